What follows belongs to an exercise in optimizing a design on an open flow for small area; a production flow would make more cautious choices. RTL that was checked went through simulation tests only; none was proved equivalent to the original. The runs stand in the order in which they began. Some may have run side by side, so a run need not build on the results above it, and the first need not be the original design. Not every run is shown, and edits may drop behaviour that the tests do not exercise. Only the layout flow was run in runs 1 to 5; the RTL was not checked for function there. Power and IR drop assume default switching activity.

## flow/design.v

```verilog
module imem_loader #(
  parameter int N = 32
) (
  input  logic         clk,
  input  logic         reset,
  input  logic         start,
  input  logic [6:0]   count,
  input  logic         byte_valid,
  input  logic [7:0]   byte_data,
  output logic         byte_ready,
  output logic         busy,
  output logic         done,
  output logic         err,
  input  logic [5:0]   addr,
  output logic [N-1:0] q
);
  logic [N-1:0]    r_ring [16][4];
  logic [1:0]      r_ph;           
  logic [N-1:0]    r_pend;         
  logic [5:0]      r_paddr;        
  logic            r_pv;           
  logic            r_busy;         
  logic            r_chk;          
  logic            r_done;
  logic            r_err;
  logic [6:0]      r_rem;          
  logic [5:0]      r_wptr;
  logic [1:0]      r_bidx;
  logic [23:0]     r_asm;
  logic [7:0]      r_sum;
  logic            w_xfer;
  logic            w_we;
  logic            w_ins;
  logic [N-1:0]    w_word;
  assign w_xfer = r_busy && !r_chk && byte_valid;
  assign w_we   = reset && w_xfer && (r_bidx == 2'd3);
  assign w_word = {byte_data, r_asm};
  assign w_ins  = r_pv && (r_paddr[1:0] == r_ph);
  always_ff @(posedge clk) begin
    r_ph <= r_ph + 2'd1;
    for (int g = 0; g < 16; g++) begin
      for (int j = 0; j < 3; j++) r_ring[g][j] <= r_ring[g][j+1];
      r_ring[g][3] <= (w_ins && r_paddr[5:2] == 4'(g)) ? r_pend : r_ring[g][0];
    end
  end
  always_ff @(posedge clk) begin
    if (w_we) begin
      r_pend  <= w_word;
      r_paddr <= r_wptr;
      r_pv    <= 1'b1;
    end else if (w_ins) begin
      r_pv    <= 1'b0;
    end
  end
  always_ff @(posedge clk) begin
    if (!reset) begin
      r_busy <= 1'b0;
      r_chk  <= 1'b0;
      r_done <= 1'b0;
      r_err  <= 1'b0;
    end else begin
      r_done <= 1'b0;
      r_err  <= 1'b0;
      if (!r_busy && !r_done) begin
        if (start) begin
          r_busy <= 1'b1;
          r_chk  <= 1'b0;
        end
      end else if (r_busy && r_chk) begin
        if (byte_valid) begin
          r_err  <= (byte_data != r_sum);
          r_busy <= 1'b0;
          r_done <= 1'b1;
        end
      end else if (w_we && r_rem == 7'd0) begin
        r_chk <= 1'b1;
      end
    end
  end
  always_ff @(posedge clk) begin
    if (!r_busy) begin
      r_rem  <= (count == 7'd0) ? 7'd63 : count - 7'd1;
      r_wptr <= 6'd0;
      r_bidx <= 2'd0;
      r_sum  <= 8'd0;
    end else if (w_xfer) begin
      r_sum  <= r_sum + byte_data;
      r_bidx <= r_bidx + 2'd1;
      if (r_bidx == 2'd3) begin
        r_wptr <= r_wptr + 6'd1;
        r_rem  <= r_rem - 7'd1;
      end else begin
        r_asm <= {byte_data, r_asm[23:8]};
      end
    end
  end
  assign byte_ready = r_busy;
  assign busy       = r_busy;
  assign done       = r_done;
  assign err        = r_err;
  logic [3:0] w_g;
  logic [1:0] w_pos;
  assign w_g   = addr[5:2];
  assign w_pos = addr[1:0] - r_ph;
  assign q = (r_pv && r_paddr == addr) ? r_pend : r_ring[w_g][w_pos];
endmodule
```

## flow/run.sh

```bash
#!/bin/bash
# synth_recipe.tcl (not shown) runs the flow's synth.tcl, then flattens the netlist and writes it again
# the make line also repeats each setting of config.mk as NAME=value (left out here)
make -C /OpenROAD-flow-scripts/flow DESIGN_CONFIG=/design/flow/config.mk WORK_HOME=/design/flow/orfs CLKGATE_MAP_FILE= SYNTH_SCRIPT=/design/flow/synth_recipe.tcl finish
```

## flow/config.mk

```make
export PLATFORM = sky130hd
export DESIGN_NAME = imem_loader
export DESIGN_NICKNAME = imem_loader
export VERILOG_FILES = /design/flow/design.v
export SDC_FILE = /design/flow/constraint.sdc
export NUM_CORES = 4
export LEC_CHECK = 0
export CAP_MARGIN = 20
export CORE_MARGIN = 2
export CORE_UTILIZATION = 50
export SLEW_MARGIN = 20
```

## flow/constraint.sdc

```tcl
create_clock -name core_clock -period 10.0 [get_ports {clk}]
set_input_delay 2.0000 -clock core_clock [delete_from_list [all_inputs] [get_ports {clk}]]
set_output_delay 2.0000 -clock core_clock [all_outputs]
set_load 0.01 [all_outputs]
```

==> flow_metrics.env, run 1 <==
export IMPL_timing_rr_end="r_ring[7][2]"
export IMPL_top_usage_layer="met2"
export IMPL_drc=0
export IMPL_synth_cell_area_mm2=0.06656
export IMPL_drive_above_1_share=0.2056
export IMPL_net_switching_power_mw=3.757
export IMPL_clk_latency_ns=0.85
export IMPL_post_synth_top_area_cell="dfxtp_1"
export IMPL_skew_ns=0.03271
export IMPL_synthMostInstantiatedCell="dfxtp_1"
export IMPL_hold_viol=0
export IMPL_grt_pass1_wl_um=351400
export IMPL_cp_max_fo=19
export IMPL_max_freq_mhz=108.3
export IMPL_p_leak_nw=28.55
export IMPL_route_detailed_vias_per_inst=6.658
export IMPL_cts_tree="done"
export IMPL_slew_headroom=0.1569
export IMPL_nNetsFinal=5376
export IMPL_use_met2=0.5432
export IMPL_max_vdd_ir_drop_v=0.0001945
export IMPL_yosys_area_top_type_share=0.6229
export IMPL_timing_worst_setup_path_type="in -> out"
export IMPL_hold_start="r_ring[45][8]"
export IMPL_synth_area_leaders="dfxtp_1 62%, mux2_2 9.3%, a22oi_1 3.6%"
export IMPL_whs_endpoint="r_ring[44][8]"
export IMPL_yosysUniqueCellTypes=89
export IMPL_setup_violations=0
export IMPL_rr_startpoint="r_paddr[1]"
export IMPL_drv_cap=0
export IMPL_antenna_left=0
export IMPL_rsz0062_at_grt="false"
export IMPL_via_count=48330
export IMPL_hold_path_class="reg -> reg"
export IMPL_yosys_warnings=2
export IMPL_fin_crit_sh=0.9231
export IMPL_cts_path_max_buffers=3
export IMPL_p_int_mw=13.18
export IMPL_met3_usage=0.08890
export IMPL_syn_area_per_cell_um2=12.53
export IMPL_first_iter_violations=7300
export IMPL_gr_total_overflow=0
export IMPL_grtUsageTotal=0.3598
export IMPL_first_pass_iters=7
export IMPL_powerDensity_mw_per_mm2=222.0
export IMPL_synth_edf_count=69
export IMPL_synth_cells=5310
export IMPL_r2r_cells=6
export IMPL_area_growth_pct=14.65
export IMPL_synth_seq_cells=2140
export IMPL_ctsHoldBuffers=0
export IMPL_combPwrFrac=0.038
export IMPL_synthTopCellsByCount="2071 x dfxtp_1, 551 x mux2_2, 317 x a22oi_1"
export IMPL_place_congestion=0.9216
export IMPL_grt_pass1_vias=47100
export IMPL_dp_cells=6888
export IMPL_root_buffer="clkbuf_16"
export IMPL_synth_async_reset_ratio=0
export IMPL_core_area_mm2=0.1318
export IMPL_instances_no_fill=7259
export IMPL_antenna_found_initial=11
export IMPL_cts_setup_buffers=0
export IMPL_dieArea_mm2=0.1360
export IMPL_chipHeight_um=368.8
export IMPL_wire_per_inst_um=34.60
export IMPL_clock_sinks=2140
export IMPL_start_util=0.5050
export IMPL_report_final_slew_viol_count=0
export IMPL_cts_htree_levels=4
export IMPL_num_fill_cells=10820
export IMPL_cp_data_arrival_time_ns=7.23
export IMPL_required_ns=8.00
export IMPL_placed_area_mm2=0.06964
export IMPL_status="timing/DRC/antenna clean"
export IMPL_fin_area_mm2=0.07631
export IMPL_dp_hpwl_um=145700
export IMPL_die_w_um=368.8
export IMPL_use_met1=0.4767
export IMPL_cts_buffers=202
export IMPL_seqPwrFrac=0.507
export IMPL_grt_max_degree=120
export IMPL_tns_ns=0
export IMPL_worst_setup_path_end_kind="output pin"
export IMPL_rows=133
export IMPL_timing_reg2reg_setup_slack_ns=6.50
export IMPL_clk_pin_slew_ns=0.07
export IMPL_p_clk_frac=0.455
export IMPL_ys_flop_type="dfxtp_1"
export IMPL_io_pins=61
export IMPL_swShare=0.2217
export IMPL_fin_crit_ns=9.231
export IMPL_startpoint="addr[0]"
export IMPL_ys_seq_area_frac=0.6541
export IMPL_hold_depth=0
export IMPL_port_buffers=60
export IMPL_worstMarginPinSlew_ns=1.255
export IMPL_critPathLaunchType="input port"
export IMPL_post_cts_resize_count=0
export IMPL_routed_wl_um=251200
[kinds of logic (layout without fill, tap and decap cells)]
kind of cell / count (synthesis) / after routing / share of synthesized area
and+or+nand+nor: 748 / 748 / 0.05728
muxes: 601 / 601 / 0.1015
xor gates and xnor gates: 32 / 32 / 0.004681
buffers and inverters: 450 / 640 / 0.02925
adders and majority gates: 14 / 14 / 0.002707
DFF: 2140 / 2140 / 0.6541
AOI/OAI and AO/OA: 1325 / 1325 / 0.1505
other: 0 / 4 / 0
[worst max-delay path by stage]
stage | cells past startpoint | slack [ns] | end
after global routing | 13 | 0.60 | q[12]
after detailed placement | 13 | 0.81 | q[12]
final | 12 | 0.77 | q[4]
after floorplan | 15 | 3.36 | q[7]
after global placement | 12 | 0.77 | q[25]
after CTS | 13 | 0.76 | q[12]
[power by group through the flow]
stage | Clock, mW | Sequential [mW] | Combinational [mW]
after detailed placement | 0 | 8.78 | 0.616
after global routing | 8.09 | 8.58 | 0.648
after global placement | 0 | 8.78 | 0.616
after CTS | 7.73 | 8.59 | 0.619
final | 7.71 | 8.59 | 0.638
after floorplan | 0 | 8.77 | 0.304
[cells in the final DEF (no fill, tap or decap), drive strengths merged, types with 24 or more instances in the layout]
| cell type | Yosys | routed |
|---|---|---|
| and3 | 36 | 36 |
| a32oi | 53 | 53 |
| nand2 | 184 | 184 |
| dfxtp | 2071 | 2071 |
| a21oi | 199 | 199 |
| o31ai | 24 | 24 |
| nand4 | 52 | 52 |
| a221o | 27 | 27 |
| clkbuf | 222 | 318 |
| nor3 | 62 | 62 |
| edfxtp | 69 | 69 |
| clkdlybuf4s50 | 0 | 57 |
| o21ai | 89 | 89 |
| a221oi | 155 | 155 |
| inv | 22 | 28 |
| buf | 203 | 192 |
| nor2 | 140 | 140 |
| a222oi | 109 | 109 |
| nor4 | 49 | 49 |
| a22oi | 317 | 317 |
| o211ai | 37 | 37 |
| nand3 | 150 | 150 |
| a31oi | 45 | 45 |
| mux2i | 46 | 46 |
| o22ai | 36 | 36 |
| clkinv | 3 | 30 |
| mux2 | 551 | 551 |
| a22o | 69 | 69 |
[routing by layer]
layer	routed length, um	vias up
met5	116	-
met4	14160	16
met3	27670	711
met2	108900	3286
met1	100300	24230
li1	-	20080
[sequential cells by signal (all words and copies together) (netlist names)]
signal,flops
r_paddr,6
r_ring,2048
r_rem,7
r_err,1
r_bidx,2
r_sum,8
r_busy,1
r_pv,1
r_pend,32
r_done,1
r_wptr,6
r_chk,1
r_ph,2
r_asm,24
[through the flow]
stage,setup WS (ns),hold WS (ns),util,total power [mW]
6_report,0.7691,0.3367,0.5790,16.94
5_1_grt,0.5988,0.3474,0.5789,17.32
4_1_cts,0.7600,0.3375,0.5788,16.94
3_5_place_dp,0.8057,0.3301,0.5284,9.395
3_3_place_gp,0.7674,0.3260,0.5283,9.394
2_1_floorplan,3.360,0.3231,-,9.078
[worst max-delay path, cell delays in order]
cell             delay [ns]
clkdlybuf4s50_1        0.59
inv_1                  0.12
ha_1                   0.56
nand2b_1               0.52
buf_4                  0.32
buf_4                  0.16
nor4_4                 0.94
a221oi_1               0.30
a21oi_1                0.21
and4bb_1               0.22
o31ai_1                0.62
clkdlybuf4s50_1        0.67
[final cells by class]
class	count	area (um^2)	share of cell area
diodes	4	10.01	0.0001312
clock buffers	318	6056	0.07936
well taps	1755	2196	0.02878
inverters	25	103.9	0.001361
flip-flops and latches	2140	43530	0.5705
multi-input cells	2720	21520	0.2821
clock inverters	48	595.6	0.007805
repair buffers	249	2291	0.03002
==> inputs of run 2 (changes only) <==
--- a/flow/design.v
+++ b/flow/design.v
@@ -98,9 +98,60 @@
   assign busy       = r_busy;
   assign done       = r_done;
   assign err        = r_err;
-  logic [3:0] w_g;
-  logic [1:0] w_pos;
-  assign w_g   = addr[5:2];
+  logic [1:0]  w_pos;
+  logic        w_hit;
+  logic [65:0] w_sel;
   assign w_pos = addr[1:0] - r_ph;
-  assign q = (r_pv && r_paddr == addr) ? r_pend : r_ring[w_g][w_pos];
+  assign w_hit = r_pv && (r_paddr == addr);
+  always_comb begin
+    for (int i = 0; i < 64; i++)
+      w_sel[i] = !w_hit && ({addr[5:2], w_pos} == 6'(i));
+    w_sel[64] = w_hit;
+    w_sel[65] = 1'b0;
+  end
+  for (genvar b = 0; b < N; b++) begin : g_rd
+    logic [65:0] w_d;
+    always_comb begin
+      for (int i = 0; i < 16; i++)
+        for (int j = 0; j < 4; j++) w_d[4*i+j] = r_ring[i][j][b];
+      w_d[64] = r_pend[b];
+      w_d[65] = 1'b0;
+    end
+    il_rdbit u_rd (.s(w_sel), .d(w_d), .q(q[b]));
+  end
 endmodule
+module il_rdbit (
+  input  logic [65:0] s,
+  input  logic [65:0] d,
+  output logic        q
+);
+  logic [21:0] t;
+  logic [5:0]  u;
+  logic [2:0]  v;
+  for (genvar i = 0; i < 22; i++) begin : g_a
+    il_aoi222 u_a (.a1(s[3*i]), .a2(d[3*i]), .b1(s[3*i+1]), .b2(d[3*i+1]),
+                   .c1(s[3*i+2]), .c2(d[3*i+2]), .y(t[i]));
+  end
+  il_nand4 u_n0 (.a(t[0]),  .b(t[1]),  .c(t[2]),  .d(t[3]),  .y(u[0]));
+  il_nand4 u_n1 (.a(t[4]),  .b(t[5]),  .c(t[6]),  .d(t[7]),  .y(u[1]));
+  il_nand4 u_n2 (.a(t[8]),  .b(t[9]),  .c(t[10]), .d(t[11]), .y(u[2]));
+  il_nand4 u_n3 (.a(t[12]), .b(t[13]), .c(t[14]), .d(t[15]), .y(u[3]));
+  il_nand3 u_n4 (.a(t[16]), .b(t[17]), .c(t[18]), .y(u[4]));
+  il_nand3 u_n5 (.a(t[19]), .b(t[20]), .c(t[21]), .y(u[5]));
+  il_nor2  u_o0 (.a(u[0]), .b(u[1]), .y(v[0]));
+  il_nor2  u_o1 (.a(u[2]), .b(u[3]), .y(v[1]));
+  il_nor2  u_o2 (.a(u[4]), .b(u[5]), .y(v[2]));
+  il_nand3 u_f  (.a(v[0]), .b(v[1]), .c(v[2]), .y(q));
+endmodule
+module il_aoi222 (input logic a1, a2, b1, b2, c1, c2, output logic y);
+  assign y = ~((a1 & a2) | (b1 & b2) | (c1 & c2));
+endmodule
+module il_nand4 (input logic a, b, c, d, output logic y);
+  assign y = ~(a & b & c & d);
+endmodule
+module il_nand3 (input logic a, b, c, output logic y);
+  assign y = ~(a & b & c);
+endmodule
+module il_nor2 (input logic a, b, output logic y);
+  assign y = ~(a | b);
+endmodule
--- a/flow/config.mk
+++ b/flow/config.mk
@@ -8,4 +8,6 @@
 export CAP_MARGIN = 20
 export CORE_MARGIN = 2
 export CORE_UTILIZATION = 50
+export CTS_BUF_LIST = sky130_fd_sc_hd__clkbuf_4
 export SLEW_MARGIN = 20
+export SYNTH_HIERARCHICAL = 1
==> run 2 against run 1 <==
Critical path depth shrank 1. Cell area shrank 7.2%. Sequential power barely moved. Register-to-register slack gained 0.81 ns. First-iteration DRC count down 20%. Largest cell class unchanged. Largest power group unchanged.
==> flow_metrics.env, run 2 <==
export IMPL_fin_ws_ns=0.9667
export IMPL_pre_cts_slack_ns=1.095
export IMPL_dp_hpwl_um=102800
export IMPL_syn_area_per_cell_um2=14.82
export IMPL_drc=0
export IMPL_regMostFlops="r_ring"
export IMPL_layout_common_cells="2071 x dfxtp_1, 764 x clkbuf_4, 704 x a222oi_1"
export IMPL_worst_setup_path_end_kind="output pin"
export IMPL_cp_data_arrival_time_ns=7.03
export IMPL_grtUsageTotal=0.2875
export IMPL_clk_pin_slew_ns=0.07
export IMPL_cts_path_max_buffers=4
export IMPL_cts_buffers=545
export IMPL_yosysUniqueCellTypes=57
export IMPL_critPathLaunchType="input port"
export IMPL_clk_latency_ns=1.25
export IMPL_synthTopCellsByCount="2071 x dfxtp_1, 704 x a222oi_1, 294 x mux2_2"
export IMPL_synth_edf_count=69
export IMPL_chipHeight_um=351.1
export IMPL_grt_pass1_wl_um=263000
export IMPL_required_ns=8.00
export IMPL_synth_area_leaders="dfxtp_1 69%, a222oi_1 12%, mux2_2 5.5%"
export IMPL_ys_seq_area_frac=0.7225
export IMPL_num_fill_cells=9707
export IMPL_yosys_area_top_type_share=0.6881
export IMPL_dieArea_mm2=0.1233
export IMPL_placed_area_mm2=0.06422
export IMPL_largest_register_ffs=2048
export IMPL_final_common_cell="dfxtp_1"
export IMPL_dp_cells=5821
export IMPL_hold_viol=0
export IMPL_rsz0062_at_grt="false"
export IMPL_synthMostInstantiatedCell="dfxtp_1"
export IMPL_root_buffer="clkbuf_4"
export IMPL_critPathMaxStageDelay_ns=0.96
export IMPL_ctsHoldBuffers=0
export IMPL_area_growth_pct=17.48
export IMPL_post_cts_resize_count=0
export IMPL_ys_flop_type="dfxtp_1"
export IMPL_max_vdd_ir_drop_v=0.0001300
export IMPL_grt_max_degree=40
export IMPL_setup_violations=0
export IMPL_cts_tree="done"
export IMPL_slew_headroom=0.2736
export IMPL_worstMarginPinSlew_ns=1.090
export IMPL_synth_async_reset_ratio=0
export IMPL_tns_ns=0
export IMPL_status="timing/DRC/antenna clean"
export IMPL_core_area_mm2=0.1198
export IMPL_regArea_mm2=0.04353
export IMPL_nNetsFinal=4796
export IMPL_cpMaxStageDelayCell="o311ai_4"
export IMPL_antenna_found_initial=10
export IMPL_io_pins=61
export IMPL_report_final_slew_viol_count=0
export IMPL_drv_cap=0
export IMPL_grt_pass1_vias=41490
export IMPL_timing_worst_setup_path_type="in -> out"
export IMPL_cts_htree_levels=6
export IMPL_synth_cells=4067
export IMPL_die_w_um=351.1
export IMPL_place_congestion=0.7891
export IMPL_skew_ns=0.05932
export IMPL_routed_wl_um=179300
export IMPL_hold_path_class="reg -> reg"
export IMPL_clock_sinks=2140
export IMPL_start_util=0.5029
export IMPL_powerDensity_mw_per_mm2=225.1
export IMPL_gr_total_overflow=0
export IMPL_max_freq_mhz=110.7
export IMPL_rows=127
export IMPL_fin_crit_ns=9.033
export IMPL_first_iter_violations=5808
export IMPL_route_detailed_vias_per_inst=6.046
export IMPL_fin_area_mm2=0.07078
export IMPL_p_leak_nw=27.95
export IMPL_cts_setup_buffers=0
export IMPL_yosys_warnings=8
export IMPL_reg_top3="r_ring (2048), r_pend (32), r_asm (24)"
export IMPL_drive_above_1_share=0.2562
export IMPL_port_buffers=60
export IMPL_path_cells="clkdlybuf4s50_1 -> xnor2_1 -> nand4_1 -> o311ai_4 -> nor2_4 -> buf_4 -> a222oi_1 -> nand4_1 -> nor2_1 -> nand3_1 -> clkdlybuf4s50_1"
export IMPL_instances_no_fill=6716
export IMPL_cp_max_fo=20
export IMPL_synth_seq_cells=2140
export IMPL_synth_cell_area_mm2=0.06025
export IMPL_first_pass_iters=7
export IMPL_via_count=40610
export IMPL_fin_crit_sh=0.9033
export IMPL_multi_input_area_mm2=0.01709
export IMPL_wire_per_inst_um=26.70
export IMPL_final_util=0.5908
export IMPL_antenna_left=0
export IMPL_post_synth_top_area_cell="dfxtp_1"
-- run 2: cell types whose count changed after synthesis, moves of 109 or more --
| cell | delta |
|---|---|
| a21oi_1 | -194 |
| a22oi_1 | -312 |
| clkbuf_1 | -168 |
| a222oi_1 | +595 |
| buf_2 | -109 |
| mux2_1 | +218 |
| a221oi_1 | -155 |
| nand2_1 | -147 |
| mux2_2 | -257 |
-- run 2: modules after synthesis, one instance, submodules excluded, excerpt --
module | cells inside | times used
il_nor2 | 1 | 96
il_nand3 | 1 | 96
il_nand4 | 1 | 128
il_aoi222 | 1 | 704
imem_loader | 3043 | 1
-- run 2: layout make-up --
type / instances / share of cell area
diodes: 10 / 0.0003535
multi-input cells: 1879 / 0.2415
well taps: 1612 / 0.02849
clock inverters: 121 / 0.01131
flip-flops and latches: 2140 / 0.6150
inverters: 9 / 0.0004773
repair buffers: 181 / 0.02185
clock buffers: 764 / 0.08103
-- run 2: kinds of logic after synthesis --
group                    synth area share
buffers and inverters            0.008099
flip-flops                         0.7225
AO/OA/AOI/OAI                      0.1227
AND/OR/NAND/NOR                   0.04274
multiplexers                      0.09619
adder cells (fa/ha/maj)          0.003240
XOR/XNOR                         0.004485
other                          0.00006224
-- run 2: power by group --
part | switching (mW) | internal (mW) | total, mW | leakage, nW
clock network | 3.33 | 3.83 | 7.16 | 3.93
logic | 0.127 | 0.0606 | 0.188 | 6.73
registers | 0.00794 | 8.58 | 8.58 | 17.3
-- run 2: routing by layer --
| layer | wire [um] | track usage |
|---|---|---|
| met3 | 15470 | 0.06726 |
| met1 | 76570 | 0.3852 |
| met4 | 6116 | 0.1306 |
| met5 | 0 | 0 |
| met2 | 81180 | 0.4427 |
-- run 2: final timing paths --
path | start | endpoint | slack, ns | cells past startpoint
setup / recovery | addr[4] | q[16] | 0.97 | 11
hold / removal | r_ring[9][23] | r_ring[8][23] | 0.30 | 0
setup reg to reg | r_busy | r_pend[6] | 7.31 | 4
hold reg to reg | r_ring[9][23] | r_ring[8][23] | 0.30 | 0
-- run 2: critical path, delay by kind of cell --
family | cells | cell delay (ns)
and+or+nand+nor | 5 | 1.91
xor gates and xnor gates | 1 | 0.16
AOI/OAI and AO/OA | 2 | 1.35
buffers and inverters | 3 | 1.56
-- run 2: stage by stage --
step | hold slack [ns] | power [mW]
after floorplan | 0.3298 | 8.861
after global placement | 0.3308 | 8.961
after detailed placement | 0.3346 | 8.962
after CTS | 0.2946 | 16.08
after global routing | 0.2988 | 16.57
final | 0.3001 | 15.93
==> inputs of run 3 (changes only) <==
--- a/flow/config.mk
+++ b/flow/config.mk
@@ -8,6 +8,7 @@
 export CAP_MARGIN = 20
 export CORE_MARGIN = 2
 export CORE_UTILIZATION = 50
-export CTS_BUF_LIST = sky130_fd_sc_hd__clkbuf_4
+export CTS_BUF_LIST = sky130_fd_sc_hd__clkbuf_2 sky130_fd_sc_hd__clkbuf_4 sky130_fd_sc_hd__clkbuf_8
+export CTS_CLUSTER_SIZE = 20
 export SLEW_MARGIN = 20
 export SYNTH_HIERARCHICAL = 1
==> run 3 against run 2 <==
Combinational power about the same. Die area is the same. Critical path type unchanged. Still clean on timing, DRC and antenna. Synthesized cell count stayed put. Critical endpoint unchanged. First-iteration DRC count increased by 4.2%. Largest cell class unchanged. Sequential share of layout area shrank 0.40 points. Clock power increased by 5.9%. Via count fell by 3.5%. Highest routed layer unchanged.
==> flow_metrics.env, run 3 <==
export IMPL_grtUsageTotal=0.2847
export IMPL_first_pass_iters=9
export IMPL_wire_per_inst_um=27.82
export IMPL_dp_cells=5821
export IMPL_startpoint="addr[4]"
export IMPL_ys_flop_type="dfxtp_1"
export IMPL_cp_data_arrival_time_ns=7.02
export IMPL_timing_rr_end="r_pend[18]"
export IMPL_chipHeight_um=351.1
export IMPL_drc=0
export IMPL_synth_async_reset_ratio=0
export IMPL_num_fill_cells=9468
export IMPL_post_synth_top_area_cell="dfxtp_1"
export IMPL_worstMarginPinSlew_ns=1.083
export IMPL_pre_cts_slack_ns=1.095
export IMPL_grt_pass1_vias=39800
export IMPL_report_final_slew_viol_count=0
export IMPL_final_common_cell="dfxtp_1"
export IMPL_cp_max_fo=20
export IMPL_hold_viol=0
export IMPL_route_detailed_vias_per_inst=6.124
export IMPL_p_leak_nw=27.75
export IMPL_clk_latency_ns=1.00
export IMPL_antenna_left=0
export IMPL_synth_edf_count=69
export IMPL_skew_ns=0.07238
export IMPL_fin_crit_ns=9.023
export IMPL_routed_wl_um=177900
export IMPL_cts_htree_levels=5
export IMPL_first_iter_violations=6050
export IMPL_die_w_um=351.1
export IMPL_fin_crit_sh=0.9023
export IMPL_antenna_found_initial=9
export IMPL_timing_worst_setup_path_type="in -> out"
export IMPL_via_count=39180
export IMPL_yosysUniqueCellTypes=57
export IMPL_max_vdd_ir_drop_v=0.0001440
export IMPL_dp_hpwl_um=102800
export IMPL_post_cts_resize_count=0
export IMPL_reg_top3="r_ring (2048), r_pend (32), r_asm (24)"
export IMPL_tns_ns=0
export IMPL_synth_area_leaders="dfxtp_1 69%, a222oi_1 12%, mux2_2 5.5%"
export IMPL_fin_ws_ns=0.9766
export IMPL_hold_start="r_ring[10][22]"
export IMPL_timing_reg2reg_setup_slack_ns=7.32
export IMPL_rows=127
export IMPL_clk_pin_slew_ns=0.06
export IMPL_grt_pass1_wl_um=259600
export IMPL_grt_max_degree=40
export IMPL_whs_endpoint="r_ring[9][22]"
export IMPL_largest_register_ffs=2048
export IMPL_root_buffer="clkbuf_8"
export IMPL_max_freq_mhz=110.8
export IMPL_layout_common_cells="2071 x dfxtp_1, 704 x a222oi_1, 426 x clkbuf_8"
export IMPL_final_util=0.5946
export IMPL_synthTopCellsByCount="2071 x dfxtp_1, 704 x a222oi_1, 294 x mux2_2"
export IMPL_required_ns=8.00
export IMPL_cts_buffers=339
export IMPL_powerDensity_mw_per_mm2=229.6
export IMPL_critPathLaunchType="input port"
export IMPL_cts_path_max_buffers=4
export IMPL_place_congestion=0.7891
export IMPL_dieArea_mm2=0.1233
export IMPL_synth_cell_area_mm2=0.06025
export IMPL_gr_total_overflow=0
export IMPL_area_growth_pct=18.24
export IMPL_rsz0062_at_grt="false"
export IMPL_synth_cells=4067
export IMPL_ctsHoldBuffers=0
export IMPL_synth_seq_cells=2140
export IMPL_status="timing/DRC/antenna clean"
export IMPL_ys_seq_area_frac=0.7225
export IMPL_rr_startpoint="r_busy"
export IMPL_worst_setup_path_end_kind="output pin"
export IMPL_drv_cap=0
export IMPL_synthMostInstantiatedCell="dfxtp_1"
export IMPL_whs_ns=0.3081
export IMPL_slew_headroom=0.2783
export IMPL_yosys_warnings=8
export IMPL_hold_depth=0
export IMPL_setup_violations=0
export IMPL_clock_sinks=2140
export IMPL_io_pins=61
export IMPL_hold_path_class="reg -> reg"
export IMPL_cts_tree="done"
export IMPL_cts_setup_buffers=0
export IMPL_core_area_mm2=0.1198
export IMPL_yosys_area_top_type_share=0.6881
export IMPL_syn_area_per_cell_um2=14.82
export IMPL_regMostFlops="r_ring"
export IMPL_instances_no_fill=6397
export IMPL_r2r_cells=4
export IMPL_port_buffers=60
export IMPL_start_util=0.5029
export IMPL_nNetsFinal=4590
export IMPL_drive_above_1_share=0.2236
run 3: cell counts after synthesis:
Identical to the previous run, type by type.
run 3: per-stage QoR:
step	power (mW)	cell area (um^2)
final	16.36	71240
after CTS	16.46	71230
after global placement	8.961	64200
after detailed placement	8.962	64220
after global routing	16.86	71230
after floorplan	8.861	60490
run 3: power breakdown:
| part | leakage, nW | internal [mW] | total [mW] | switching, mW |
|---|---|---|---|---|
| Combinational | 6.73 | 0.0606 | 0.188 | 0.128 |
| Sequential | 17.3 | 8.58 | 8.59 | 0.00778 |
| Clock | 3.73 | 4.35 | 7.58 | 3.23 |
run 3: area by class of cell:
cell class | instances | area (um^2) | area share
clock buffer | 540 | 6719 | 0.09431
sequential | 2140 | 43530 | 0.6110
clock inverter | 31 | 290.3 | 0.004074
antenna | 5 | 12.51 | 0.0001756
inverter | 9 | 33.78 | 0.0004742
tap | 1612 | 2017 | 0.02831
multi-input combinational | 1879 | 17090 | 0.2399
timing repair buffer | 181 | 1546 | 0.02171
run 3: how the worst max path moves through the flow:
| stage | to | depth (start not counted) |
|---|---|---|
| floorplan | q[0] | 8 |
| finish | q[16] | 11 |
| global route | q[17] | 12 |
| CTS | q[17] | 12 |
| global placement | q[17] | 12 |
| detailed placement | q[17] | 12 |
run 3: modules after synthesis (local to each module, per instance), a selection:
module | flip-flops and latches | times used
il_nand4 | 0 | 128
imem_loader | 2140 | 1
il_aoi222 | 0 | 704
il_nor2 | 0 | 96
il_nand3 | 0 | 96
run 3: logic make-up after synthesis:
logic type / Yosys count / synth area share
flip-flops: 2140 / 0.7225
multiplexers: 515 / 0.09619
other: 1 / 0.00006224
buffers and inverters: 111 / 0.008099
AO/OA/AOI/OAI: 747 / 0.1227
XOR/XNOR: 30 / 0.004485
adder cells (fa/ha/maj): 15 / 0.003240
AND/OR/NAND/NOR: 508 / 0.04274
run 3: layer usage:
layer / global-route usage / part of all wire / up-vias
met5: 0 / 0 / -
met1: 0.3892 / 0.43 / 19690
li1: - / - / 17330
met2: 0.4430 / 0.45 / 1803
met4: 0.1195 / 0.036 / 0
met3: 0.05447 / 0.083 / 364
run 3: critical path, stage by stage:
cell             delay (ns)
clkdlybuf4s50_1        0.68
xnor2_1                0.17
nand4_1                0.45
o311ai_4               0.95
nor2_4                 0.30
buf_4                  0.35
a222oi_1               0.38
nand4_1                0.15
nor2_1                 0.72
nand3_1                0.28
clkdlybuf4s50_1        0.55
==> inputs of run 4 (changes only) <==
--- a/flow/config.mk
+++ b/flow/config.mk
@@ -8,7 +8,8 @@
 export CAP_MARGIN = 20
 export CORE_MARGIN = 2
 export CORE_UTILIZATION = 50
-export CTS_BUF_LIST = sky130_fd_sc_hd__clkbuf_2 sky130_fd_sc_hd__clkbuf_4 sky130_fd_sc_hd__clkbuf_8
-export CTS_CLUSTER_SIZE = 20
+export CTS_BUF_LIST = sky130_fd_sc_hd__clkbuf_16
+export CTS_CLUSTER_DIAMETER = 60
+export CTS_CLUSTER_SIZE = 24
 export SLEW_MARGIN = 20
 export SYNTH_HIERARCHICAL = 1
==> run 4 against run 3 <==
Synthesized cell count unchanged. Cell area down 3.5%. Still clean. Sequential power about the same. Via count down 2.7%.
==> flow_metrics.env, run 4 <==
export IMPL_routed_wl_um=173900
export IMPL_synthMostInstantiatedCell="dfxtp_1"
export IMPL_cts_path_max_buffers=3
export IMPL_synth_cell_area_mm2=0.06025
export IMPL_setup_violations=0
export IMPL_synth_seq_cells=2140
export IMPL_syn_area_per_cell_um2=14.82
export IMPL_r2r_cells=4
export IMPL_synth_area_leaders="dfxtp_1 69%, a222oi_1 12%, mux2_2 5.5%"
export IMPL_worstMarginPinSlew_ns=1.098
export IMPL_regMostFlops="r_ring"
export IMPL_post_cts_resize_count=0
export IMPL_worst_setup_path_end_kind="output pin"
export IMPL_cts_setup_buffers=0
export IMPL_tns_ns=0
export IMPL_ys_flop_type="dfxtp_1"
export IMPL_first_iter_violations=6265
export IMPL_hold_depth=0
export IMPL_chipHeight_um=351.1
export IMPL_cp_max_fo=20
export IMPL_wire_per_inst_um=28.68
export IMPL_required_ns=8.00
export IMPL_synth_fa_ha_area_frac=0.003239
export IMPL_status="timing/DRC/antenna clean"
export IMPL_num_fill_cells=9612
export IMPL_antenna_found_initial=9
export IMPL_report_final_slew_viol_count=0
export IMPL_dieArea_mm2=0.1233
export IMPL_synth_area_mux_share=0.09619
export IMPL_powerDensity_mw_per_mm2=213.7
export IMPL_max_vdd_ir_drop_v=0.0001682
export IMPL_yosys_warnings=8
export IMPL_final_common_cell="dfxtp_1"
export IMPL_nNetsFinal=4387
export IMPL_route_detailed_vias_per_inst=6.283
export IMPL_clk_latency_ns=0.76
export IMPL_critPathLaunchType="input port"
export IMPL_drc=0
export IMPL_ys_seq_area_frac=0.7225
export IMPL_layout_common_cells="2071 x dfxtp_1, 704 x a222oi_1, 294 x mux2_2"
export IMPL_synth_compound_area_frac=0.1227
export IMPL_synth_edf_count=69
export IMPL_clock_sinks=2140
export IMPL_antenna_left=0
export IMPL_gr_total_overflow=0
export IMPL_cts_htree_levels=4
export IMPL_fin_crit_ns=8.980
export IMPL_place_congestion=0.7891
export IMPL_first_pass_iters=7
export IMPL_area_growth_pct=14.12
export IMPL_rsz0062_at_grt="false"
export IMPL_ctsHoldBuffers=0
export IMPL_final_util=0.5739
export IMPL_hold_viol=0
export IMPL_synthTopCellsByCount="2071 x dfxtp_1, 704 x a222oi_1, 294 x mux2_2"
export IMPL_synth_comb_area_leader="compound AO/OA/AOI/OAI gates"
export IMPL_p_leak_nw=26.27
export IMPL_slew_headroom=0.2681
export IMPL_synth_cells=4067
export IMPL_yosys_area_top_type_share=0.6881
export IMPL_grt_max_degree=40
export IMPL_grtUsageTotal=0.2781
export IMPL_port_buffers=60
export IMPL_core_area_mm2=0.1198
export IMPL_fin_crit_sh=0.8980
export IMPL_cts_buffers=136
export IMPL_post_synth_top_area_cell="dfxtp_1"
export IMPL_synth_async_reset_ratio=0
export IMPL_pre_cts_slack_ns=1.095
export IMPL_cp_data_arrival_time_ns=6.98
export IMPL_skew_ns=0.02514
export IMPL_synth_simple_gate_area_share=0.04274
export IMPL_instances_no_fill=6064
export IMPL_io_pins=61
export IMPL_yosysUniqueCellTypes=57
export IMPL_root_buffer="clkbuf_16"
export IMPL_synthXorXnorAreaFrac=0.004485
export IMPL_reg_top3="r_ring (2048), r_pend (32), r_asm (24)"
export IMPL_timing_reg2reg_setup_slack_ns=7.33
export IMPL_cts_tree="done"
export IMPL_hold_path_class="reg -> reg"
export IMPL_drv_cap=0
export IMPL_rows=127
export IMPL_timing_worst_setup_path_type="in -> out"
export IMPL_start_util=0.5029
export IMPL_die_w_um=351.1
export IMPL_clk_pin_slew_ns=0.09
export IMPL_largest_register_ffs=2048
export IMPL_drive_above_1_share=0.1633
export IMPL_grt_pass1_wl_um=252900
export IMPL_grt_pass1_vias=37610
export IMPL_fin_ws_ns=1.020
export IMPL_via_count=38100
export IMPL_max_freq_mhz=111.4
export IMPL_dp_cells=5821
export IMPL_dp_hpwl_um=102800
==> run 4: cell counts after synthesis <==
No cell type changed its count.
==> run 4: cells by family (layout without fill, tap and decap cells) <==
logic type / count (synthesis) / count (layout)
flops: 2140 / 2140
compound gates: 747 / 747
mux: 515 / 515
simple gates: 508 / 508
buf+inv: 111 / 432
xor+xnor: 30 / 30
fa+ha+maj: 15 / 15
other cells: 1 / 65
==> run 4: final cells by class <==
class	count	area, um^2	area share
Antenna cell	1	2.502	0.00003639
Clock inverter	102	1033	0.01503
Tap cell	1612	2017	0.02933
Sequential cell	2140	43530	0.6331
Inverter	9	33.78	0.0004913
Timing Repair Buffer	181	1546	0.02249
Clock buffer	140	3503	0.05095
Multi-Input combinational cell	1879	17090	0.2486
==> run 4: path summary, 6_finish.rpt <==
kind | start | to
setup / recovery | addr[4] | q[16]
hold / removal | r_ring[19][1] | r_ring[18][1]
setup reg to reg | r_busy | r_pend[11]
hold reg to reg | r_ring[19][1] | r_ring[18][1]
==> run 4: power by group <==
part / internal [mW] / leakage (nW) / switching, mW / total, mW
registers: 8.57 / 17.3 / 0.00780 / 8.58
logic: 0.0606 / 6.73 / 0.127 / 0.187
clock network: 2.93 / 2.25 / 3.00 / 5.93
==> run 4: per-stage QoR <==
step	power, mW	cell area, um^2	hold slack (ns)
4_1_cts	14.78	68760	0.3349
6_report	14.69	68760	0.3358
2_1_floorplan	8.861	60490	0.3298
5_1_grt	15.11	68760	0.3417
3_5_place_dp	8.962	64220	0.3346
3_3_place_gp	8.961	64200	0.3308
==> run 4: modules after synthesis (local to each module, per instance), a selection <==
module,flip-flops and latches,cell area [um^2],cells inside,copies in the design
il_nor2,0,3.754,1,96
il_aoi222,0,10.01,1,704
il_nand4,0,6.256,1,128
il_nand3,0,5.005,1,96
imem_loader,2140,51560,3043,1
==> run 4: worst max-delay path, cell delays in order <==
cell             delay (ns)
clkdlybuf4s50_1        0.67
xnor2_1                0.16
nand4_1                0.45
o311ai_4               0.96
nor2_4                 0.30
buf_4                  0.35
a222oi_1               0.38
nand4_1                0.15
nor2_1                 0.70
nand3_1                0.28
clkdlybuf4s50_1        0.55
==> run 4: routing by layer <==
layer | up-vias | global-route usage | wire [um]
met5 | - | 0 | 0
met4 | 0 | 0.1014 | 5797
met3 | 306 | 0.04511 | 14130
met2 | 1695 | 0.4385 | 78700
met1 | 19260 | 0.3868 | 75300
li1 | 16840 | - | -
==> inputs of run 5 (changes only) <==
--- a/flow/config.mk
+++ b/flow/config.mk
@@ -8,8 +8,8 @@
 export CAP_MARGIN = 20
 export CORE_MARGIN = 2
 export CORE_UTILIZATION = 50
-export CTS_BUF_LIST = sky130_fd_sc_hd__clkbuf_16
-export CTS_CLUSTER_DIAMETER = 60
-export CTS_CLUSTER_SIZE = 24
+export CTS_BUF_LIST = sky130_fd_sc_hd__clkbuf_8
+export CTS_CLUSTER_DIAMETER = 50
+export CTS_CLUSTER_SIZE = 14
 export SLEW_MARGIN = 20
 export SYNTH_HIERARCHICAL = 1
==> run 5 against run 4 <==
Utilization down 1.2 points. Die area did not move. Sequential power barely moved. Clock skew increased by 0.012 ns. Critical path depth did not move. Cell count grew 0.21%.
==> flow_metrics.env, run 5 <==
export IMPL_synth_cells=4067
export IMPL_final_util=0.5617
export IMPL_fin_crit_sh=0.8992
export IMPL_place_congestion=0.7891
export IMPL_io_pins=61
export IMPL_cts_tree="done"
export IMPL_max_freq_mhz=111.2
export IMPL_synth_seq_cells=2140
export IMPL_cts_setup_buffers=0
export IMPL_tns_ns=0
export IMPL_rows=127
export IMPL_fin_ws_ns=1.008
export IMPL_antenna_left=0
export IMPL_synth_area_mux_share=0.09619
export IMPL_post_cts_resize_count=0
export IMPL_placed_area_mm2=0.06422
export IMPL_synthXorXnorAreaFrac=0.004485
export IMPL_reg_top3="r_ring (2048), r_pend (32), r_asm (24)"
export IMPL_grt_pass1_wl_um=253500
export IMPL_final_common_cell="dfxtp_1"
export IMPL_drc=0
export IMPL_grt_max_degree=40
export IMPL_net_switching_power_mw=2.848
export IMPL_fin_area_mm2=0.06730
export IMPL_seqPwrFrac=0.642
export IMPL_hold_start="r_ring[34][4]"
export IMPL_synth_compound_area_frac=0.1227
export IMPL_crit_buf_inv=3
export IMPL_cp_data_arrival_time_ns=6.99
export IMPL_die_w_um=351.1
export IMPL_hold_viol=0
export IMPL_synth_async_reset_ratio=0
export IMPL_worstMarginPinSlew_ns=1.066
export IMPL_clk_pin_slew_ns=0.09
export IMPL_yosys_area_top_type_share=0.6881
export IMPL_ys_seq_area_frac=0.7225
export IMPL_post_synth_top_area_cell="dfxtp_1"
export IMPL_dp_hpwl_um=102800
export IMPL_hold_path_class="reg -> reg"
export IMPL_chipHeight_um=351.1
export IMPL_report_final_slew_viol_count=0
export IMPL_cp_max_fo=20
export IMPL_synthTopCellsByCount="2071 x dfxtp_1, 704 x a222oi_1, 294 x mux2_2"
export IMPL_status="timing/DRC/antenna clean"
export IMPL_p_clk_frac=0.343
export IMPL_wire_per_inst_um=28.63
export IMPL_finalPower_mw=13.35
export IMPL_combPwrFrac=0.014
export IMPL_yosys_warnings=8
export IMPL_synth_simple_gate_area_share=0.04274
export IMPL_slew_headroom=0.2894
export IMPL_first_iter_violations=5709
export IMPL_p_int_mw=10.50
export IMPL_dieArea_mm2=0.1233
export IMPL_first_pass_iters=10
export IMPL_pre_cts_slack_ns=1.095
export IMPL_area_growth_pct=11.70
export IMPL_drive_above_1_share=0.1623
export IMPL_gr_total_overflow=0
export IMPL_rr_startpoint="r_busy"
export IMPL_crit_family="simple AND/OR/NAND/NOR gates"
export IMPL_synth_edf_count=69
export IMPL_layout_common_cells="2071 x dfxtp_1, 704 x a222oi_1, 294 x mux2_2"
export IMPL_timing_worst_setup_path_type="in -> out"
export IMPL_synth_comb_area_leader="compound AO/OA/AOI/OAI gates"
export IMPL_fin_crit_ns=8.992
export IMPL_ys_flop_type="dfxtp_1"
export IMPL_path_cells="clkdlybuf4s50_1 -> xnor2_1 -> nand4_1 -> o311ai_4 -> nor2_4 -> buf_4 -> a222oi_1 -> nand4_1 -> nor2_1 -> nand3_1 -> clkdlybuf4s50_1"
export IMPL_clk_latency_ns=0.91
export IMPL_swShare=0.2134
export IMPL_required_ns=8.00
export IMPL_powerDensity_mw_per_mm2=198.3
export IMPL_clock_sinks=2140
export IMPL_largest_register_ffs=2048
export IMPL_nNetsFinal=4430
export IMPL_cts_htree_levels=4
export IMPL_regMostFlops="r_ring"
export IMPL_ctsHoldBuffers=0
export IMPL_via_count=38070
export IMPL_skew_ns=0.03695
export IMPL_cpMaxStageDelayCell="o311ai_4"
export IMPL_max_vdd_ir_drop_v=0.0001422
export IMPL_synth_area_leaders="dfxtp_1 69%, a222oi_1 12%, mux2_2 5.5%"
export IMPL_route_detailed_vias_per_inst=6.265
export IMPL_start_util=0.5029
export IMPL_antenna_found_initial=10
export IMPL_p_leak_nw=25.72
export IMPL_port_buffers=60
export IMPL_worst_setup_path_end_kind="output pin"
export IMPL_critPathLaunchType="input port"
export IMPL_rsz0062_at_grt="false"
export IMPL_drv_cap=0
export IMPL_synthMostInstantiatedCell="dfxtp_1"
export IMPL_startpoint="addr[4]"
export IMPL_synth_cell_area_mm2=0.06025
export IMPL_yosysUniqueCellTypes=57
export IMPL_grtUsageTotal=0.2788
export IMPL_cts_buffers=179
export IMPL_setup_violations=0
export IMPL_cts_path_max_buffers=3
export IMPL_num_fill_cells=9741
export IMPL_synth_fa_ha_area_frac=0.003239
export IMPL_grt_pass1_vias=37970
export IMPL_syn_area_per_cell_um2=14.82
export IMPL_routed_wl_um=174000
export IMPL_critPathMaxStageDelay_ns=0.96
export IMPL_root_buffer="clkbuf_8"
export IMPL_core_area_mm2=0.1198
[run 5: cell counts after synthesis]
Identical to the previous run, type by type.
[run 5: path summary, 6_finish.rpt]
kind,to,cells past startpoint,slack (ns)
setup / recovery,q[16],11,1.01
hold / removal,r_ring[33][4],0,0.34
setup reg to reg,r_pend[11],4,7.31
hold reg to reg,r_ring[33][4],0,0.34
[run 5: per-stage QoR]
step	hold WS (ns)	std cells
2_1_floorplan	0.3298	4130
3_3_place_gp	0.3308	5820
3_5_place_dp	0.3346	5821
4_1_cts	0.3355	6073
5_1_grt	0.3387	6074
6_report	0.3358	6077
[run 5: cells by family (layout without fill, tap and decap cells)]
group	after synthesis	in the layout
simple gates	508	508
fa+ha+maj	15	15
compound gates	747	747
flops	2140	2140
buf+inv	111	442
other cells	1	68
xor+xnor	30	30
mux	515	515
[run 5: power by group through the flow]
stage / registers (mW) / logic (mW) / clock network, mW
final: 8.58 / 0.187 / 4.58
after global routing: 8.58 / 0.201 / 4.99
after CTS: 8.58 / 0.186 / 4.68
after detailed placement: 8.78 / 0.185 / 0
after global placement: 8.78 / 0.184 / 0
after floorplan: 8.78 / 0.0862 / 0
[run 5: per-layer routing]
layer,share of wire,track usage,vias up
li1,-,-,16840
met1,0.43,0.3869,19270
met2,0.45,0.4347,1634
met3,0.083,0.04875,327
met4,0.034,0.1086,0
met5,0,0,-
[run 5: cell type report]
cell class / count / area, um^2 / share of cell area
multi-input cells: 1879 / 17090 / 0.2540
inverters: 9 / 33.78 / 0.0005020
clock inverters: 51 / 302.8 / 0.004499
clock buffers: 201 / 2766 / 0.04110
well taps: 1612 / 2017 / 0.02997
flip-flops and latches: 2140 / 43530 / 0.6468
repair buffers: 181 / 1546 / 0.02298
diodes: 4 / 10.01 / 0.0001487
[run 5: per-module statistics from Yosys, one instance, submodules excluded, excerpt]
module       copies in the design  flops+latches
il_nand4                      128              0
il_nor2                        96              0
imem_loader                     1           2140
il_nand3                       96              0
il_aoi222                     704              0
==> inputs of run 6 (changes only) <==
--- a/flow/design.v
+++ b/flow/design.v
@@ -24,17 +24,19 @@
   logic            r_done;
   logic            r_err;
   logic [6:0]      r_rem;          
-  logic [5:0]      r_wptr;
+  logic            r_first;        
   logic [1:0]      r_bidx;
   logic [23:0]     r_asm;
   logic [7:0]      r_sum;
   logic            w_xfer;
   logic            w_we;
   logic            w_ins;
+  logic [5:0]      w_waddr;
   logic [N-1:0]    w_word;
   assign w_xfer = r_busy && !r_chk && byte_valid;
   assign w_we   = reset && w_xfer && (r_bidx == 2'd3);
   assign w_word = {byte_data, r_asm};
+  assign w_waddr = r_first ? 6'd0 : r_paddr + 6'd1;
   assign w_ins  = r_pv && (r_paddr[1:0] == r_ph);
   always_ff @(posedge clk) begin
     r_ph <= r_ph + 2'd1;
@@ -46,7 +48,7 @@
   always_ff @(posedge clk) begin
     if (w_we) begin
       r_pend  <= w_word;
-      r_paddr <= r_wptr;
+      r_paddr <= w_waddr;
       r_pv    <= 1'b1;
     end else if (w_ins) begin
       r_pv    <= 1'b0;
@@ -80,14 +82,14 @@
   always_ff @(posedge clk) begin
     if (!r_busy) begin
       r_rem  <= (count == 7'd0) ? 7'd63 : count - 7'd1;
-      r_wptr <= 6'd0;
+      r_first <= 1'b1;
       r_bidx <= 2'd0;
       r_sum  <= 8'd0;
     end else if (w_xfer) begin
       r_sum  <= r_sum + byte_data;
       r_bidx <= r_bidx + 2'd1;
       if (r_bidx == 2'd3) begin
-        r_wptr <= r_wptr + 6'd1;
+        r_first <= 1'b0;
         r_rem  <= r_rem - 7'd1;
       end else begin
         r_asm <= {byte_data, r_asm[23:8]};
==> flow/config.mk (replaced) <==
export PLATFORM = sky130hd
export DESIGN_NAME = imem_loader
export DESIGN_NICKNAME = imem_loader
export VERILOG_FILES = /design/flow/design.v
export SDC_FILE = /design/flow/constraint.sdc
export NUM_CORES = 4
export LEC_CHECK = 0
export CAP_MARGIN = 0
export CORE_MARGIN = 2
export CORE_UTILIZATION = 70
export CTS_BUF_LIST = sky130_fd_sc_hd__clkbuf_16
export CTS_CLUSTER_DIAMETER = 50
export CTS_CLUSTER_SIZE = 30
export SLEW_MARGIN = 0
export SYNTH_HIERARCHICAL = 1
==> run 6 against run 5 <==
Largest power group unchanged. Utilization grew 24 points. Via count grew 2.2%. Die area shrank 28%. Critical path depth grew 2. Sequential power is essentially flat. Hold slack is essentially flat. Worst setup slack gained 0.42 ns. Total power grew 12%. Critical path type unchanged. Still clean. Clock power grew 34%.
==> flow_metrics.env, run 6 <==
export IMPL_status="timing/DRC/antenna clean"
export IMPL_die_w_um=296.9
export IMPL_p_leak_nw=25.89
export IMPL_synthMostInstantiatedCell="dfxtp_1"
export IMPL_num_fill_cells=4974
export IMPL_post_synth_top_area_cell="dfxtp_1"
export IMPL_dieArea_mm2=0.08817
export IMPL_grt_max_degree=33
export IMPL_ys_flop_type="dfxtp_1"
export IMPL_grtUsageTotal=0.3745
export IMPL_worst_setup_path_end_kind="output pin"
export IMPL_synth_seq_cells=2135
export IMPL_route_detailed_vias_per_inst=6.955
export IMPL_cts_setup_buffers=0
export IMPL_nNetsFinal=4380
export IMPL_cp_max_fo=17
export IMPL_io_pins=61
export IMPL_drv_cap=0
export IMPL_clock_sinks=2135
export IMPL_net_switching_power_mw=3.119
export IMPL_clk_pin_slew_ns=0.09
export IMPL_seqPwrFrac=0.575
export IMPL_cts_path_max_buffers=3
export IMPL_synth_cell_area_mm2=0.06007
export IMPL_powerDensity_mw_per_mm2=218.8
export IMPL_p_clk_frac=0.413
export IMPL_drive_above_1_share=0.2060
export IMPL_port_buffers=60
export IMPL_grt_pass1_wl_um=247900
export IMPL_combPwrFrac=0.013
export IMPL_regMostFlops="r_ring"
export IMPL_cts_htree_levels=4
export IMPL_core_area_mm2=0.08515
export IMPL_layout_common_cells="2066 x dfxtp_1, 704 x a222oi_1, 487 x mux2_2"
export IMPL_yosys_area_top_type_share=0.6886
export IMPL_ys_seq_area_frac=0.7230
export IMPL_swShare=0.2094
export IMPL_synth_area_leaders="dfxtp_1 69%, a222oi_1 12%, mux2_2 9.1%"
export IMPL_tns_ns=0
export IMPL_synthTopCellsByCount="2066 x dfxtp_1, 704 x a222oi_1, 487 x mux2_2"
export IMPL_wire_per_inst_um=30.26
export IMPL_critPathLaunchType="input port"
export IMPL_yosysUniqueCellTypes=53
export IMPL_first_iter_violations=7492
export IMPL_largest_register_ffs=2048
export IMPL_hold_path_class="reg -> reg"
export IMPL_ctsHoldBuffers=0
export IMPL_area_growth_pct=13.33
export IMPL_fin_crit_ns=8.571
export IMPL_syn_area_per_cell_um2=14.81
export IMPL_antenna_left=0
export IMPL_antenna_found_initial=8
export IMPL_synth_edf_count=69
export IMPL_synth_cells=4057
export IMPL_cts_buffers=140
export IMPL_worstMarginPinSlew_ns=1.237
export IMPL_timing_worst_setup_path_type="in -> out"
export IMPL_whs_ns=0.3363
export IMPL_clk_latency_ns=0.76
export IMPL_first_pass_iters=13
export IMPL_yosys_warnings=8
export IMPL_cts_tree="done"
export IMPL_rsz0062_at_grt="false"
export IMPL_required_ns=8.00
export IMPL_gr_total_overflow=0
export IMPL_start_util=0.7055
export IMPL_via_count=38900
export IMPL_place_congestion=0.8629
export IMPL_hold_viol=0
export IMPL_cp_data_arrival_time_ns=6.57
export IMPL_root_buffer="clkbuf_16"
export IMPL_routed_wl_um=169200
export IMPL_final_common_cell="dfxtp_1"
export IMPL_max_vdd_ir_drop_v=0.0001999
export IMPL_post_cts_resize_count=0
export IMPL_max_freq_mhz=116.7
export IMPL_synth_async_reset_ratio=0
export IMPL_report_final_slew_viol_count=0
export IMPL_dp_hpwl_um=98920
export IMPL_reg_top3="r_ring (2048), r_pend (32), r_asm (24)"
export IMPL_grt_pass1_vias=38740
export IMPL_setup_violations=0
export IMPL_slew_headroom=0.1731
export IMPL_skew_ns=0.02921
export IMPL_drc=0
export IMPL_fin_crit_sh=0.8571
export IMPL_chipHeight_um=296.9
export IMPL_p_int_mw=11.77
export IMPL_rows=107
export IMPL_final_util=0.7995
## run 6: through the flow
stage          instances  cell area, um^2  power (mW)  worst slack, ns
4_1_cts             5591            68070       14.92            1.574
2_1_floorplan       4120            60300       8.844            3.382
3_5_place_dp        5342            63250       8.943            1.604
6_report            5593            68070       14.89            1.429
5_1_grt             5591            68070       15.25            1.334
3_3_place_gp        5342            63250       8.941            1.589
## run 6: path summary, 6_finish.rpt
path	startpoint	to	slack (ns)	cells after the start
worst max-delay path	addr[3]	q[16]	1.43	13
worst min-delay path	r_ring[18][20]	r_ring[17][20]	0.34	0
worst max register to register	r_paddr[0]	r_ring[15][20]	6.77	5
worst min register to register	r_ring[18][20]	r_ring[17][20]	0.34	0
## run 6: critical path, cell delays in order
cell	delay, ns
clkdlybuf4s50_1	0.57
xor2_1	0.22
nor4_1	0.31
nand3_1	0.26
o211ai_1	0.32
buf_4	0.47
nor2_4	0.24
buf_4	0.31
a222oi_1	0.35
nand4_1	0.21
nor2_1	0.49
nand3_1	0.26
clkdlybuf4s50_1	0.54
## run 6: power groups by stage
stage / combinational (mW) / sequential [mW] / clock, mW
floorplan: 0.0868 / 8.76 / 0
global placement: 0.183 / 8.76 / 0
detailed placement: 0.184 / 8.76 / 0
CTS: 0.185 / 8.56 / 6.18
global route: 0.200 / 8.56 / 6.49
finish: 0.189 / 8.56 / 6.15
## run 6: final cells by class
type / count / area, um^2 / area share
diodes: 2 / 5.005 / 0.00007352
clock buffers: 143 / 3578 / 0.05257
clock inverters: 106 / 1239 / 0.01820
inverters: 20 / 75.07 / 0.001103
multi-input cells: 1869 / 16860 / 0.2476
flip-flops and latches: 2135 / 43430 / 0.6380
well taps: 1144 / 1431 / 0.02103
repair buffers: 174 / 1456 / 0.02139
## run 6: Yosys stat by module (local to each module, per instance), excerpt
module | times used | area [um^2]
imem_loader | 1 | 51380
il_nor2 | 96 | 3.754
il_nand3 | 96 | 5.005
il_aoi222 | 704 | 10.01
il_nand4 | 128 | 6.256
## run 6: routing by layer
| layer | track usage | part of all wire | up-vias |
|---|---|---|---|
| li1 | - | - | 16780 |
| met1 | 0.5039 | 0.39 | 19330 |
| met2 | 0.5665 | 0.44 | 2315 |
| met3 | 0.09904 | 0.12 | 466 |
| met4 | 0.1807 | 0.051 | 10 |
| met5 | 0 | 0.00041 | - |
## run 6: logic make-up after synthesis
kind of cell	synth area share
flip-flops	0.7230
XOR/XNOR	0.003937
buffers and inverters	0.009436
adder cells (fa/ha/maj)	0.003250
AND/OR/NAND/NOR	0.04233
AO/OA/AOI/OAI	0.1215
multiplexers	0.09648
other	0.00006243
==> inputs of run 7 (changes only) <==
==> flow/flow/run.sh (new file) <==
#!/bin/bash
# Own layout flow: the standard ORFS flow (standard.sh), with
#  - clock tree synthesis without dummy loads, clkbuf_8 leaf clusters
#  - port buffers of the smallest buffer cell
# make's output goes to flow.log; ORFS keeps each step's log under orfs/logs.
set -euo pipefail
export CTS_ARGS="-sink_clustering_enable -repair_clock_nets -dont_use_dummy_load -buf_list sky130_fd_sc_hd__clkbuf_8 -sink_clustering_size 14 -sink_clustering_max_diameter 50"
export BUFFER_PORTS_ARGS="-buffer_cell sky130_fd_sc_hd__buf_1"
bash standard.sh > flow.log 2>&1
==> flow/standard.sh (new file) <==
#!/bin/bash
# synth_recipe.tcl (not shown) runs the flow's synth.tcl, then flattens the netlist and writes it again
# the make line also repeats each setting of config.mk as NAME=value (left out here)
make -C /OpenROAD-flow-scripts/flow DESIGN_CONFIG=/design/flow/config.mk WORK_HOME=/design/flow/orfs CLKGATE_MAP_FILE= SYNTH_SCRIPT=/design/flow/synth_recipe.tcl "${@:-finish}"
--- a/flow/config.mk
+++ b/flow/config.mk
@@ -7,9 +7,6 @@
 export LEC_CHECK = 0
 export CAP_MARGIN = 0
 export CORE_MARGIN = 2
-export CORE_UTILIZATION = 70
-export CTS_BUF_LIST = sky130_fd_sc_hd__clkbuf_16
-export CTS_CLUSTER_DIAMETER = 50
-export CTS_CLUSTER_SIZE = 30
+export CORE_UTILIZATION = 50
 export SLEW_MARGIN = 0
 export SYNTH_HIERARCHICAL = 1
removed: flow/run.sh
==> run 7 against run 6 <==
Die area grew 39%. Critical endpoint is now q[0]. Largest power group unchanged. Sequential power is essentially flat. Sequential share of layout area grew 2.0 points. Via count shrank 3.5%. Cell count grew 7.2%. Wire length grew 2.4%. Synthesized cell count is the same. Non-clock buffer count is the same.
==> flow_metrics.env, run 7 <==
export IMPL_status="timing/DRC/antenna clean"
export IMPL_route_detailed_vias_per_inst=6.263
export IMPL_dp_hpwl_um=96940
export IMPL_first_iter_violations=5673
export IMPL_max_freq_mhz=122.4
export IMPL_cp_data_arrival_time_ns=6.17
export IMPL_p_leak_nw=24.67
export IMPL_synth_area_leaders="dfxtp_1 69%, a222oi_1 12%, mux2_2 9.1%"
export IMPL_setup_violations=0
export IMPL_timing_rr_end="r_ring[15][24]"
export IMPL_port_buffers=60
export IMPL_synthMostInstantiatedCell="dfxtp_1"
export IMPL_antenna_found_initial=8
export IMPL_yosysUniqueCellTypes=53
export IMPL_post_cts_resize_count=0
export IMPL_fin_crit_sh=0.8170
export IMPL_synth_seq_cells=2135
export IMPL_placed_area_mm2=0.06346
export IMPL_final_util=0.5520
export IMPL_clock_sinks=2135
export IMPL_wire_per_inst_um=28.91
export IMPL_synth_edf_count=69
export IMPL_worst_setup_path_end_kind="output pin"
export IMPL_rr_startpoint="r_paddr[0]"
export IMPL_slew_headroom=0.1458
export IMPL_layout_common_cells="2066 x dfxtp_1, 704 x a222oi_1, 487 x mux2_2"
export IMPL_first_pass_iters=10
export IMPL_fin_crit_ns=8.170
export IMPL_dieArea_mm2=0.1229
export IMPL_rows=127
export IMPL_nNetsFinal=4421
export IMPL_drv_cap=0
export IMPL_yosys_warnings=8
export IMPL_critPathMaxStageDelay_ns=0.81
export IMPL_synth_cell_area_mm2=0.06007
export IMPL_root_buffer="clkbuf_8"
export IMPL_regArea_mm2=0.04343
export IMPL_synth_async_reset_ratio=0
export IMPL_num_fill_cells=9982
export IMPL_post_synth_top_area_cell="dfxtp_1"
export IMPL_seqPwrFrac=0.662
export IMPL_whs_ns=0.3051
export IMPL_p_int_mw=10.21
export IMPL_ctsHoldBuffers=0
export IMPL_ys_seq_area_frac=0.7230
export IMPL_core_area_mm2=0.1195
export IMPL_required_ns=8.00
export IMPL_hold_viol=0
export IMPL_max_vdd_ir_drop_v=0.0001286
export IMPL_final_common_cell="dfxtp_1"
export IMPL_skew_ns=0.05710
export IMPL_dp_cells=5810
export IMPL_start_util=0.5027
export IMPL_fin_ws_ns=1.830
export IMPL_grtUsageTotal=0.2784
export IMPL_drive_above_1_share=0.1980
export IMPL_grt_max_degree=39
export IMPL_grt_pass1_vias=37400
export IMPL_area_growth_pct=9.813
export IMPL_cpMaxStageDelayCell="o211ai_1"
export IMPL_instances_no_fill=5995
export IMPL_regMostFlops="r_ring"
export IMPL_critPathLaunchType="input port"
export IMPL_cts_tree="done"
export IMPL_drc=0
export IMPL_timing_reg2reg_setup_slack_ns=6.60
export IMPL_largest_register_ffs=2048
export IMPL_report_final_slew_viol_count=0
export IMPL_clk_pin_slew_ns=0.08
export IMPL_use_met1=0.3847
export IMPL_routed_wl_um=173300
export IMPL_p_clk_frac=0.324
export IMPL_path_cells="buf_1 -> xor2_1 -> nor4_1 -> nand3_1 -> o211ai_1 -> buf_4 -> nor2_4 -> buf_4 -> a222oi_1 -> nand4_1 -> nor2_1 -> nand3_1 -> buf_1"
export IMPL_yosys_area_top_type_share=0.6886
export IMPL_grt_pass1_wl_um=250300
export IMPL_cts_path_max_buffers=3
export IMPL_finalPower_mw=12.93
export IMPL_ys_flop_type="dfxtp_1"
export IMPL_startpoint="addr[3]"
export IMPL_io_pins=61
export IMPL_cts_htree_levels=4
export IMPL_hold_start="r_ring[9][16]"
export IMPL_top_usage_layer="met2"
export IMPL_r2r_cells=5
export IMPL_place_congestion=0.8426
export IMPL_swShare=0.2106
export IMPL_cp_max_fo=32
export IMPL_worstMarginPinSlew_ns=1.280
export IMPL_reg_top3="r_ring (2048), r_pend (32), r_asm (24)"
export IMPL_net_switching_power_mw=2.723
export IMPL_syn_area_per_cell_um2=14.81
export IMPL_combPwrFrac=0.014
export IMPL_antenna_left=0
export IMPL_synth_cells=4057
export IMPL_hold_path_class="reg -> reg"
export IMPL_via_count=37550
export IMPL_powerDensity_mw_per_mm2=196.0
export IMPL_gr_total_overflow=0
export IMPL_met3_usage=0.05731
export IMPL_timing_worst_setup_path_type="in -> out"
export IMPL_cts_buffers=181
export IMPL_clk_latency_ns=0.88
export IMPL_cts_setup_buffers=0
export IMPL_pre_cts_slack_ns=1.887
export IMPL_synthTopCellsByCount="2066 x dfxtp_1, 704 x a222oi_1, 487 x mux2_2"
export IMPL_rsz0062_at_grt="false"
export IMPL_tns_ns=0
export IMPL_use_met2=0.4194
export IMPL_chipHeight_um=350.6
export IMPL_endpoint="q[0]"
export IMPL_fin_area_mm2=0.06596
export IMPL_multi_input_area_mm2=0.01686
export IMPL_die_w_um=350.6
[run 7: cell counts after synthesis]
No cell type changed its count.
[run 7: modules after synthesis, one instance, submodules excluded, excerpt]
module	flip-flops and latches	cells
imem_loader	2135	3033
il_aoi222	0	1
il_nand4	0	1
il_nand3	0	1
il_nor2	0	1
[run 7: power by group through the flow]
stage | sequential (mW) | clock [mW] | combinational (mW)
2_1_floorplan | 8.76 | 0 | 0.0868
3_3_place_gp | 8.76 | 0 | 0.174
3_5_place_dp | 8.76 | 0 | 0.175
4_1_cts | 8.56 | 4.30 | 0.175
5_1_grt | 8.57 | 4.61 | 0.188
6_report | 8.56 | 4.19 | 0.176
[run 7: per-layer routing]
metal / routed length (um) / share of wire
met5: 40 / 0.00023
met4: 8041 / 0.046
met3: 15800 / 0.091
met2: 75720 / 0.44
met1: 73740 / 0.43
[run 7: final cells by class]
class / instances / share of cell area
antenna: 4 / 0.0001517
clock buffer: 181 / 0.03777
inverter: 20 / 0.001138
multi-input combinational: 1869 / 0.2555
sequential: 2135 / 0.6584
tap: 1612 / 0.03058
timing repair buffer: 174 / 0.01639
[run 7: cell families after synthesis]
kind of cell	count (synthesis)	synth area share
buffers and inverters	116	0.009436
muxes	515	0.09648
DFF	2135	0.7230
xor gates and xnor gates	27	0.003937
and+or+nand+nor	505	0.04233
adders and majority gates	15	0.003250
other	1	0.00006243
AOI/OAI and AO/OA	743	0.1215
[run 7: worst min-delay path by stage]
stage / slack (ns) / end / cells after the start
after detailed placement: 0.33 / r_ring[12][19] / 0
after global routing: 0.31 / r_ring[46][31] / 0
after floorplan: 0.33 / r_ring[14][0] / 0
after CTS: 0.30 / r_ring[46][31] / 0
after global placement: 0.33 / r_ring[62][30] / 0
final: 0.31 / r_ring[8][16] / 0
[run 7: critical path, delay by kind of cell]
family	cells	cell delay, ns
compound gates	2	1.21
buf+inv	4	1.34
xor+xnor	1	0.13
simple gates	6	1.46
==> inputs of run 8 (changes only) <==
--- a/flow/design.v
+++ b/flow/design.v
@@ -109,7 +109,7 @@
     for (int i = 0; i < 64; i++)
       w_sel[i] = !w_hit && ({addr[5:2], w_pos} == 6'(i));
     w_sel[64] = w_hit;
-    w_sel[65] = 1'b0;
+    w_sel[65] = w_hit;
   end
   for (genvar b = 0; b < N; b++) begin : g_rd
     logic [65:0] w_d;
@@ -117,7 +117,7 @@
       for (int i = 0; i < 16; i++)
         for (int j = 0; j < 4; j++) w_d[4*i+j] = r_ring[i][j][b];
       w_d[64] = r_pend[b];
-      w_d[65] = 1'b0;
+      w_d[65] = r_pend[b];
     end
     il_rdbit u_rd (.s(w_sel), .d(w_d), .q(q[b]));
   end
==> flow/flow/run.sh (replaced) <==
#!/bin/bash
# Own layout flow: the standard ORFS flow (standard.sh), with
#  - clock tree synthesis without dummy loads, clkbuf_8 leaf clusters
#  - port buffers of the smallest buffer cell
# make's output goes to flow.log; ORFS keeps each step's log under orfs/logs.
set -euo pipefail
export CTS_ARGS="-sink_clustering_enable -repair_clock_nets -dont_use_dummy_load -buf_list sky130_fd_sc_hd__clkbuf_8 -sink_clustering_size 16 -sink_clustering_max_diameter 40"
export BUFFER_PORTS_ARGS="-buffer_cell sky130_fd_sc_hd__buf_1"
bash standard.sh > flow.log 2>&1
--- a/flow/config.mk
+++ b/flow/config.mk
@@ -8,5 +8,6 @@
 export CAP_MARGIN = 0
 export CORE_MARGIN = 2
 export CORE_UTILIZATION = 50
+export PLACE_DENSITY = 0.9
 export SLEW_MARGIN = 0
 export SYNTH_HIERARCHICAL = 1
==> run 8 against run 7 <==
Non-clock buffer count is 6 lower. Sequential power about the same. Hold slack lost 0.049 ns. Maximum frequency grew 0.97%. Utilization decreased by 0.63 points. First-iteration DRC count up 43%.
==> flow_metrics.env, run 8 <==
export IMPL_swShare=0.2060
export IMPL_synth_edf_count=69
export IMPL_skew_ns=0.1190
export IMPL_max_vdd_ir_drop_v=0.0001356
export IMPL_p_leak_nw=24.40
export IMPL_p_clk_frac=0.316
export IMPL_report_final_slew_viol_count=0
export IMPL_rows=127
export IMPL_regMostFlops="r_ring"
export IMPL_num_fill_cells=8898
export IMPL_fin_crit_sh=0.8092
export IMPL_grt_pass1_vias=40630
export IMPL_synth_async_reset_ratio=0
export IMPL_antenna_left=0
export IMPL_crit_buf_inv=4
export IMPL_cts_htree_levels=4
export IMPL_max_freq_mhz=123.6
export IMPL_dieArea_mm2=0.1229
export IMPL_syn_area_per_cell_um2=14.81
export IMPL_largest_register_ffs=2048
export IMPL_path_cells="buf_1 -> xor2_1 -> nor4_1 -> nand3_1 -> o211ai_1 -> buf_4 -> nor2_2 -> buf_4 -> a222oi_1 -> nand4_1 -> nor2_1 -> nand3_1 -> buf_1"
export IMPL_drv_cap=0
export IMPL_clock_sinks=2135
export IMPL_via_count=39510
export IMPL_yosys_area_top_type_share=0.6886
export IMPL_status="timing/DRC/antenna clean"
export IMPL_antenna_found_initial=14
export IMPL_grt_pass1_wl_um=250600
export IMPL_root_buffer="clkbuf_8"
export IMPL_powerDensity_mw_per_mm2=194.6
export IMPL_synth_area_leaders="dfxtp_1 69%, a222oi_1 12%, mux2_2 9.1%"
export IMPL_critPathMaxStageDelay_ns=0.59
export IMPL_p_int_mw=10.07
export IMPL_cts_buffers=167
export IMPL_first_pass_iters=14
export IMPL_routed_wl_um=169500
export IMPL_area_growth_pct=8.574
export IMPL_final_common_cell="dfxtp_1"
export IMPL_timing_reg2reg_setup_slack_ns=6.95
export IMPL_fin_crit_ns=8.092
export IMPL_yosys_warnings=8
export IMPL_ys_seq_area_frac=0.7231
export IMPL_wire_per_inst_um=28.66
export IMPL_ys_flop_type="dfxtp_1"
export IMPL_cts_path_max_buffers=3
export IMPL_route_detailed_vias_per_inst=6.683
export IMPL_clk_pin_slew_ns=0.09
export IMPL_required_ns=8.00
export IMPL_synth_cells=4056
export IMPL_clk_latency_ns=0.91
export IMPL_start_util=0.5026
export IMPL_grt_max_degree=42
export IMPL_drive_above_1_share=0.1972
export IMPL_pre_cts_slack_ns=2.189
export IMPL_fin_ws_ns=1.908
export IMPL_hold_path_class="reg -> reg"
export IMPL_nNetsFinal=4337
export IMPL_dp_hpwl_um=99590
export IMPL_yosysUniqueCellTypes=52
export IMPL_cp_data_arrival_time_ns=6.09
export IMPL_crit_family="simple AND/OR/NAND/NOR gates"
export IMPL_io_pins=61
export IMPL_synthMostInstantiatedCell="dfxtp_1"
export IMPL_whs_ns=0.2564
export IMPL_combPwrFrac=0.010
export IMPL_cts_tree="done"
export IMPL_timing_worst_setup_path_type="in -> out"
export IMPL_gr_total_overflow=0
export IMPL_worst_setup_path_end_kind="output pin"
export IMPL_grtUsageTotal=0.2691
export IMPL_seqPwrFrac=0.675
export IMPL_worstMarginPinSlew_ns=1.269
export IMPL_cts_setup_buffers=0
export IMPL_chipHeight_um=350.6
export IMPL_post_synth_top_area_cell="dfxtp_1"
export IMPL_hold_viol=0
export IMPL_tns_ns=0
export IMPL_critPathLaunchType="input port"
export IMPL_post_cts_resize_count=0
export IMPL_drc=0
export IMPL_die_w_um=350.6
export IMPL_ctsHoldBuffers=0
export IMPL_rsz0062_at_grt="false"
export IMPL_synth_cell_area_mm2=0.06006
export IMPL_synthTopCellsByCount="2066 x dfxtp_1, 704 x a222oi_1, 487 x mux2_2"
export IMPL_core_area_mm2=0.1195
export IMPL_layout_common_cells="2066 x dfxtp_1, 704 x a222oi_1, 487 x mux2_2"
export IMPL_cpMaxStageDelayCell="nor2_1"
export IMPL_slew_headroom=0.1541
export IMPL_synth_seq_cells=2135
export IMPL_setup_violations=0
export IMPL_first_iter_violations=8127
export IMPL_place_congestion=0.8970
export IMPL_cp_max_fo=32
export IMPL_reg_top3="r_ring (2048), r_pend (32), r_asm (24)"
export IMPL_net_switching_power_mw=2.614
export IMPL_port_buffers=60
[run 8: power groups by stage]
stage / combinational [mW] / clock (mW) / sequential, mW
2_1_floorplan: 0.0653 / 0 / 8.76
3_3_place_gp: 0.115 / 0 / 8.76
3_5_place_dp: 0.118 / 0 / 8.76
4_1_cts: 0.118 / 4.00 / 8.56
5_1_grt: 0.128 / 4.32 / 8.57
6_report: 0.122 / 4.00 / 8.56
[run 8: logic make-up after synthesis]
kind of cell,count (synthesis),synth area share
DFF,2135,0.7231
and+or+nand+nor,505,0.04233
AOI/OAI and AO/OA,743,0.1215
buffers and inverters,116,0.009436
xor gates and xnor gates,27,0.003937
muxes,515,0.09649
adders and majority gates,15,0.003250
[run 8: Yosys stat by module (local to each module, per instance), excerpt]
module       copies in the design  flops+latches  cells
il_nor2                        96              0      1
il_nand3                       96              0      1
il_aoi222                     704              0      1
il_nand4                      128              0      1
imem_loader                     1           2135   3032
[run 8: worst paths after layout]
path,startpoint,end,depth (start not counted)
max,addr[2],q[15],13
min,r_ring[23][12],r_ring[22][12],0
max reg2reg,r_paddr[1],r_ring[23][12],5
min reg2reg,r_ring[23][12],r_ring[22][12],0
[run 8: layout make-up]
| class | count | area (um^2) | share of cell area |
|---|---|---|---|
| inverters | 20 | 75.07 | 0.001151 |
| multi-input cells | 1805 | 16340 | 0.2506 |
| well taps | 1612 | 2017 | 0.03093 |
| clock buffers | 167 | 2298 | 0.03524 |
| repair buffers | 168 | 1036 | 0.01589 |
| flip-flops and latches | 2135 | 43430 | 0.6660 |
| diodes | 6 | 15.01 | 0.0002302 |
[run 8: per-layer routing]
layer,vias up,track usage,wire (um)
met3,712,0.07793,22470
met2,2974,0.4127,74210
met5,-,0.007064,162
met1,19230,0.3246,59530
met4,10,0.1915,13080
li1,16590,-,-
[run 8: through the flow]
step | instances | cell area [um^2] | total power, mW | utilization
global placement | 5740 | 62900 | 8.875 | 0.5264
finish | 5913 | 65210 | 12.69 | 0.5457
detailed placement | 5740 | 62900 | 8.879 | 0.5264
floorplan | 4056 | 60060 | 8.822 | -
global route | 5910 | 65210 | 13.01 | 0.5457
CTS | 5907 | 65200 | 12.68 | 0.5456
==> inputs of run 9 (changes only) <==
--- a/flow/design.v
+++ b/flow/design.v
@@ -14,44 +14,64 @@
   input  logic [5:0]   addr,
   output logic [N-1:0] q
 );
-  logic [N-1:0]    r_ring [16][4];
-  logic [1:0]      r_ph;           
-  logic [N-1:0]    r_pend;         
-  logic [5:0]      r_paddr;        
-  logic            r_pv;           
+  logic [N-1:0]    r_w0;               
+  logic [N-1:0]    r_odd  [4][8];      
+  logic [N-1:0]    r_even [1:3][8];    
+  logic [N-1:0]    r_e7   [7];         
+  logic [2:0]      r_ph8;              
+  logic [2:0]      r_ph7;              
+  logic [N-1:0]    r_pend [2];
+  logic [4:0]      r_pm   [2];
+  logic [1:0]      r_pv;
   logic            r_busy;         
   logic            r_chk;          
   logic            r_done;
   logic            r_err;
   logic [6:0]      r_rem;          
   logic            r_first;        
+  logic [5:0]      r_last;         
   logic [1:0]      r_bidx;
   logic [23:0]     r_asm;
   logic [7:0]      r_sum;
   logic            w_xfer;
   logic            w_we;
-  logic            w_ins;
   logic [5:0]      w_waddr;
   logic [N-1:0]    w_word;
+  logic [1:0]      w_ins;          
+  logic [1:0]      w_drop;         
   assign w_xfer = r_busy && !r_chk && byte_valid;
-  assign w_we   = reset && w_xfer && (r_bidx == 2'd3);
-  assign w_word = {byte_data, r_asm};
-  assign w_waddr = r_first ? 6'd0 : r_paddr + 6'd1;
-  assign w_ins  = r_pv && (r_paddr[1:0] == r_ph);
-  always_ff @(posedge clk) begin
-    r_ph <= r_ph + 2'd1;
-    for (int g = 0; g < 16; g++) begin
-      for (int j = 0; j < 3; j++) r_ring[g][j] <= r_ring[g][j+1];
-      r_ring[g][3] <= (w_ins && r_paddr[5:2] == 4'(g)) ? r_pend : r_ring[g][0];
-    end
-  end
-  always_ff @(posedge clk) begin
-    if (w_we) begin
-      r_pend  <= w_word;
-      r_paddr <= w_waddr;
-      r_pv    <= 1'b1;
-    end else if (w_ins) begin
-      r_pv    <= 1'b0;
+  assign w_we    = reset && w_xfer && (r_bidx == 2'd3);
+  assign w_word  = {byte_data, r_asm};
+  assign w_waddr = r_first ? 6'd0 : r_last + 6'd1;
+  assign w_ins[1]  = r_pv[1] && (r_pm[1][2:0] == r_ph8);
+  assign w_ins[0]  = r_pv[0] && ((r_pm[0][4:3] == 2'd0) ? (r_pm[0][2:0] == r_ph7)
+                                                       : (r_pm[0][2:0] == r_ph8));
+  assign w_drop[1] = 1'b0;
+  assign w_drop[0] = (r_pm[0] == 5'd0);
+  always_ff @(posedge clk) begin
+    r_ph8 <= r_ph8 + 3'd1;
+    r_ph7 <= (r_ph7 == 3'd7 || r_ph7 == 3'd0) ? 3'd1 : r_ph7 + 3'd1;
+    for (int g = 0; g < 4; g++) begin
+      for (int j = 0; j < 7; j++) r_odd[g][j] <= r_odd[g][j+1];
+      r_odd[g][7] <= (w_ins[1] && r_pm[1][4:3] == 2'(g)) ? r_pend[1] : r_odd[g][0];
+    end
+    for (int g = 1; g < 4; g++) begin
+      for (int j = 0; j < 7; j++) r_even[g][j] <= r_even[g][j+1];
+      r_even[g][7] <= (w_ins[0] && r_pm[0][4:3] == 2'(g)) ? r_pend[0] : r_even[g][0];
+    end
+    for (int j = 0; j < 6; j++) r_e7[j] <= r_e7[j+1];
+    r_e7[6] <= (w_ins[0] && r_pm[0][4:3] == 2'd0) ? r_pend[0] : r_e7[0];
+  end
+  always_ff @(posedge clk) begin
+    if (w_we && w_waddr == 6'd0) r_w0 <= w_word;
+    for (int b = 0; b < 2; b++) begin
+      if (w_we && w_waddr[0] == 1'(b) && w_waddr != 6'd0) begin
+        r_pend[b] <= w_word;
+        r_pm[b]   <= w_waddr[5:1];
+        r_pv[b]   <= 1'b1;
+      end else if (w_ins[b] || w_drop[b]) begin
+        r_pv[b]   <= 1'b0;
+      end
     end
   end
   always_ff @(posedge clk) begin
@@ -90,6 +110,7 @@
       r_bidx <= r_bidx + 2'd1;
       if (r_bidx == 2'd3) begin
         r_first <= 1'b0;
+        r_last  <= w_waddr;
         r_rem  <= r_rem - 7'd1;
       end else begin
         r_asm <= {byte_data, r_asm[23:8]};
@@ -100,25 +121,47 @@
   assign busy       = r_busy;
   assign done       = r_done;
   assign err        = r_err;
-  logic [1:0]  w_pos;
-  logic        w_hit;
+  logic [4:0]  w_m;
+  logic [2:0]  w_p8;
+  logic [2:0]  w_p7;
+  logic [1:0]  w_hit;
+  logic        w_any;
   logic [65:0] w_sel;
-  assign w_pos = addr[1:0] - r_ph;
-  assign w_hit = r_pv && (r_paddr == addr);
+  logic [N-1:0] w_src [66];
+  assign w_m     = addr[5:1];
+  assign w_p8    = w_m[2:0] - r_ph8;
+  assign w_p7    = (w_m[2:0] >= r_ph7) ? w_m[2:0] - r_ph7 : w_m[2:0] - r_ph7 - 3'd1;
+  assign w_hit[0] = r_pv[0] && !addr[0] && (r_pm[0] == w_m);
+  assign w_hit[1] = r_pv[1] &&  addr[0] && (r_pm[1] == w_m);
+  assign w_any   = w_hit[0] || w_hit[1];
   always_comb begin
-    for (int i = 0; i < 64; i++)
-      w_sel[i] = !w_hit && ({addr[5:2], w_pos} == 6'(i));
-    w_sel[64] = w_hit;
-    w_sel[65] = w_hit;
+    w_sel = '0;
+    for (int g = 0; g < 4; g++)
+      for (int j = 0; j < 8; j++)
+        w_sel[8*g+j] = !w_any && addr[0] && w_m[4:3] == 2'(g) && w_p8 == 3'(j);
+    for (int g = 1; g < 4; g++)
+      for (int j = 0; j < 8; j++)
+        w_sel[24+8*g+j] = !w_any && !addr[0] && w_m[4:3] == 2'(g) && w_p8 == 3'(j);
+    for (int j = 0; j < 7; j++)
+      w_sel[56+j] = !w_any && !addr[0] && w_m[4:3] == 2'd0 && w_m[2:0] != 3'd0 && w_p7 == 3'(j);
+    w_sel[63] = (addr == 6'd0);
+    w_sel[64] = w_hit[0];
+    w_sel[65] = w_hit[1];
+  end
+  always_comb begin
+    for (int g = 0; g < 4; g++)
+      for (int j = 0; j < 8; j++) w_src[8*g+j] = r_odd[g][j];
+    for (int g = 1; g < 4; g++)
+      for (int j = 0; j < 8; j++) w_src[24+8*g+j] = r_even[g][j];
+    for (int j = 0; j < 7; j++) w_src[56+j] = r_e7[j];
+    w_src[63] = r_w0;
+    w_src[64] = r_pend[0];
+    w_src[65] = r_pend[1];
   end
   for (genvar b = 0; b < N; b++) begin : g_rd
     logic [65:0] w_d;
-    always_comb begin
-      for (int i = 0; i < 16; i++)
-        for (int j = 0; j < 4; j++) w_d[4*i+j] = r_ring[i][j][b];
-      w_d[64] = r_pend[b];
-      w_d[65] = r_pend[b];
-    end
+    always_comb
+      for (int i = 0; i < 66; i++) w_d[i] = w_src[i][b];
     il_rdbit u_rd (.s(w_sel), .d(w_d), .q(q[b]));
   end
 endmodule
==> run 9 against run 8 <==
Register-to-register slack better by 0.22 ns. Wire length down 3.3%. Via count down 3.4%. Largest cell class unchanged. Critical endpoint is now q[20]. Flip-flop and latch count up 47. Largest power group unchanged. First-iteration DRC count down 1.1%. Clock skew down 0.060 ns. Critical path depth down 1. Sequential share of layout area up 3.8 points. Synthesized cell count down 5.3%. Total power up 2.4%.
==> flow_metrics.env, run 9 <==
export IMPL_critPathLaunchType="input port"
export IMPL_root_buffer="clkbuf_8"
export IMPL_dieArea_mm2=0.1211
export IMPL_r2r_cells=5
export IMPL_final_common_cell="dfxtp_1"
export IMPL_timing_rr_end="r_odd[31][0]"
export IMPL_drv_cap=0
export IMPL_cts_path_max_buffers=3
export IMPL_hold_viol=0
export IMPL_drive_above_1_share=0.1232
export IMPL_timing_worst_setup_path_type="in -> out"
export IMPL_yosys_area_top_type_share=0.6900
export IMPL_powerDensity_mw_per_mm2=202.8
export IMPL_worstMarginPinSlew_ns=1.419
export IMPL_die_w_um=348.0
export IMPL_chipHeight_um=348.0
export IMPL_core_area_mm2=0.1178
export IMPL_cp_max_fo=37
export IMPL_synthTopCellsByCount="2039 x dfxtp_1, 704 x a222oi_1, 188 x mux2_2"
export IMPL_route_detailed_vias_per_inst=6.810
export IMPL_yosys_warnings=13
export IMPL_routed_wl_um=163900
export IMPL_cp_data_arrival_time_ns=6.39
export IMPL_synth_edf_count=143
export IMPL_fin_area_mm2=0.06409
export IMPL_cts_setup_buffers=0
export IMPL_ys_flop_type="dfxtp_1"
export IMPL_port_buffers=60
export IMPL_synth_cell_area_mm2=0.05915
export IMPL_first_pass_iters=14
export IMPL_synth_area_leaders="dfxtp_1 69%, a222oi_1 12%, edfxtp_1 7.3%"
export IMPL_rsz0062_at_grt="false"
export IMPL_post_cts_resize_count=0
export IMPL_max_freq_mhz=119.1
export IMPL_cts_tree="done"
export IMPL_ctsHoldBuffers=0
export IMPL_start_util=0.5023
export IMPL_synth_cells=3843
export IMPL_regMostFlops="r_odd"
export IMPL_grtUsageTotal=0.2626
export IMPL_fin_crit_sh=0.8394
export IMPL_grt_max_degree=39
export IMPL_wire_per_inst_um=29.23
export IMPL_worst_setup_path_end_kind="output pin"
export IMPL_rows=126
export IMPL_largest_register_ffs=1024
export IMPL_syn_area_per_cell_um2=15.39
export IMPL_skew_ns=0.05860
export IMPL_startpoint="addr[4]"
export IMPL_hold_path_class="reg -> reg"
export IMPL_grt_pass1_wl_um=242100
export IMPL_nNetsFinal=4117
export IMPL_final_util=0.5442
export IMPL_slew_headroom=0.05167
export IMPL_clk_latency_ns=0.84
export IMPL_required_ns=8.00
export IMPL_cts_buffers=163
export IMPL_post_synth_top_area_cell="dfxtp_1"
export IMPL_num_fill_cells=8633
export IMPL_endpoint="q[20]"
export IMPL_setup_violations=0
export IMPL_dp_hpwl_um=96040
export IMPL_max_vdd_ir_drop_v=0.0001303
export IMPL_p_leak_nw=23.45
export IMPL_synthMostInstantiatedCell="dfxtp_1"
export IMPL_cts_htree_levels=4
export IMPL_fin_crit_ns=8.394
export IMPL_antenna_found_initial=4
export IMPL_via_count=38180
export IMPL_gr_total_overflow=0
export IMPL_grt_pass1_vias=39380
export IMPL_synth_async_reset_ratio=0
export IMPL_tns_ns=0
export IMPL_ys_seq_area_frac=0.7626
export IMPL_io_pins=61
export IMPL_timing_reg2reg_setup_slack_ns=7.17
export IMPL_clk_pin_slew_ns=0.10
export IMPL_drc=0
export IMPL_place_congestion=0.8512
export IMPL_placed_area_mm2=0.06184
export IMPL_reg_top3="r_odd (1024), r_even (768), r_e7 (224)"
export IMPL_layout_common_cells="2039 x dfxtp_1, 704 x a222oi_1, 188 x mux2_2"
export IMPL_yosysUniqueCellTypes=63
export IMPL_status="timing/DRC/antenna clean"
export IMPL_antenna_left=0
export IMPL_rr_startpoint="r_pm[1][0]"
export IMPL_first_iter_violations=8038
export IMPL_report_final_slew_viol_count=0
export IMPL_clock_sinks=2182
export IMPL_area_growth_pct=8.342
export IMPL_synth_seq_cells=2182
==> run 9: worst min-delay path by stage <==
stage | cells after the start | startpoint | end | slack, ns
final | 0 | r_odd[17][25] | r_odd[16][25] | 0.29
after global routing | 0 | r_odd[20][25] | r_odd[19][25] | 0.30
after CTS | 0 | r_odd[20][25] | r_odd[19][25] | 0.30
after detailed placement | 0 | r_even[4][18] | r_even[3][18] | 0.33
after global placement | 0 | r_odd[14][15] | r_odd[13][15] | 0.33
after floorplan | 0 | r_e7[1][0] | r_e7[0][0] | 0.33
==> run 9: worst max-delay path, stage by stage <==
cell and delay, ns:
buf_1 0.44, xor2_1 0.20, nor4_1 0.07, and4_1 0.20
buf_4 0.30, or4b_1 0.88, nor2_4 1.15, a222oi_1 0.39
nand4_1 0.25, nor2_1 0.06, nand3_1 0.24, buf_1 0.19
==> run 9: cell type report <==
class | instances | area [um^2] | area share
Antenna cell | 3 | 7.507 | 0.0001171
Clock buffer | 163 | 2243 | 0.03500
Inverter | 23 | 86.33 | 0.001347
Multi-Input combinational cell | 1598 | 14180 | 0.2213
Sequential cell | 2182 | 45110 | 0.7039
Tap cell | 1536 | 1922 | 0.02999
Timing Repair Buffer | 101 | 533.0 | 0.008317
==> run 9: cell families after synthesis <==
kind of cell | Yosys count | share of synthesized area
AOI/OAI and AO/OA | 758 | 0.1253
buffers and inverters | 63 | 0.004822
DFF | 2182 | 0.7626
adders and majority gates | 23 | 0.005246
muxes | 260 | 0.05131
and+or+nand+nor | 515 | 0.04446
xor gates and xnor gates | 42 | 0.006218
==> run 9: stage by stage <==
step	hold WS [ns]	power [mW]	instances	setup slack [ns]
detailed placement	0.3345	9.156	5440	1.918
floorplan	0.3298	9.075	3843	2.188
global route	0.3013	13.31	5605	1.505
finish	0.2931	13.00	5606	1.606
global placement	0.3310	9.148	5440	2.033
CTS	0.2975	12.99	5603	1.817
==> run 9: Yosys stat by module, one instance, submodules excluded, excerpt <==
module | times used | cells | cell area [um^2] | flops+latches
imem_loader | 1 | 2819 | 50470 | 2182
il_aoi222 | 704 | 1 | 10.01 | 0
il_nand4 | 128 | 1 | 6.256 | 0
il_nand3 | 96 | 1 | 5.005 | 0
il_nor2 | 96 | 1 | 3.754 | 0
==> run 9: layer usage <==
layer | up-vias | wire, um | part of all wire | track usage
met2 | 3136 | 70440 | 0.43 | 0.3931
met3 | 631 | 23180 | 0.14 | 0.06936
li1 | 15840 | - | - | -
met4 | 4 | 11470 | 0.070 | 0.1671
met5 | - | 23 | 0.00014 | 0.001601
met1 | 18570 | 58760 | 0.36 | 0.3383
==> run 9: where the power goes <==
part | internal [mW] | switching, mW | leakage, nW
Combinational | 0.0384 | 0.128 | 4.50
Clock | 1.46 | 2.58 | 1.17
Sequential | 8.78 | 0.0121 | 17.8
==> inputs of run 10 (changes only) <==
--- a/flow/design.v
+++ b/flow/design.v
@@ -21,7 +21,7 @@
   logic [2:0]      r_ph8;              
   logic [2:0]      r_ph7;              
   logic [N-1:0]    r_pend [2];
-  logic [4:0]      r_pm   [2];
+  logic [4:0]      w_pm   [2];       
   logic [1:0]      r_pv;
   logic            r_busy;         
   logic            r_chk;          
@@ -29,7 +29,9 @@
   logic            r_err;
   logic [6:0]      r_rem;          
   logic            r_first;        
-  logic [5:0]      r_last;         
+  logic            r_second;       
+  logic [5:0]      r_last;
+  logic [5:0]      w_prev;
   logic [1:0]      r_bidx;
   logic [23:0]     r_asm;
   logic [7:0]      r_sum;
@@ -42,32 +44,34 @@
   assign w_xfer = r_busy && !r_chk && byte_valid;
   assign w_we    = reset && w_xfer && (r_bidx == 2'd3);
   assign w_word  = {byte_data, r_asm};
-  assign w_waddr = r_first ? 6'd0 : r_last + 6'd1;
-  assign w_ins[1]  = r_pv[1] && (r_pm[1][2:0] == r_ph8);
-  assign w_ins[0]  = r_pv[0] && ((r_pm[0][4:3] == 2'd0) ? (r_pm[0][2:0] == r_ph7)
-                                                       : (r_pm[0][2:0] == r_ph8));
+  assign w_waddr = r_first ? 6'd0 : r_second ? 6'd1 : r_last + 6'd1;
+  assign w_prev  = r_last - 6'd1;
+  assign w_pm[0] = r_last[0] ? w_prev[5:1] : r_last[5:1];
+  assign w_pm[1] = r_last[0] ? r_last[5:1] : w_prev[5:1];
+  assign w_ins[1]  = r_pv[1] && (w_pm[1][2:0] == r_ph8);
+  assign w_ins[0]  = r_pv[0] && ((w_pm[0][4:3] == 2'd0) ? (w_pm[0][2:0] == r_ph7)
+                                                       : (w_pm[0][2:0] == r_ph8));
   assign w_drop[1] = 1'b0;
-  assign w_drop[0] = (r_pm[0] == 5'd0);
+  assign w_drop[0] = (w_pm[0] == 5'd0);
   always_ff @(posedge clk) begin
     r_ph8 <= r_ph8 + 3'd1;
     r_ph7 <= (r_ph7 == 3'd7 || r_ph7 == 3'd0) ? 3'd1 : r_ph7 + 3'd1;
     for (int g = 0; g < 4; g++) begin
       for (int j = 0; j < 7; j++) r_odd[g][j] <= r_odd[g][j+1];
-      r_odd[g][7] <= (w_ins[1] && r_pm[1][4:3] == 2'(g)) ? r_pend[1] : r_odd[g][0];
+      r_odd[g][7] <= (w_ins[1] && w_pm[1][4:3] == 2'(g)) ? r_pend[1] : r_odd[g][0];
     end
     for (int g = 1; g < 4; g++) begin
       for (int j = 0; j < 7; j++) r_even[g][j] <= r_even[g][j+1];
-      r_even[g][7] <= (w_ins[0] && r_pm[0][4:3] == 2'(g)) ? r_pend[0] : r_even[g][0];
+      r_even[g][7] <= (w_ins[0] && w_pm[0][4:3] == 2'(g)) ? r_pend[0] : r_even[g][0];
     end
     for (int j = 0; j < 6; j++) r_e7[j] <= r_e7[j+1];
-    r_e7[6] <= (w_ins[0] && r_pm[0][4:3] == 2'd0) ? r_pend[0] : r_e7[0];
+    r_e7[6] <= (w_ins[0] && w_pm[0][4:3] == 2'd0) ? r_pend[0] : r_e7[0];
   end
   always_ff @(posedge clk) begin
     if (w_we && w_waddr == 6'd0) r_w0 <= w_word;
     for (int b = 0; b < 2; b++) begin
       if (w_we && w_waddr[0] == 1'(b) && w_waddr != 6'd0) begin
         r_pend[b] <= w_word;
-        r_pm[b]   <= w_waddr[5:1];
         r_pv[b]   <= 1'b1;
       end else if (w_ins[b] || w_drop[b]) begin
         r_pv[b]   <= 1'b0;
@@ -94,23 +98,25 @@
           r_busy <= 1'b0;
           r_done <= 1'b1;
         end
-      end else if (w_we && r_rem == 7'd0) begin
+      end else if (w_we && r_rem == 7'd1) begin
         r_chk <= 1'b1;
       end
     end
   end
   always_ff @(posedge clk) begin
     if (!r_busy) begin
-      r_rem  <= (count == 7'd0) ? 7'd63 : count - 7'd1;
+      r_rem  <= {count[6] || count == 7'd0, count[5:0]};    
       r_first <= 1'b1;
+      r_second <= 1'b0;
       r_bidx <= 2'd0;
       r_sum  <= 8'd0;
     end else if (w_xfer) begin
       r_sum  <= r_sum + byte_data;
       r_bidx <= r_bidx + 2'd1;
       if (r_bidx == 2'd3) begin
-        r_first <= 1'b0;
-        r_last  <= w_waddr;
+        r_first  <= 1'b0;
+        r_second <= r_first;
+        if (!r_first) r_last <= w_waddr;
         r_rem  <= r_rem - 7'd1;
       end else begin
         r_asm <= {byte_data, r_asm[23:8]};
@@ -131,8 +137,8 @@
   assign w_m     = addr[5:1];
   assign w_p8    = w_m[2:0] - r_ph8;
   assign w_p7    = (w_m[2:0] >= r_ph7) ? w_m[2:0] - r_ph7 : w_m[2:0] - r_ph7 - 3'd1;
-  assign w_hit[0] = r_pv[0] && !addr[0] && (r_pm[0] == w_m);
-  assign w_hit[1] = r_pv[1] &&  addr[0] && (r_pm[1] == w_m);
+  assign w_hit[0] = r_pv[0] && !addr[0] && (w_pm[0] == w_m);
+  assign w_hit[1] = r_pv[1] &&  addr[0] && (w_pm[1] == w_m);
   assign w_any   = w_hit[0] || w_hit[1];
   always_comb begin
     w_sel = '0;
--- a/flow/config.mk
+++ b/flow/config.mk
@@ -8,6 +8,6 @@
 export CAP_MARGIN = 0
 export CORE_MARGIN = 2
 export CORE_UTILIZATION = 50
-export PLACE_DENSITY = 0.9
+export PLACE_DENSITY = 0.95
 export SLEW_MARGIN = 0
 export SYNTH_HIERARCHICAL = 1
==> run 10 against run 9 <==
Worst setup slack got worse by 0.77 ns. Critical path depth rose by 3. Still clean. Clock skew increased by 0.061 ns. Sequential share of layout area shrank 0.58 points. First-iteration DRC count is 13% higher. Wire length grew 15%. Flip-flop and latch count shrank 9. Total power is 0.49% higher. Combinational power down 13%. Die area shrank 0.26%. Highest routed layer unchanged. Cell count grew 0.64%. Global-route usage rose by 3.8 points.
==> flow_metrics.env, run 10 <==
export IMPL_status="timing/DRC/antenna clean"
export IMPL_synth_edf_count=133
export IMPL_ys_flop_type="dfxtp_1"
export IMPL_cp_max_fo=41
export IMPL_use_met1=0.3261
export IMPL_clock_sinks=2173
export IMPL_tns_ns=0
export IMPL_max_vdd_ir_drop_v=0.0001574
export IMPL_post_synth_top_area_cell="dfxtp_1"
export IMPL_wire_per_inst_um=33.29
export IMPL_yosysUniqueCellTypes=56
export IMPL_yosys_area_top_type_share=0.6922
export IMPL_finalPower_mw=13.06
export IMPL_critPathLaunchType="flop"
export IMPL_critPathMaxStageDelay_ns=0.87
export IMPL_hold_viol=0
export IMPL_regMostFlops="r_odd"
export IMPL_first_pass_iters=12
export IMPL_cpMaxStageDelayCell="o31ai_4"
export IMPL_timing_rr_end="r_even[23][27]"
export IMPL_post_cts_resize_count=0
export IMPL_slew_headroom=0.07774
export IMPL_cts_tree="done"
export IMPL_rr_startpoint="r_last[0]"
export IMPL_core_area_mm2=0.1176
export IMPL_layout_common_cells="2040 x dfxtp_1, 704 x a222oi_1, 219 x mux2_2"
export IMPL_dp_hpwl_um=101500
export IMPL_root_buffer="clkbuf_8"
export IMPL_cp_data_arrival_time_ns=7.16
export IMPL_synth_async_reset_ratio=0
export IMPL_reg_top3="r_odd (1024), r_even (768), r_e7 (224)"
export IMPL_start_util=0.5016
export IMPL_setup_violations=0
export IMPL_clk_latency_ns=0.91
export IMPL_crit_buf_inv=4
export IMPL_die_w_um=347.5
export IMPL_synth_seq_cells=2173
export IMPL_pre_cts_slack_ns=1.599
export IMPL_grt_pass1_vias=43600
export IMPL_place_congestion=0.8588
export IMPL_grt_max_degree=42
export IMPL_max_freq_mhz=109.2
export IMPL_met3_usage=0.1201
export IMPL_drv_cap=0
export IMPL_cts_path_max_buffers=3
export IMPL_top_usage_layer="met2"
export IMPL_syn_area_per_cell_um2=15.32
export IMPL_fin_ws_ns=0.8398
export IMPL_path_cells="inv_1 -> ha_1 -> nor2b_1 -> nor3b_1 -> xnor2_1 -> xnor2_1 -> o31ai_4 -> buf_4 -> nor3_2 -> buf_4 -> a222oi_1 -> nand4_1 -> nor2_1 -> nand3_1 -> buf_1"
export IMPL_io_pins=61
export IMPL_grt_pass1_wl_um=274400
export IMPL_cts_buffers=168
export IMPL_hold_depth=0
export IMPL_rows=126
export IMPL_powerDensity_mw_per_mm2=203.4
export IMPL_gr_total_overflow=0
export IMPL_drc=0
export IMPL_route_detailed_vias_per_inst=7.260
export IMPL_synth_cells=3851
export IMPL_chipHeight_um=347.5
export IMPL_fin_crit_sh=0.9160
export IMPL_cts_setup_buffers=0
export IMPL_synth_cell_area_mm2=0.05900
export IMPL_worstMarginPinSlew_ns=1.383
export IMPL_antenna_found_initial=14
export IMPL_dieArea_mm2=0.1208
export IMPL_timing_reg2reg_setup_slack_ns=6.00
export IMPL_crit_family="compound AO/OA/AOI/OAI gates"
export IMPL_largest_register_ffs=1024
export IMPL_synthTopCellsByCount="2040 x dfxtp_1, 704 x a222oi_1, 219 x mux2_2"
export IMPL_port_buffers=60
export IMPL_fin_crit_ns=9.160
export IMPL_p_leak_nw=23.52
export IMPL_synthMostInstantiatedCell="dfxtp_1"
export IMPL_cts_htree_levels=4
export IMPL_first_iter_violations=9119
export IMPL_via_count=40960
export IMPL_r2r_cells=9
export IMPL_hold_path_class="reg -> reg"
export IMPL_grtUsageTotal=0.3005
export IMPL_area_growth_pct=8.859
export IMPL_ctsHoldBuffers=0
export IMPL_use_met2=0.4655
export IMPL_worst_setup_path_end_kind="output pin"
export IMPL_antenna_left=0
export IMPL_clk_pin_slew_ns=0.09
export IMPL_ys_seq_area_frac=0.7599
export IMPL_nNetsFinal=4153
export IMPL_whs_endpoint="r_odd[29][26]"
export IMPL_yosys_warnings=13
export IMPL_instances_no_fill=5642
export IMPL_timing_worst_setup_path_type="reg -> out"
export IMPL_report_final_slew_viol_count=0
export IMPL_required_ns=8.00
export IMPL_synth_area_leaders="dfxtp_1 69%, a222oi_1 12%, edfxtp_1 6.8%"
export IMPL_rsz0062_at_grt="false"
export IMPL_routed_wl_um=187800
export IMPL_dp_cells=5470
export IMPL_skew_ns=0.1191
export IMPL_final_common_cell="dfxtp_1"
export IMPL_hold_start="r_odd[30][26]"
export IMPL_drive_above_1_share=0.1392
[run 10: cell count changes in the layout (fill, tap and decap cells not counted), sizes merged, moves of 5 or more]
cell / change
edfxtp: -10
o21ai: -7
buf: +31
nor3: +65
nor2b: +5
nor2: -46
clkbuf: +5
[run 10: cells by family (layout without fill, tap and decap cells)]
kind of cell    Yosys count  in the layout  synth area share
compound gates          744            744            0.1241
xor+xnor                 44             44          0.006999
fa+ha+maj                24             24          0.005472
buf+inv                  72            323          0.005259
flops                  2173           2173            0.7599
mux                     262            262           0.05202
other cells               0              4                 0
simple gates            532            532           0.04623
[run 10: report_power, final]
| part | total, mW | internal, mW | switching, mW | leakage (nW) |
|---|---|---|---|---|
| Combinational | 0.145 | 0.0306 | 0.114 | 4.69 |
| Clock | 4.16 | 1.50 | 2.66 | 1.21 |
| Sequential | 8.75 | 8.74 | 0.0145 | 17.6 |
[run 10: worst register-to-register path: stages (launching register included)]
cell      delay [ns]
edfxtp_1        0.51
inv_1           0.13
ha_1            0.19
and4bb_2        0.31
mux2i_4         0.30
mux2i_1         0.29
xor2_1          0.63
or4_2           0.32
buf_4           0.78
mux2_4          0.37
[run 10: per-module statistics from Yosys, one instance, submodules excluded, excerpt]
module	copies in the design	flip-flops and latches
il_nand4	128	0
il_nand3	96	0
il_aoi222	704	0
il_nor2	96	0
imem_loader	1	2173
[run 10: worst max path at each step]
stage	start	endpoint	cells past startpoint
2_1_floorplan	addr[1]	q[0]	15
3_3_place_gp	addr[2]	q[14]	12
3_5_place_dp	addr[2]	q[14]	12
4_1_cts	r_last[0]	q[15]	15
5_1_grt	r_last[0]	q[15]	15
6_report	r_last[0]	q[15]	15
[run 10: routing by layer]
| metal | up-vias | part of all wire |
|---|---|---|
| li1 | 15910 | - |
| met1 | 19420 | 0.31 |
| met2 | 4081 | 0.44 |
| met3 | 1527 | 0.16 |
| met4 | 16 | 0.097 |
| met5 | - | 0.00055 |
[run 10: cell type report]
type	instances	area, um^2
diodes	4	10.01
clock buffers	168	2312
fillers	8370	53390
inverters	23	86.33
multi-input cells	1606	14290
flip-flops and latches	2173	44830
well taps	1536	1922
repair buffers	132	765.7
[run 10: metrics by stage]
stage	utilization	area, um^2	hold slack (ns)
floorplan	-	59000	0.3298
global placement	0.5263	61900	0.3318
detailed placement	0.5263	61900	0.3349
CTS	0.5460	64210	0.2825
global route	0.5460	64220	0.2831
finish	0.5461	64220	0.2828
==> inputs of run 11 (changes only) <==
--- a/flow/design.v
+++ b/flow/design.v
@@ -178,7 +178,7 @@
 );
   logic [21:0] t;
   logic [5:0]  u;
-  logic [2:0]  v;
+  logic [0:0]  v;
   for (genvar i = 0; i < 22; i++) begin : g_a
     il_aoi222 u_a (.a1(s[3*i]), .a2(d[3*i]), .b1(s[3*i+1]), .b2(d[3*i+1]),
                    .c1(s[3*i+2]), .c2(d[3*i+2]), .y(t[i]));
@@ -189,10 +189,8 @@
   il_nand4 u_n3 (.a(t[12]), .b(t[13]), .c(t[14]), .d(t[15]), .y(u[3]));
   il_nand3 u_n4 (.a(t[16]), .b(t[17]), .c(t[18]), .y(u[4]));
   il_nand3 u_n5 (.a(t[19]), .b(t[20]), .c(t[21]), .y(u[5]));
-  il_nor2  u_o0 (.a(u[0]), .b(u[1]), .y(v[0]));
-  il_nor2  u_o1 (.a(u[2]), .b(u[3]), .y(v[1]));
-  il_nor2  u_o2 (.a(u[4]), .b(u[5]), .y(v[2]));
-  il_nand3 u_f  (.a(v[0]), .b(v[1]), .c(v[2]), .y(q));
+  il_or4   u_o0 (.a(u[0]), .b(u[1]), .c(u[2]), .d(u[3]), .y(v[0]));
+  il_or3   u_f  (.a(v[0]), .b(u[4]), .c(u[5]), .y(q));
 endmodule
 module il_aoi222 (input logic a1, a2, b1, b2, c1, c2, output logic y);
   assign y = ~((a1 & a2) | (b1 & b2) | (c1 & c2));
@@ -203,6 +201,9 @@
 module il_nand3 (input logic a, b, c, output logic y);
   assign y = ~(a & b & c);
 endmodule
-module il_nor2 (input logic a, b, output logic y);
-  assign y = ~(a | b);
-endmodule
+module il_or4 (input logic a, b, c, d, output logic y);
+  assign y = a | b | c | d;
+endmodule
+module il_or3 (input logic a, b, c, output logic y);
+  assign y = a | b | c;
+endmodule
==> flow/flow/run.sh (replaced) <==
#!/bin/bash
# Own layout flow: the standard ORFS flow (standard.sh), with
#  - clock tree synthesis without dummy loads, clkbuf_8 leaf clusters
#  - port buffers of the smallest buffer cell
# make's output goes to flow.log; ORFS keeps each step's log under orfs/logs.
set -euo pipefail
export CTS_ARGS="-sink_clustering_enable -repair_clock_nets -dont_use_dummy_load -buf_list sky130_fd_sc_hd__clkbuf_8 -sink_clustering_size 18 -sink_clustering_max_diameter 50"
export BUFFER_PORTS_ARGS="-buffer_cell sky130_fd_sc_hd__buf_1"
bash standard.sh > flow.log 2>&1
==> run 11 against run 10 <==
Utilization increased by 0.17 points. Non-clock buffer count is 10 higher. Clock skew down 0.038 ns. Sequential power barely moved. Cell area fell by 0.62%. Combinational power fell by 3%. Sequential share of layout area rose by 0.44 points. Die area fell by 0.13%. Clock-buffer cell count fell by 27. Wire length is 4.7% lower. Critical path depth is the same. Largest power group unchanged. Highest routed layer unchanged.
==> flow_metrics.env, run 11 <==
export IMPL_clock_sinks=2173
export IMPL_max_vdd_ir_drop_v=0.0001634
export IMPL_clk_pin_slew_ns=0.11
export IMPL_crit_top_cell="xnor2_1"
export IMPL_placed_area_mm2=0.06186
export IMPL_cp_data_arrival_time_ns=7.29
export IMPL_synth_async_reset_ratio=0
export IMPL_layout_common_cells="2040 x dfxtp_1, 704 x a222oi_1, 219 x mux2_2"
export IMPL_tns_ns=0
export IMPL_p_int_mw=10.05
export IMPL_report_final_slew_viol_count=0
export IMPL_root_buffer="clkbuf_8"
export IMPL_multi_input_area_mm2=0.01418
export IMPL_required_ns=8.00
export IMPL_powerDensity_mw_per_mm2=199.6
export IMPL_clk_latency_ns=0.90
export IMPL_yosys_warnings=13
export IMPL_critPathLaunchType="flop"
export IMPL_cts_path_max_buffers=3
export IMPL_p_leak_nw=23.54
export IMPL_regArea_mm2=0.04483
export IMPL_grt_pass1_vias=41630
export IMPL_area_growth_pct=8.327
export IMPL_gr_total_overflow=0
export IMPL_grt_pass1_wl_um=263200
export IMPL_cts_buffers=141
export IMPL_cpMaxStageDelayCell="o31ai_4"
export IMPL_via_count=39670
export IMPL_top_usage_layer="met2"
export IMPL_reg_top3="r_odd (1024), r_even (768), r_e7 (224)"
export IMPL_path_cells="inv_1 -> ha_1 -> nor2b_1 -> nor3b_1 -> xnor2_1 -> xnor2_1 -> o31ai_4 -> buf_12 -> nor3_2 -> buf_4 -> a222oi_1 -> nand4_1 -> or4_1 -> or3_1 -> buf_1"
export IMPL_rsz0062_at_grt="false"
export IMPL_grtUsageTotal=0.2869
export IMPL_start_util=0.5056
export IMPL_first_pass_iters=11
export IMPL_ys_flop_type="dfxtp_1"
export IMPL_met3_usage=0.09332
export IMPL_fin_crit_ns=9.291
export IMPL_rr_startpoint="r_last[0]"
export IMPL_use_met2=0.4503
export IMPL_ctsHoldBuffers=0
export IMPL_hold_start="r_even[11][29]"
export IMPL_place_congestion=0.8694
export IMPL_dieArea_mm2=0.1206
export IMPL_drv_cap=0
export IMPL_worstMarginPinSlew_ns=1.257
export IMPL_post_cts_resize_count=0
export IMPL_rows=125
export IMPL_final_common_cell="dfxtp_1"
export IMPL_num_fill_cells=8080
export IMPL_combPwrFrac=0.011
export IMPL_synth_edf_count=133
export IMPL_antenna_found_initial=19
export IMPL_routed_wl_um=179000
export IMPL_antenna_left=0
export IMPL_critPathMaxStageDelay_ns=0.91
export IMPL_synthTopCellsByCount="2040 x dfxtp_1, 704 x a222oi_1, 219 x mux2_2"
export IMPL_synth_cell_area_mm2=0.05892
export IMPL_max_freq_mhz=107.6
export IMPL_startpoint="r_last[0]"
export IMPL_p_clk_frac=0.302
export IMPL_synth_area_leaders="dfxtp_1 69%, a222oi_1 12%, edfxtp_1 6.8%"
export IMPL_synth_seq_cells=2173
export IMPL_route_detailed_vias_per_inst=7.145
export IMPL_drc=0
export IMPL_drive_above_1_share=0.1378
export IMPL_cts_htree_levels=4
export IMPL_timing_worst_setup_path_type="reg -> out"
export IMPL_grt_max_degree=42
export IMPL_die_w_um=347.3
export IMPL_largest_register_ffs=1024
export IMPL_setup_violations=0
export IMPL_dp_hpwl_um=105800
export IMPL_synth_cells=3787
export IMPL_swShare=0.2114
export IMPL_io_pins=61
export IMPL_yosysUniqueCellTypes=56
export IMPL_yosys_area_top_type_share=0.6932
export IMPL_fin_crit_sh=0.9291
export IMPL_use_met1=0.3320
export IMPL_port_buffers=60
export IMPL_wire_per_inst_um=32.23
export IMPL_skew_ns=0.08077
export IMPL_post_synth_top_area_cell="dfxtp_1"
export IMPL_hold_path_class="reg -> reg"
export IMPL_first_iter_violations=8981
export IMPL_status="timing/DRC/antenna clean"
export IMPL_synthMostInstantiatedCell="dfxtp_1"
export IMPL_fin_area_mm2=0.06382
export IMPL_slew_headroom=0.1620
export IMPL_syn_area_per_cell_um2=15.56
export IMPL_ys_seq_area_frac=0.7610
export IMPL_regMostFlops="r_odd"
export IMPL_core_area_mm2=0.1165
export IMPL_net_switching_power_mw=2.693
export IMPL_cts_setup_buffers=0
export IMPL_seqPwrFrac=0.687
export IMPL_cts_tree="done"
export IMPL_worst_setup_path_end_kind="output pin"
export IMPL_hold_viol=0
export IMPL_cp_max_fo=41
export IMPL_nNetsFinal=4072
export IMPL_chipHeight_um=347.3
run 11: layout make-up:
type,count,area share
inverters,23,0.001353
flip-flops and latches,2173,0.7025
repair buffers,142,0.01337
diodes,8,0.0003137
multi-input cells,1542,0.2222
well taps,1524,0.02988
clock buffers,141,0.03041
run 11: cells by family (layout without fill, tap and decap cells):
family | Yosys count | in the layout | synth area share
muxes | 262 | 262 | 0.05209
and+or+nand+nor | 468 | 468 | 0.04494
adders and majority gates | 24 | 24 | 0.005479
DFF | 2173 | 2173 | 0.7610
xor gates and xnor gates | 44 | 44 | 0.007008
other | 0 | 8 | 0
buffers and inverters | 72 | 306 | 0.005267
AOI/OAI and AO/OA | 744 | 744 | 0.1243
run 11: layer usage:
layer / up-vias / share of wire
li1: 15780 / -
met1: 19010 / 0.32
met2: 3777 / 0.45
met3: 1093 / 0.15
met4: 20 / 0.081
met5: - / 0.0010
run 11: power by group through the flow:
stage / registers, mW / clock network (mW) / logic (mW)
floorplan: 8.95 / 0 / 0.0685
global placement: 8.95 / 0 / 0.121
detailed placement: 8.95 / 0 / 0.129
CTS: 8.75 / 3.79 / 0.132
global route: 8.76 / 4.08 / 0.144
finish: 8.75 / 3.85 / 0.140
run 11: per-stage QoR:
stage	instances	worst slack (ns)	total power [mW]	hold WS [ns]	util
2_1_floorplan	3787	2.101	9.016	0.3298	-
3_3_place_gp	5404	1.547	9.072	0.3306	0.5309
3_5_place_dp	5404	1.325	9.081	0.3348	0.5309
4_1_cts	5545	1.042	12.68	0.2969	0.5476
5_1_grt	5547	0.6865	12.98	0.2905	0.5476
6_report	5553	0.7090	12.74	0.2962	0.5477
run 11: worst paths after layout:
kind	slack [ns]	endpoint	cells after the start
worst max-delay path	0.71	q[11]	15
worst min-delay path	0.30	r_even[10][29]	0
worst max register to register	6.21	r_even[23][6]	9
worst min register to register	0.30	r_even[10][29]	0
run 11: worst max-delay path: cells and delay by family (launching register included):
kind / cells / cell delay, ns
XOR/XNOR: 2 / 0.91
AO/OA/AOI/OAI: 2 / 1.41
buffers and inverters: 4 / 0.95
adder cells (fa/ha/maj): 1 / 0.23
flip-flops: 1 / 0.52
AND/OR/NAND/NOR: 6 / 2.33
run 11: modules after synthesis, one instance, submodules excluded, excerpt:
module | flops+latches | copies in the design | cell area, um^2
il_nand3 | 0 | 64 | 5.005
il_or4 | 0 | 32 | 7.507
il_aoi222 | 0 | 704 | 10.01
imem_loader | 2173 | 1 | 50310
il_nand4 | 0 | 128 | 6.256
il_or3 | 0 | 32 | 6.256
==> inputs of run 12 (changes only) <==
==> flow/flow/run.sh (replaced) <==
#!/bin/bash
# Own layout flow: the standard ORFS flow (standard.sh), with
#  - clock tree synthesis without dummy loads, clkbuf_8 leaf clusters
#  - port buffers of the smallest buffer cell
#  - power recovery (downsizing of gates off the critical paths) after
#    global routing
# make's output goes to flow.log; ORFS keeps each step's log under orfs/logs.
set -euo pipefail
export CTS_ARGS="-sink_clustering_enable -repair_clock_nets -dont_use_dummy_load -buf_list sky130_fd_sc_hd__clkbuf_8 -sink_clustering_size 18 -sink_clustering_max_diameter 50"
export BUFFER_PORTS_ARGS="-buffer_cell sky130_fd_sc_hd__buf_1"
export RECOVER_POWER=100
bash standard.sh > flow.log 2>&1
--- a/flow/config.mk
+++ b/flow/config.mk
@@ -8,6 +8,6 @@
 export CAP_MARGIN = 0
 export CORE_MARGIN = 2
 export CORE_UTILIZATION = 50
-export PLACE_DENSITY = 0.95
+export PLACE_DENSITY = 0.9
 export SLEW_MARGIN = 0
 export SYNTH_HIERARCHICAL = 1
==> run 12 against run 11 <==
Highest routed layer unchanged. Register-to-register slack worse by 1.5 ns. Worst setup slack gained 0.094 ns. Critical path type is now in -> out. The layout now fails its checks (capacitance limit, slew limit). Synthesized area did not move. Cell area is 0.35% lower. Largest cell class unchanged. Global-route usage shrank 2.8 points.
==> flow_metrics.env, run 12 <==
export IMPL_grt_max_degree=58
export IMPL_worst_setup_path_end_kind="output pin"
export IMPL_reg_top3="r_odd (1024), r_even (768), r_e7 (224)"
export IMPL_post_synth_top_area_cell="dfxtp_1"
export IMPL_cp_data_arrival_time_ns=7.20
export IMPL_synth_fa_ha_area_frac=0.005479
export IMPL_rsz0062_at_grt="false"
export IMPL_synth_area_mux_share=0.05209
export IMPL_hold_viol=0
export IMPL_synth_cells=3787
export IMPL_ys_seq_area_frac=0.7610
export IMPL_setup_violations=0
export IMPL_finalPower_mw=12.66
export IMPL_synthTopCellsByCount="2040 x dfxtp_1, 704 x a222oi_1, 219 x mux2_2"
export IMPL_tns_ns=0
export IMPL_cts_tree="done"
export IMPL_yosys_area_top_type_share=0.6932
export IMPL_critPathLaunchType="input port"
export IMPL_gr_total_overflow=0
export IMPL_synthMostInstantiatedCell="dfxtp_1"
export IMPL_drive_above_1_share=0.1254
export IMPL_violatedChecks="capacitance limit, slew limit"
export IMPL_drv_cap=12
export IMPL_rows=125
export IMPL_cts_buffers=143
export IMPL_antenna_found_initial=13
export IMPL_largest_register_ffs=1024
export IMPL_whs_ns=0.2909
export IMPL_synth_cell_area_mm2=0.05892
export IMPL_hold_path_class="reg -> reg"
export IMPL_synth_async_reset_ratio=0
export IMPL_antenna_left=0
export IMPL_max_freq_mhz=108.7
export IMPL_nNetsFinal=4071
export IMPL_fin_area_mm2=0.06360
export IMPL_die_w_um=347.3
export IMPL_fin_crit_sh=0.9197
export IMPL_slew_headroom=-1.378
export IMPL_chipHeight_um=347.3
export IMPL_grt_pass1_vias=39640
export IMPL_status="failed layout checks"
export IMPL_synthXorXnorAreaFrac=0.007008
export IMPL_synth_edf_count=133
export IMPL_dieArea_mm2=0.1206
export IMPL_hold_start="r_even[14][31]"
export IMPL_grt_pass1_wl_um=240200
export IMPL_regMostFlops="r_odd"
export IMPL_clock_sinks=2173
export IMPL_clk_pin_slew_ns=0.11
export IMPL_yosys_warnings=13
export IMPL_port_buffers=60
export IMPL_worstMarginPinSlew_ns=3.553
export IMPL_via_count=37990
export IMPL_dp_cells=5401
export IMPL_routed_wl_um=160900
export IMPL_syn_area_per_cell_um2=15.56
export IMPL_first_iter_violations=7176
export IMPL_layout_common_cells="2040 x dfxtp_1, 704 x a222oi_1, 217 x mux2_2"
export IMPL_ys_flop_type="dfxtp_1"
export IMPL_powerDensity_mw_per_mm2=199.1
export IMPL_place_congestion=0.8641
export IMPL_required_ns=8.00
export IMPL_instances_no_fill=5548
export IMPL_cp_max_fo=57
export IMPL_synth_area_leaders="dfxtp_1 69%, a222oi_1 12%, edfxtp_1 6.8%"
export IMPL_yosysUniqueCellTypes=56
export IMPL_cts_setup_buffers=0
export IMPL_dp_hpwl_um=101700
export IMPL_route_detailed_vias_per_inst=6.847
export IMPL_placed_area_mm2=0.06183
export IMPL_startpoint="addr[5]"
export IMPL_skew_ns=0.08793
export IMPL_synth_compound_area_frac=0.1243
export IMPL_synth_seq_cells=2173
export IMPL_fin_ws_ns=0.8029
export IMPL_fin_crit_ns=9.197
export IMPL_final_common_cell="dfxtp_1"
export IMPL_p_leak_nw=23.41
export IMPL_synth_comb_area_leader="compound AO/OA/AOI/OAI gates"
export IMPL_area_growth_pct=7.953
export IMPL_io_pins=61
export IMPL_timing_worst_setup_path_type="in -> out"
export IMPL_cts_path_max_buffers=3
export IMPL_ctsHoldBuffers=0
export IMPL_synth_simple_gate_area_share=0.04494
export IMPL_drc=0
export IMPL_max_vdd_ir_drop_v=0.0001551
export IMPL_final_util=0.5459
export IMPL_pre_cts_slack_ns=1.526
export IMPL_clk_latency_ns=0.89
export IMPL_root_buffer="clkbuf_8"
export IMPL_report_final_slew_viol_count=388
export IMPL_first_pass_iters=12
export IMPL_rr_startpoint="r_last[0]"
export IMPL_grtUsageTotal=0.2590
export IMPL_start_util=0.5056
export IMPL_wire_per_inst_um=29.00
export IMPL_core_area_mm2=0.1165
export IMPL_post_cts_resize_count=0
export IMPL_cts_htree_levels=4
-- run 12: cell families (layout without fill, tap and decap cells) --
logic type | after synthesis | after routing
xor gates and xnor gates | 44 | 44
and+or+nand+nor | 468 | 468
buffers and inverters | 72 | 305
other | 0 | 4
adders and majority gates | 24 | 24
AOI/OAI and AO/OA | 744 | 744
muxes | 262 | 262
DFF | 2173 | 2173
-- run 12: per-module statistics from Yosys (local to each module, per instance), excerpt --
module / cell area (um^2) / cells
il_or4: 7.507 / 1
il_or3: 6.256 / 1
il_aoi222: 10.01 / 1
il_nand3: 5.005 / 1
il_nand4: 6.256 / 1
imem_loader: 50310 / 2827
-- run 12: layout make-up --
cell class	count	area [um^2]
diodes	4	10.01
clock buffers	143	1968
fillers	8542	52920
inverters	23	86.33
multi-input cells	1542	14020
flip-flops and latches	2173	44830
well taps	1524	1907
repair buffers	139	779.5
-- run 12: critical path, cell delays in order --
cell	delay [ns]
clkbuf_1	0.36
xor2_1	0.12
nor4b_1	0.26
nand4_1	0.27
o31ai_4	0.11
buf_4	0.73
nor3_1	0.17
clkbuf_2	0.64
a222oi_1	0.78
nand4_1	0.43
or4_1	0.62
or3_1	0.43
buf_1	0.16
-- run 12: power by group --
group / switching [mW] / internal (mW) / total [mW] / leakage (nW)
clock: 2.49 / 1.29 / 3.78 / 1.03
combinational: 0.104 / 0.0304 / 0.134 / 4.77
sequential: 0.0119 / 8.74 / 8.75 / 17.6
-- run 12: path summary, 6_finish.rpt --
kind / to / slack, ns / cells past startpoint
setup / recovery: q[18] / 0.80 / 13
hold / removal: r_even[13][31] / 0.29 / 0
setup reg to reg: r_even[23][6] / 4.70 / 9
hold reg to reg: r_even[13][31] / 0.29 / 0
-- run 12: per-layer routing --
metal	global-route usage	part of all wire	vias up
met5	0	0.00055	-
li1	-	-	15740
met4	0.1972	0.083	14
met3	0.06627	0.13	794
met1	0.3103	0.34	18390
met2	0.4012	0.45	3048
==> inputs of run 13 (changes only) <==
--- a/flow/design.v
+++ b/flow/design.v
@@ -140,20 +140,37 @@
   assign w_hit[0] = r_pv[0] && !addr[0] && (w_pm[0] == w_m);
   assign w_hit[1] = r_pv[1] &&  addr[0] && (w_pm[1] == w_m);
   assign w_any   = w_hit[0] || w_hit[1];
+  logic [3:0]  w_godd;
+  logic [3:1]  w_geven;
+  logic        w_ge7;
+  logic [7:0]  w_at8;
+  logic [6:0]  w_at7;
+  logic        w_zhi, w_zlo;
   always_comb begin
-    w_sel = '0;
-    for (int g = 0; g < 4; g++)
-      for (int j = 0; j < 8; j++)
-        w_sel[8*g+j] = !w_any && addr[0] && w_m[4:3] == 2'(g) && w_p8 == 3'(j);
-    for (int g = 1; g < 4; g++)
-      for (int j = 0; j < 8; j++)
-        w_sel[24+8*g+j] = !w_any && !addr[0] && w_m[4:3] == 2'(g) && w_p8 == 3'(j);
-    for (int j = 0; j < 7; j++)
-      w_sel[56+j] = !w_any && !addr[0] && w_m[4:3] == 2'd0 && w_m[2:0] != 3'd0 && w_p7 == 3'(j);
-    w_sel[63] = (addr == 6'd0);
-    w_sel[64] = w_hit[0];
-    w_sel[65] = w_hit[1];
-  end
+    for (int g = 0; g < 4; g++) w_godd[g]  = !w_any &&  addr[0] && w_m[4:3] == 2'(g);
+    for (int g = 1; g < 4; g++) w_geven[g] = !w_any && !addr[0] && w_m[4:3] == 2'(g);
+    w_ge7 = !w_any && !addr[0] && w_m[4:3] == 2'd0 && w_m[2:0] != 3'd0;
+    for (int j = 0; j < 8; j++) w_at8[j] = (w_p8 == 3'(j));
+    for (int j = 0; j < 7; j++) w_at7[j] = (w_p7 == 3'(j));
+    w_zhi = (addr[5:3] == 3'd0);
+    w_zlo = (addr[2:0] == 3'd0);
+  end
+  for (genvar g = 0; g < 4; g++) begin : g_so
+    for (genvar j = 0; j < 8; j++) begin : g_j
+      il_and2 u_s (.a(w_godd[g]), .b(w_at8[j]), .y(w_sel[8*g+j]));
+    end
+  end
+  for (genvar g = 1; g < 4; g++) begin : g_se
+    for (genvar j = 0; j < 8; j++) begin : g_j
+      il_and2 u_s (.a(w_geven[g]), .b(w_at8[j]), .y(w_sel[24+8*g+j]));
+    end
+  end
+  for (genvar j = 0; j < 7; j++) begin : g_s7
+    il_and2 u_s (.a(w_ge7), .b(w_at7[j]), .y(w_sel[56+j]));
+  end
+  il_and2 u_s63 (.a(w_zhi), .b(w_zlo), .y(w_sel[63]));
+  il_and2 u_s64 (.a(r_pv[0] && !addr[0]), .b(w_pm[0] == w_m), .y(w_sel[64]));
+  il_and2 u_s65 (.a(r_pv[1] &&  addr[0]), .b(w_pm[1] == w_m), .y(w_sel[65]));
   always_comb begin
     for (int g = 0; g < 4; g++)
       for (int j = 0; j < 8; j++) w_src[8*g+j] = r_odd[g][j];
@@ -192,6 +209,9 @@
   il_or4   u_o0 (.a(u[0]), .b(u[1]), .c(u[2]), .d(u[3]), .y(v[0]));
   il_or3   u_f  (.a(v[0]), .b(u[4]), .c(u[5]), .y(q));
 endmodule
+module il_and2 (input logic a, b, output logic y);
+  assign y = a & b;
+endmodule
 module il_aoi222 (input logic a1, a2, b1, b2, c1, c2, output logic y);
   assign y = ~((a1 & a2) | (b1 & b2) | (c1 & c2));
 endmodule
==> flow/flow/run.sh (replaced) <==
#!/bin/bash
# Own layout flow: the standard ORFS flow (standard.sh), with
#  - clock tree synthesis without dummy loads, clkbuf_8 leaf clusters
#  - port buffers of the smallest buffer cell
# make's output goes to flow.log; ORFS keeps each step's log under orfs/logs.
set -euo pipefail
export CTS_ARGS="-sink_clustering_enable -repair_clock_nets -dont_use_dummy_load -buf_list sky130_fd_sc_hd__clkbuf_8 -sink_clustering_size 18 -sink_clustering_max_diameter 50"
export BUFFER_PORTS_ARGS="-buffer_cell sky130_fd_sc_hd__buf_1"
bash standard.sh > flow.log 2>&1
==> run 13 against run 12 <==
The run now finishes clean. Register-to-register slack better by 1.7 ns. Wire length increased by 4.0%. Die area about the same. Global-route usage grew 0.86 points. Sequential share of layout area up 0.20 points. Highest routed layer unchanged. Cell count rose by 0.22%. Sequential power is essentially flat.
==> flow_metrics.env, run 13 <==
export IMPL_status="timing/DRC/antenna clean"
export IMPL_io_pins=61
export IMPL_first_pass_iters=12
export IMPL_grt_max_degree=34
export IMPL_critPathMaxStageDelay_ns=0.74
export IMPL_hold_depth=0
export IMPL_synth_comb_area_leader="compound AO/OA/AOI/OAI gates"
export IMPL_regArea_mm2=0.04483
export IMPL_cts_path_max_buffers=3
export IMPL_antenna_left=0
export IMPL_core_area_mm2=0.1165
export IMPL_grt_pass1_vias=40080
export IMPL_antenna_found_initial=5
export IMPL_yosysUniqueCellTypes=54
export IMPL_path_depth=15
export IMPL_synthXorXnorAreaFrac=0.006365
export IMPL_crit_family="simple AND/OR/NAND/NOR gates"
export IMPL_path_cells="buf_1 -> inv_1 -> ha_1 -> inv_1 -> fa_1 -> xnor2_1 -> xor2_1 -> nor2_1 -> and2_1 -> buf_4 -> a222oi_1 -> nand4_1 -> or4_1 -> or3_1 -> buf_1"
export IMPL_syn_area_per_cell_um2=15.52
export IMPL_post_synth_top_area_cell="dfxtp_1"
export IMPL_rows=125
export IMPL_grtUsageTotal=0.2676
export IMPL_skew_ns=0.08953
export IMPL_cpMaxStageDelayCell="or4_1"
export IMPL_multi_input_area_mm2=0.01385
export IMPL_reg_top3="r_odd (1024), r_even (768), r_e7 (224)"
export IMPL_area_growth_pct=7.545
export IMPL_synth_compound_area_frac=0.1252
export IMPL_dp_hpwl_um=100900
export IMPL_synthMostInstantiatedCell="dfxtp_1"
export IMPL_p_leak_nw=23.62
export IMPL_hold_path_class="reg -> reg"
export IMPL_worstMarginPinSlew_ns=1.216
export IMPL_root_buffer="clkbuf_8"
export IMPL_regMostFlops="r_odd"
export IMPL_grt_pass1_wl_um=246900
export IMPL_whs_ns=0.2926
export IMPL_required_ns=8.00
export IMPL_clk_pin_slew_ns=0.10
export IMPL_synth_area_mux_share=0.04980
export IMPL_max_vdd_ir_drop_v=0.0001507
export IMPL_m1WireLength_um=55910
export IMPL_timing_worst_setup_path_type="in -> out"
export IMPL_wire_per_inst_um=30.10
export IMPL_max_freq_mhz=114.1
export IMPL_start_util=0.5061
export IMPL_r2r_cells=7
export IMPL_ys_seq_area_frac=0.7602
export IMPL_synth_cells=3799
export IMPL_gr_total_overflow=0
export IMPL_drive_above_1_share=0.1138
export IMPL_ys_flop_type="dfxtp_1"
export IMPL_fin_ws_ns=1.237
export IMPL_synth_seq_cells=2173
export IMPL_hold_viol=0
export IMPL_place_congestion=0.8924
export IMPL_routed_wl_um=167300
export IMPL_ctsHoldBuffers=0
export IMPL_setup_violations=0
export IMPL_rsz0062_at_grt="false"
export IMPL_synth_simple_gate_area_share=0.04736
export IMPL_port_buffers=60
export IMPL_crit_buf_inv=5
export IMPL_report_final_slew_viol_count=0
export IMPL_via_count=38220
export IMPL_clock_sinks=2173
export IMPL_fin_crit_sh=0.8763
export IMPL_synthTopCellsByCount="2040 x dfxtp_1, 704 x a222oi_1, 228 x mux2_2"
export IMPL_cts_buffers=140
export IMPL_cp_max_fo=18
export IMPL_chipHeight_um=347.4
export IMPL_clk_latency_ns=0.89
export IMPL_dieArea_mm2=0.1207
export IMPL_slew_headroom=0.1877
export IMPL_final_common_cell="dfxtp_1"
export IMPL_cts_tree="done"
export IMPL_critPathLaunchType="input port"
export IMPL_synth_edf_count=133
export IMPL_powerDensity_mw_per_mm2=199.8
export IMPL_routed_wl_met2_um=73550
export IMPL_highest_layer="met5"
export IMPL_pre_cts_slack_ns=1.523
export IMPL_synth_area_leaders="dfxtp_1 69%, a222oi_1 12%, edfxtp_1 6.8%"
export IMPL_die_w_um=347.4
export IMPL_drc=0
export IMPL_synth_cell_area_mm2=0.05897
export IMPL_synth_fa_ha_area_frac=0.005474
export IMPL_nNetsFinal=4083
export IMPL_worst_setup_path_end_kind="output pin"
export IMPL_num_fill_cells=8497
export IMPL_tns_ns=0
export IMPL_post_cts_resize_count=0
export IMPL_yosys_area_top_type_share=0.6925
export IMPL_first_iter_violations=7628
export IMPL_layout_common_cells="2040 x dfxtp_1, 704 x a222oi_1, 228 x mux2_2"
export IMPL_yosys_warnings=13
export IMPL_cts_htree_levels=4
export IMPL_largest_register_ffs=1024
export IMPL_route_detailed_vias_per_inst=6.874
export IMPL_drv_cap=0
export IMPL_cts_setup_buffers=0
export IMPL_cp_data_arrival_time_ns=6.76
export IMPL_final_util=0.5443
export IMPL_dr_wl_met3_um=22970
export IMPL_synth_async_reset_ratio=0
export IMPL_fin_crit_ns=8.763
-- run 13: metal layers --
layer,vias up,track usage
li1,15750,-
met1,18250,0.3178
met2,3329,0.4125
met3,891,0.07107
met4,6,0.2117
met5,-,0
-- run 13: cell families (layout without fill, tap and decap cells) --
group                    after synthesis  after routing
AND/OR/NAND/NOR                      479            479
other                                  0              4
flip-flops                          2173           2173
XOR/XNOR                              38             38
adder cells (fa/ha/maj)               24             24
multiplexers                         261            261
buffers and inverters                 69            302
AO/OA/AOI/OAI                        755            755
-- run 13: Yosys stat by module (local to each module, per instance), a selection --
module | area [um^2] | times used | cells inside | flops+latches
il_and2 | 6.256 | 66 | 1 | 0
il_aoi222 | 10.01 | 704 | 1 | 0
il_nand3 | 5.005 | 64 | 1 | 0
il_nand4 | 6.256 | 128 | 1 | 0
il_or3 | 6.256 | 32 | 1 | 0
il_or4 | 7.507 | 32 | 1 | 0
imem_loader | 49950 | 1 | 2773 | 2173
-- run 13: worst paths after layout --
| check | startpoint | end | slack [ns] |
|---|---|---|---|
| min | r_odd[1][29] | r_odd[0][29] | 0.29 |
| max | addr[1] | q[28] | 1.24 |
| max reg2reg | r_last[0] | r_e7[6][2] | 6.44 |
| min reg2reg | r_odd[1][29] | r_odd[0][29] | 0.29 |
-- run 13: layout make-up --
cell class / count / area share
flip-flops and latches: 2173 / 0.7069
inverters: 26 / 0.001539
clock buffers: 140 / 0.03038
repair buffers: 136 / 0.01255
diodes: 4 / 0.0001578
multi-input cells: 1557 / 0.2184
well taps: 1524 / 0.03007
-- run 13: power by group --
group | leakage [nW] | switching, mW | internal, mW
logic | 4.99 | 0.101 | 0.0321
registers | 17.6 | 0.0136 | 8.74
clock network | 1.01 | 2.52 | 1.27
total | 23.6 | 2.63 | 10.0
-- run 13: metrics by stage --
| stage | total power [mW] | cells | cell area, um^2 |
|---|---|---|---|
| final | 12.67 | 5560 | 63420 |
| after global routing | 12.94 | 5558 | 63420 |
| after CTS | 12.63 | 5556 | 63410 |
| after detailed placement | 9.079 | 5416 | 61480 |
| after global placement | 9.073 | 5416 | 61480 |
| after floorplan | 9.019 | 3799 | 58970 |

## static timing again, ports no longer ideal
The results above use ideal ports. As a check the final layouts listed here were re-extracted and re-timed, cells and wires unchanged.
Step 1, drivers: a clkbuf_16 drives clk and a buf_2 each remaining input, both assumed.
Step 2 also shifts input and output timing later by t, the mid clock arrival at the registers, as if the neighbouring blocks saw the same clock.
a / b / c = ideal ports / drivers / drivers and shift; a / b = the first two.
| run | shift t [ns] | slack for setup (ns) | pins driven straight from the clock port |
|---|---|---|---|
| run 1 | 0.909 | 0.769 / 0.747 / 0.747 | 1 |
| run 2 | 1.280 | 0.967 / 0.945 / 0.945 | 1 |
| run 3 | 1.033 | 0.977 / 0.955 / 0.955 | 1 |
| run 4 | 0.818 | 1.020 / 0.998 / 0.998 | 1 |
| run 5 | 0.956 | 1.008 / 0.986 / 0.986 | 1 |
| run 6 | 0.821 | 1.429 / 1.354 / 1.354 | 1 |
| run 7 | 0.938 | 1.830 / 1.797 / 1.797 | 1 |
| run 8 | 0.910 | 1.908 / 1.852 / 1.852 | 1 |
| run 9 | 0.903 | 1.606 / 1.544 / 1.544 | 1 |
| run 10 | 0.926 | 0.840 / 0.765 / 0.981 | 1 |
| run 11 | 0.908 | 0.709 / 0.636 / 0.814 | 1 |
| run 12 | 0.912 | 0.803 / 0.775 / 0.775 | 1 |
| run 13 | 0.909 | 1.237 / 1.216 / 1.216 | 1 |
For run 6, which loses most, drivers alone change the setup slack by -0.075 ns; drivers and shift together by -0.075 ns.
